What follows belongs to an exercise in optimizing a design on an open flow for small area, a short achievable clock period and few clock cycles per item; a production flow would make more cautious choices.
In this exercise RTL edits were held to simulation tests only and were not proved equivalent to the original.
The runs stand in the order in which they began. Some may have run side by side, so a run need not build on the results above it, and the first need not be the original design.
Not every run is shown, and edits may drop behaviour that the tests do not exercise.

**config.mk**
```make
export PLATFORM = sky130hd
export DESIGN_NAME = dmem_bus
export DESIGN_NICKNAME = dmem_bus
export VERILOG_FILES = /design/flow/design.v
export SDC_FILE = /design/flow/constraint.sdc
export NUM_CORES = 4
export LEC_CHECK = 0
export CAP_MARGIN = 20
export CORE_MARGIN = 2
export CORE_UTILIZATION = 40
export SLEW_MARGIN = 20
```
**design.v**
```verilog
`default_nettype none
module dmem_bus #(
  parameter int N           = 32,
  parameter int ADDR_W      = 32,
  parameter int DEPTH       = 64,
  parameter int WAIT_CYCLES = 1     
) (
  input  logic              clk,
  input  logic              rst_n,
  input  logic              req_valid,
  output logic              req_ready,
  input  logic              req_write,
  input  logic [1:0]        req_size,
  input  logic              req_unsigned,
  input  logic [ADDR_W-1:0] req_addr,
  input  logic [N-1:0]      req_wdata,
  output logic              resp_valid,
  input  logic              resp_ready,
  output logic [N-1:0]      resp_rdata,
  output logic              resp_err
);
  localparam int IDX_W = $clog2(DEPTH);
  logic [N-1:0]     mem [DEPTH];
  logic             r_rdy;
  logic             w_accept;
  logic             w_req_err;
  logic             s1_v, s1_ld, s1_err;
  logic [3:0]       s1_be;
  logic [N-1:0]     s1_wd;
  logic [IDX_W-1:0] s1_idx;
  logic [1:0]       s1_bsel;    
  logic             s1_hsel;    
  logic             s1_b1ext;   
  logic             s1_hiext;   
  logic             s1_sgn;     
  logic             s1_sbyte;   
  logic             out_v, out_err;
  logic [N-1:0]     out_d;
  logic             sk_v, sk_err;
  logic [N-1:0]     sk_d;
  logic             w_pop, w_stall, w_out_load;
  logic             w_out_v_n, w_sk_v_n, w_s1_v_n;
  logic [N-1:0]     w_word;
  logic [7:0]       w_b0;
  logic [7:0]       w_b1;
  logic [15:0]      w_hi;
  logic             w_sign;
  logic [N-1:0]     w_res;
  logic             w_unused;
  assign w_unused = ^req_addr[ADDR_W-1:IDX_W+2];
  assign w_req_err = (req_size == 2'b11) ||
                     ((req_size == 2'b01) && req_addr[0]) ||
                     ((req_size == 2'b10) && (req_addr[1:0] != 2'b00));
  assign req_ready = r_rdy;
  assign w_accept  = req_valid && r_rdy;
  assign w_pop      = out_v && resp_ready;
  assign w_out_load = !out_v || resp_ready;
  assign w_stall    = s1_v && out_v && sk_v && !resp_ready;
  always_comb begin
    if (w_out_load) begin
      w_out_v_n = sk_v || s1_v;
      w_sk_v_n  = sk_v && s1_v;
    end else begin
      w_out_v_n = out_v;
      w_sk_v_n  = sk_v || s1_v;
    end
  end
  assign w_s1_v_n = w_stall || w_accept;
  always_ff @(posedge clk or negedge rst_n) begin
    if (!rst_n) begin
      r_rdy  <= 1'b0;
      out_v  <= 1'b0;
      sk_v   <= 1'b0;
      s1_v   <= 1'b0;
      s1_ld  <= 1'b0;
      s1_err <= 1'b0;
      s1_be  <= 4'b0;
    end else begin
      r_rdy  <= !(w_s1_v_n && w_out_v_n && w_sk_v_n);
      out_v  <= w_out_v_n;
      sk_v   <= w_sk_v_n;
      s1_v   <= w_s1_v_n;
      if (!w_stall) begin
        s1_ld  <= w_accept && !req_write && !w_req_err;
        s1_err <= w_accept && w_req_err;
      end
      if (w_accept && req_write && !w_req_err) begin
        case (req_size)
          2'b00:   s1_be <= 4'b0001 << req_addr[1:0];
          2'b01:   s1_be <= req_addr[1] ? 4'b1100 : 4'b0011;
          default: s1_be <= 4'b1111;
        endcase
      end else begin
        s1_be <= 4'b0;
      end
    end
  end
  always_ff @(posedge clk) begin
    if (r_rdy) begin
      s1_idx   <= req_addr[IDX_W+1:2];
      s1_bsel  <= (req_size == 2'b00) ? req_addr[1:0] :
                  (req_size == 2'b01) ? {req_addr[1], 1'b0} : 2'b00;
      s1_hsel  <= (req_size == 2'b01) && req_addr[1];
      s1_b1ext <= (req_size == 2'b00);
      s1_hiext <= (req_size != 2'b10);
      s1_sgn   <= !req_unsigned;
      s1_sbyte <= (req_size == 2'b00);
    end
  end
  always_ff @(posedge clk) begin
    case (req_size)
      2'b00:   s1_wd <= {4{req_wdata[7:0]}};
      2'b01:   s1_wd <= {2{req_wdata[15:0]}};
      default: s1_wd <= req_wdata;
    endcase
  end
  always_ff @(posedge clk) begin
    for (int k = 0; k < 4; k++) begin
      if (s1_be[k]) mem[s1_idx][8*k +: 8] <= s1_wd[8*k +: 8];
    end
  end
  assign w_word = mem[s1_idx];
  assign w_b0   = w_word[{s1_bsel, 3'b000} +: 8];
  assign w_b1   = s1_hsel ? w_word[31:24] : w_word[15:8];
  assign w_hi   = w_word[31:16];
  assign w_sign = s1_sgn && (s1_sbyte ? w_b0[7] : w_b1[7]);
  always_comb begin
    w_res[7:0]   = w_b0;
    w_res[15:8]  = s1_b1ext ? {8{w_sign}} : w_b1;
    w_res[31:16] = s1_hiext ? {16{w_sign}} : w_hi;
    if (!s1_ld) w_res = '0;
  end
  always_ff @(posedge clk) begin
    if (!(sk_v && !w_out_load)) begin
      sk_d   <= w_res;
      sk_err <= s1_err;
    end
  end
  always_ff @(posedge clk or negedge rst_n) begin
    if (!rst_n) begin
      out_d   <= '0;
      out_err <= 1'b0;
    end else if (w_out_load) begin
      if (sk_v) begin
        out_d   <= sk_d;
        out_err <= sk_err;
      end else begin
        out_d   <= w_res;
        out_err <= s1_err;
      end
    end
  end
  assign resp_valid = out_v;
  assign resp_rdata = out_d;
  assign resp_err   = out_err;
endmodule
`default_nettype wire
```
**run.sh**
```bash
#!/bin/bash
# synth_recipe.tcl (not shown) runs the flow's synth.tcl, then flattens the netlist and writes it again
# the make line also repeats each setting of config.mk as NAME=value (left out here)
make -C /OpenROAD-flow-scripts/flow DESIGN_CONFIG=/design/flow/config.mk WORK_HOME=/design/flow/orfs CLKGATE_MAP_FILE= SYNTH_SCRIPT=/design/flow/synth_recipe.tcl finish
```
**constraint.sdc**
```tcl
create_clock -name core_clock -period 5.0 [get_ports {clk}]
set_input_delay 1.0000 -clock core_clock [delete_from_list [all_inputs] [get_ports {clk}]]
set_output_delay 1.0000 -clock core_clock [all_outputs]
set_load 0.01 [all_outputs]
```
==> impl_metrics.py, run 1 <==
metrics = {
    "outcome": {
        "status": "finished clean",
    },
    "die": {
        "core_region_area_sq_mm": 0.2125,
        "ios": 107,
        "rows": 169,
        "die_w_um": 466.9,
        "start_util_pct": 40.32,
        "die_h_um": 466.9,
        "die-area_sq_mm": 0.2180,
    },
    "grt": {
        "busiest_layer": "met2",
        "grt_antenna_before_repair": 29,
        "gr-usage-met1_pct": 28.25,
        "grt.total_usage_pct": 20.01,
        "grt_max_degree": 73,
        "grtUsageMet3_pct": 4.294,
        "grt_use_met2_pct": 30.72,
        "grt_pass1_wl_um": 311300,
        "grt_pass1_vias": 41547,
        "grt.overflow.total": 0,
    },
    "sta": {
        "hold_violations": 0,
        "rsz0062_at_grt": "no",
        "worst_pin_slew_ns": 1.253,
        "setup_violations": 0,
        "max-slew-margin-rel_pct": 16.16,
        "worst_slack_ns": 0.9607,
        "fin_crit_ns": 4.039,
        "slew_viol_final": 0,
        "fmax_mhz": 247.6,
        "fin_crit_sh_pct": 80.79,
        "finalClockSkew_ns": 0.06322,
        "fin_setup_tns_ns": 0,
    },
    "synthesis": {
        "synthMuxAreaShare_pct": 16.51,
        "ys_seq_area_share_pct": 75.49,
        "ys_warn_count": 1,
        "ys_ff_latch": 2174,
        "async_flop_share_pct": 1.978,
        "yosysUniqueCellTypes": 58,
        "yosys.area.top_type_share_pct": 73.34,
        "synth_comb_area_leader": "multiplexers",
        "synthTopCellsByArea": "edfxtp_1 73%, mux4_2 13%, mux2i_1 2.5%",
        "synth_edf_count": 2093,
        "synthSimpleGateAreaFrac_pct": 3.881,
        "synthAdderAreaFrac_pct": 0.01168,
        "synth_xor_area_share_pct": 0.02044,
        "ys.flop_type": "edfxtp_1",
        "synth-compound-area-share_pct": 2.360,
        "syn_area_sq_mm": 0.08569,
        "synth_top_area_cell": "edfxtp_1",
        "netlist_instances": 4129,
        "avgSynthCellArea_sq_um": 20.75,
    },
    "placed_design": {
        "pre_cts_ws_ns": 0.9042,
        "placedCellCount": 6915,
        "place_area_sq_mm": 0.08997,
        "io_buffer_count": 82,
        "place_congestion": 0.8641,
        "detailed_place_hpwl_um": 141600,
    },
    "worst_setup_path": {
        "max_stage_delay_ns": 0.61,
        "critPathTopFamily": "multiplexers",
        "critPathMaxFanout": 23,
        "end_kind": "register",
        "worstPathRequired_ns": 5.60,
        "arrival_ns": 4.64,
        "path_buf_inv": 3,
        "cp_cell_sequence": "buf_12 > buf_4 > mux4_2 > mux4_2 > a22o_1 > a2111oi_0 > mux2i_1 > nand2_1 > inv_1",
        "critPathMostFrequentCell": "mux4_2",
        "path_class": "reg2reg",
        "critPathSlowestCell": "dfxtp_4",
        "worstSetupStartpointType": "register",
    },
    "clocking": {
        "clk_pin_slew_worst_paths_ns": 0.06,
        "clkSinkCount": 2174,
        "ctsHtreeMaxLevel": 4,
        "cts-root-buf": "clkbuf_16",
        "cts_hold_buf": 0,
        "postCtsSetupBuffers": 0,
        "cts_resized": 0,
        "cts_tree": "done",
        "numCtsBuffers": 213,
        "clockBufferDepth": 3,
        "clock_latency_ns": 0.86,
    },
    "routing": {
        "drc_errors": 0,
        "vias": 41763,
        "routed_wl_um": 219800,
        "postRouteAntennaNets": 0,
        "viasPerCell": 5.691,
        "drtIter0Drc": 5001,
        "dr.pass1.iters": 6,
        "routedWlPerCell_um": 29.95,
    },
    "final_layout": {
        "fill_cells": 17639,
        "fin_area_sq_mm": 0.09691,
        "fin_cells": 7339,
        "syn2layout_area_growth_pct": 13.09,
        "drive_gt1_share_pct": 23.29,
        "seq_area_sq_mm": 0.06477,
        "final_common_cell": "edfxtp_1",
        "multi_input_area_sq_mm": 0.01959,
        "layout_common_cells": "2093 x edfxtp_1, 503 x mux4_2, 256 x and2_1",
        "nNetsFinal": 4381,
    },
    "flow_run": {
        "maxCapViolCount": 0,
    },
    "min_path": {
        "hold_class": "in2async",
    },
}
cells by family after synthesis:
| logic type | count (synthesis) |
|---|---|
| compound gates | 294 |
| xor+xnor | 2 |
| buf+inv | 266 |
| fa+ha+maj | 1 |
| flops | 2174 |
| mux | 765 |
| simple gates | 627 |
cell type report:
cell class | instances | area share, %
flip-flops and latches | 2174 | 66.84
multi-input cells | 1689 | 20.21
clock buffers | 274 | 5.842
well taps | 2821 | 3.642
repair buffers | 212 | 2.094
clock inverters | 124 | 1.230
inverters | 19 | 0.07359
diodes | 26 | 0.06714
path summary, 6_finish.rpt:
check / from / end / slack (ns) / cells past startpoint
worst max-delay path: register / sk_d[0] / 0.96 / 9
worst min-delay path: rst_n / out_d[0] / 0.25 / 2
worst max register to register: register / sk_d[0] / 0.96 / 9
worst min register to register: s1_err / sk_err / 0.49 / 0
max in group asynchronous: rst_n / s1_be[1] / 4.26 / 2
min in group core_clock: s1_err / sk_err / 0.49 / 0
synth_stat cells, types with 29 or more instances:
master       n
a31oi_1     29
mux4_2     503
buf_4       52
a22oi_1     59
mux2i_1    210
o21ai_0     42
clkbuf_1   104
a21oi_1     54
nand2_1    132
buf_2       45
and2_1     257
edfxtp_1  2093
dfxtp_1     38
dfrtp_1     43
mux2_2      43
nand3_1     30
nor2_1     106
flip-flops by register name, indices dropped and copies added (netlist names), 2 cells and up, named ones only:
signal and cells:
s1_idx 6, sk_d 32, s1_wd 32, s1_be 4, mem 2048, out_d 32, s1_bsel 2
per-stage QoR:
stage,utilization (%),hold slack [ns]
global placement,42.33,0.4688
finish,45.60,0.2505
global route,45.58,0.2646
detailed placement,42.34,0.4769
floorplan,-,0.4463
CTS,45.56,0.2041
metal layers:
| metal | share of wire [%] | vias up | wire length (um) |
|---|---|---|---|
| met2 | 46 | 1681 | 102000 |
| met1 | 42 | 22315 | 91820 |
| li1 | - | 17364 | - |
| met4 | 3.8 | 8 | 8248 |
| met5 | 0.021 | - | 46 |
| met3 | 8.1 | 395 | 17730 |
Testbench counts, summed over its fixed seeds: cycles 24,016, items 24,000.
Power of run 1 is not shown: the default activity estimate is doubtful for this run.
==> run 2, diff against run 1 <==
==> design.v (replaced) <==
`default_nettype none
module dmem_bus #(
  parameter int N           = 32,
  parameter int ADDR_W      = 32,
  parameter int DEPTH       = 64,
  parameter int WAIT_CYCLES = 1     
) (
  input  logic              clk,
  input  logic              rst_n,
  input  logic              req_valid,
  output logic              req_ready,
  input  logic              req_write,
  input  logic [1:0]        req_size,
  input  logic              req_unsigned,
  input  logic [ADDR_W-1:0] req_addr,
  input  logic [N-1:0]      req_wdata,
  output logic              resp_valid,
  input  logic              resp_ready,
  output logic [N-1:0]      resp_rdata,
  output logic              resp_err
);
  localparam int IDX_W = $clog2(DEPTH);
  logic [DEPTH*N-1:0] mem;       
  logic             w_accept;
  logic             w_req_err;
  logic             s1_v, s1_ld, s1_err;
  logic [3:0]       s1_be;
  logic [N-1:0]     s1_wd;
  localparam int LO_W = IDX_W / 2;
  localparam int HI_W = IDX_W - LO_W;
  logic [(1<<LO_W)-1:0] s1_lo;    
  logic [(1<<HI_W)-1:0] s1_hi;    
  logic [6:0]       s1_ctl;
  logic             s2_v, s2_ld, s2_err;
  logic [N-1:0]     s2_word;
  logic [1:0]       s2_bsel;    
  logic             s2_hsel;    
  logic             s2_b1ext;   
  logic             s2_hiext;   
  logic             s2_sgn;     
  logic             s2_sbyte;   
  logic             out_v, out_err;
  logic [N-1:0]     out_d;
  logic             w_out_load, w_s2_stall, w_s1_stall;
  logic [N-1:0]     w_word;
  logic [7:0]       w_b0;
  logic [7:0]       w_b1;
  logic             w_sign;
  logic [N-1:0]     w_res;
  logic             w_unused;
  assign w_unused = ^req_addr[ADDR_W-1:IDX_W+2];
  assign w_req_err = (req_size == 2'b11) ||
                     ((req_size == 2'b01) && req_addr[0]) ||
                     ((req_size == 2'b10) && (req_addr[1:0] != 2'b00));
  assign w_out_load = !out_v || resp_ready;
  assign w_s2_stall = s2_v && !w_out_load;
  logic r_full;
  assign w_s1_stall = r_full && !resp_ready;
  assign req_ready = rst_n && !w_s1_stall;
  assign w_accept  = req_valid && req_ready;
  always_ff @(posedge clk or negedge rst_n) begin
    if (!rst_n) begin
      out_v  <= 1'b0;
      s2_v   <= 1'b0;
      s2_ld  <= 1'b0;
      s2_err <= 1'b0;
      s1_v   <= 1'b0;
      s1_ld  <= 1'b0;
      s1_err <= 1'b0;
      r_full <= 1'b0;
    end else begin
      r_full <= (w_out_load ? s2_v : out_v) &&
                (w_s2_stall || s1_v) &&
                (w_s1_stall || w_accept);
      if (w_out_load) out_v <= s2_v;
      if (!w_s2_stall) begin
        s2_v   <= s1_v;
        s2_ld  <= s1_ld;
        s2_err <= s1_err;
      end
      if (!w_s1_stall) begin
        s1_v   <= w_accept;
        s1_ld  <= w_accept && !req_write && !w_req_err;
        s1_err <= w_accept && w_req_err;
      end
    end
  end
  logic [3:0]   w_be;
  logic [N-1:0] w_wd;
  always_comb begin
    case (req_size)
      2'b00:   begin w_be = 4'b0001 << req_addr[1:0];           w_wd = {4{req_wdata[7:0]}}; end
      2'b01:   begin w_be = req_addr[1] ? 4'b1100 : 4'b0011; w_wd = {2{req_wdata[15:0]}}; end
      default: begin w_be = 4'b1111;                          w_wd = req_wdata; end
    endcase
    if (!(w_accept && req_write && !w_req_err)) w_be = 4'b0000;
  end
  always_ff @(posedge clk) begin
    s1_be <= w_be;
    for (int k = 0; k < 4; k++) s1_wd[8*k +: 8] <= w_wd[8*k +: 8] & {8{w_be[k]}};
  end
  always_ff @(posedge clk) begin
    if (!w_s1_stall) begin
      for (int i = 0; i < (1<<LO_W); i++) s1_lo[i] <= (req_addr[LO_W+1:2] == LO_W'(i));
      for (int i = 0; i < (1<<HI_W); i++) s1_hi[i] <= (req_addr[IDX_W+1:LO_W+2] == HI_W'(i));
      s1_ctl <= {(req_size == 2'b00) ? req_addr[1:0] :
                 (req_size == 2'b01) ? {req_addr[1], 1'b0} : 2'b00,
                 (req_size == 2'b01) && req_addr[1],
                 (req_size == 2'b00),
                 (req_size != 2'b10),
                 !req_unsigned,
                 (req_size == 2'b00)};
    end
  end
  logic [DEPTH-1:0]   w_sel;
  logic [4*DEPTH-1:0] w_keep;
  logic [DEPTH*N-1:0] w_mem_nxt;
  always_comb begin
    for (int w = 0; w < DEPTH; w++) begin
      w_sel[w] = s1_hi[w >> LO_W] && s1_lo[w & ((1<<LO_W)-1)];
      for (int k = 0; k < 4; k++) w_keep[4*w+k] = !(w_sel[w] && s1_be[k]);
    end
  end
  dmem_bus_wrnext #(.N(N), .DEPTH(DEPTH)) u_wrnext (
    .q   (mem),
    .keep(w_keep),
    .sel (w_sel),
    .wd  (s1_wd),
    .nxt (w_mem_nxt)
  );
  always_ff @(posedge clk) mem <= w_mem_nxt;
  dmem_bus_rdmux #(.N(N), .DEPTH(DEPTH)) u_rdmux (
    .sel (w_sel),
    .data(mem),
    .word(w_word)
  );
  always_ff @(posedge clk) begin
    if (!w_s2_stall) begin
      s2_word <= w_word;
      {s2_bsel, s2_hsel, s2_b1ext, s2_hiext, s2_sgn, s2_sbyte} <= s1_ctl;
    end
  end
  assign w_b0   = s2_word[{s2_bsel, 3'b000} +: 8];
  assign w_b1   = s2_hsel ? s2_word[31:24] : s2_word[15:8];
  assign w_sign = s2_sgn && (s2_sbyte ? w_b0[7] : w_b1[7]);
  always_comb begin
    w_res[7:0]   = w_b0;
    w_res[15:8]  = s2_b1ext ? {8{w_sign}} : w_b1;
    w_res[31:16] = s2_hiext ? {16{w_sign}} : s2_word[31:16];
    if (!s2_ld) w_res = '0;
  end
  always_ff @(posedge clk or negedge rst_n) begin
    if (!rst_n) begin
      out_d   <= '0;
      out_err <= 1'b0;
    end else if (w_out_load) begin
      out_d   <= w_res;
      out_err <= s2_err;
    end
  end
  assign resp_valid = out_v;
  assign resp_rdata = out_d;
  assign resp_err   = out_err;
endmodule
`default_nettype wire
module dmem_bus_wrnext #(
  parameter int N     = 32,
  parameter int DEPTH = 64
) (
  input  logic [DEPTH*N-1:0] q,
  input  logic [4*DEPTH-1:0] keep,
  input  logic [DEPTH-1:0]   sel,
  input  logic [N-1:0]       wd,
  output logic [DEPTH*N-1:0] nxt
);
  always_comb begin
    for (int w = 0; w < DEPTH; w++)
      for (int b = 0; b < N; b++)
        nxt[w*N+b] = (q[w*N+b] & keep[4*w+b/8]) | (wd[b] & sel[w]);
  end
endmodule
module dmem_bus_rdmux #(
  parameter int N     = 32,
  parameter int DEPTH = 64
) (
  input  logic [DEPTH-1:0]   sel,
  input  logic [DEPTH*N-1:0] data,
  output logic [N-1:0]       word
);
  localparam int G = (DEPTH + 2) / 3;
  logic [3*G-1:0]   s3;
  logic [3*G*N-1:0] d3;
  logic [G*N-1:0]   g;                     
  logic [N-1:0]     t [6];
  always_comb begin
    s3 = '0;
    d3 = '0;
    s3[DEPTH-1:0]   = sel;
    d3[DEPTH*N-1:0] = data;
  end
  for (genvar i = 0; i < G; i++) begin : g_aoi
    for (genvar b = 0; b < N; b++) begin : g_bit
      dmem_bus_aoi222 u_aoi (
        .a0(d3[(3*i)*N+b]),   .s0(s3[3*i]),
        .a1(d3[(3*i+1)*N+b]), .s1(s3[3*i+1]),
        .a2(d3[(3*i+2)*N+b]), .s2(s3[3*i+2]),
        .y (g[i*N+b])
      );
    end
  end
  always_comb begin
    for (int j = 0; j < 6; j++) begin
      t[j] = '1;
      for (int i = 4*j; i < 4*j+4 && i < G; i++) t[j] = t[j] & g[i*N +: N];
    end
    word = ~(t[0] & t[1] & t[2] & t[3] & t[4] & t[5]);
  end
endmodule
module dmem_bus_aoi222 (
  input  logic a0, s0, a1, s1, a2, s2,
  output logic y
);
  assign y = ~((a0 & s0) | (a1 & s1) | (a2 & s2));
endmodule
`default_nettype wire
--- a/config.mk
+++ b/config.mk
@@ -9,3 +9,8 @@
 export CORE_MARGIN = 2
 export CORE_UTILIZATION = 40
+export CTS_CLUSTER_DIAMETER = 60
+export CTS_CLUSTER_SIZE = 28
+export SETUP_SLACK_MARGIN = 2.5
 export SLEW_MARGIN = 20
+export SYNTH_HIERARCHICAL = 1
+export SYNTH_MINIMUM_KEEP_SIZE = 0
==> run 2 against run 1 <==
Compared with the run above:
- register-to-register slack improved by 0.89 ns
- largest cell class unchanged
- critical path type unchanged
- clock skew decreased by 0.033 ns
- critical path depth unchanged
- sequential share of layout area decreased by 16 points
==> impl_metrics.py, run 2 <==
metrics = {
    "clocking": {
        "cts_tree": "done",
        "clkSinkCount": 2185,
        "clockBufferDepth": 3,
        "ctsHtreeMaxLevel": 4,
        "clock_latency_ns": 0.81,
        "clk_pin_slew_worst_paths_ns": 0.10,
        "cts-root-buf": "clkbuf_16",
        "numCtsBuffers": 135,
    },
    "sta": {
        "fin_crit_ns": 3.145,
        "rsz0062_at_grt": "yes",
        "fmax_mhz": 318.0,
        "finalClockSkew_ns": 0.03043,
        "max-slew-margin-rel_pct": 24.42,
        "slew_viol_final": 0,
        "fin_crit_sh_pct": 62.89,
        "setup_violations": 0,
        "fin_setup_tns_ns": 0,
        "worst_slack_ns": 1.855,
        "hold_violations": 0,
        "worst_pin_slew_ns": 1.134,
    },
    "synthesis": {
        "ys_warn_count": 10,
        "avgSynthCellArea_sq_um": 12.09,
        "async_flop_share_pct": 1.876,
        "ys_top_cells_by_count": "2084 x dfxtp_1, 2056 x a22o_1, 704 x a222oi_1",
        "synth_top_area_cell": "dfxtp_1",
        "yosysUniqueCellTypes": 45,
        "netlist_instances": 6531,
        "syn_area_sq_mm": 0.07899,
        "yosys.area.top_type_share_pct": 52.82,
        "ys_seq_area_share_pct": 56.40,
        "ys_ff_latch": 2185,
        "ys.flop_type": "dfxtp_1",
        "yosysMostFrequentCell": "dfxtp_1",
        "synthTopCellsByArea": "dfxtp_1 53%, a22o_1 23%, a222oi_1 8.9%",
        "synth_edf_count": 60,
    },
    "worst_setup_path": {
        "cp_cell_sequence": "buf_6 > buf_6 > and2_4 > buf_6 > buf_4 > a222oi_1 > nand4_1 > nor4_4 > nand4_1",
        "path_buf_inv": 4,
        "critPathSlowestCell": "nor4_4",
        "critPathMaxFanout": 5,
        "critPathMostFrequentCell": "buf_6",
        "worstPathRequired_ns": 5.47,
        "critPathTopFamily": "simple AND/OR/NAND/NOR gates",
        "worstSetupStartpointType": "register",
        "end_kind": "register",
        "max_stage_delay_ns": 0.55,
        "arrival_ns": 3.62,
        "r2r_setup_slack_ns": 1.86,
        "path_class": "reg2reg",
    },
    "die": {
        "start_util_pct": 40.13,
        "ios": 107,
        "die_w_um": 448.4,
        "die-area_sq_mm": 0.2010,
        "rows": 163,
        "core_region_area_sq_mm": 0.1968,
        "die_h_um": 448.4,
    },
    "placed_design": {
        "pre_cts_ws_ns": 1.310,
        "io_buffer_count": 82,
        "place_congestion": 0.8232,
        "detailed_place_hpwl_um": 147800,
        "placedCellCount": 8750,
    },
    "routing": {
        "routed_wl_um": 248000,
        "routedWlPerCell_um": 27.03,
        "vias": 59849,
        "dr.pass1.iters": 11,
        "viasPerCell": 6.522,
        "drtIter0Drc": 9163,
        "postRouteAntennaNets": 0,
        "drc_errors": 0,
    },
    "final_layout": {
        "seq_area_sq_mm": 0.04461,
        "final_common_cell": "a22o_1",
        "fin_cells": 9176,
        "top_register": "mem",
        "layout_common_cells": "2056 x a22o_1, 2048 x dfxtp_1, 704 x a222oi_1",
        "multi_input_area_sq_mm": 0.03051,
        "nNetsFinal": 6487,
        "fin_util_pct": 44.28,
        "syn2layout_area_growth_pct": 10.33,
        "drive_gt1_share_pct": 11.25,
        "largest_register_ffs": 2048,
        "fill_cells": 17767,
    },
    "grt": {
        "grt_max_degree": 69,
        "grt.total_usage_pct": 23.26,
        "grt_pass1_wl_um": 363400,
        "grt_pass1_vias": 55159,
        "grt_antenna_before_repair": 11,
        "grt.overflow.total": 0,
    },
    "outcome": {
        "status": "finished clean",
    },
    "min_path": {
        "hold_class": "in2async",
    },
    "flow_run": {
        "maxCapViolCount": 0,
    },
}
==> run 2: timing repair <==
| item | CTS | global route |
|---|---|---|
| pin swaps | 116 | 85 |
| resized for setup | 237 | 74 |
| endpoints found under the hold margin | 3 | 0 |
| setup buffers | 100 | 29 |
| setup endpoints to repair | 525 | 204 |
| hold buffers | 1 | 0 |
| gates cloned | 26 | 11 |
==> run 2: final cells by class <==
cell class	instances	share of cell area (%)
clock buffers	156	4.289
repair inverters	1	0.007179
well taps	2640	3.790
repair buffers	378	4.312
diodes	9	0.02584
clock inverters	93	1.331
flip-flops and latches	2185	51.19
inverters	7	0.03877
multi-input cells	3707	35.01
==> run 2: cell families (layout without fill, tap and decap cells) <==
group / after synthesis / count (layout) / synth area share, %
compound gates: 2815 / 2815 / 32.20
flops: 2185 / 2185 / 56.40
buf+inv: 794 / 635 / 6.284
simple gates: 717 / 745 / 4.724
mux: 19 / 19 / 0.3881
other cells: 1 / 137 / 0.004748
==> run 2: metrics by stage <==
step | hold slack [ns] | area, sq um
3_5_place_dp | 0.4112 | 80020
4_1_cts | 0.2718 | 86590
6_report | 0.3082 | 87150
5_1_grt | 0.3151 | 87140
2_1_floorplan | 0.4003 | 79470
3_3_place_gp | 0.4288 | 80010
==> run 2: per-layer routing <==
metal  track usage, %  part of all wire [%]  up-vias
met2            35.75                    45     2733
met3            3.484                   7.2      343
met4            7.872                   3.2        2
li1                 -                     -    26461
met5                0                 0.044        -
met1            33.23                    44    30310
==> run 2: modules after synthesis, one instance, submodules excluded, a selection <==
module | flip-flops and latches | area, sq um | cells
dmem_bus | 2185 | 48040 | 2882
dmem_bus_aoi222 | 0 | 10.01 | 1
==> run 2: final timing paths <==
| kind | cells after the start | end | start |
|---|---|---|---|
| setup / recovery | 9 | s2_word[27] | s1_lo[1] |
| min in group core_clock | 0 | s2_sgn | s1_ctl[1] |
| hold reg to reg | 0 | s2_sgn | s1_ctl[1] |
| max in group asynchronous | 2 | s1_err | rst_n |
| hold / removal | 2 | out_d[15] | rst_n |
| setup reg to reg | 9 | s2_word[27] | s1_lo[1] |
Testbench counts for the RTL of run 2, summed over its fixed seeds: cycles 24,024, items 24,000.
Power of run 2 is not shown: the default activity estimate is doubtful for this run.
==> run 3, diff against run 2 <==
--- a/design.v
+++ b/design.v
@@ -27,8 +27,5 @@
   logic [3:0]       s1_be;
   logic [N-1:0]     s1_wd;
-  localparam int LO_W = IDX_W / 2;
-  localparam int HI_W = IDX_W - LO_W;
-  logic [(1<<LO_W)-1:0] s1_lo;    
-  logic [(1<<HI_W)-1:0] s1_hi;    
+  logic [DEPTH-1:0] s1_sel;      
   logic [6:0]       s1_ctl;
   logic             s2_v, s2_ld, s2_err;
@@ -55,7 +52,12 @@
   assign w_out_load = !out_v || resp_ready;
   assign w_s2_stall = s2_v && !w_out_load;
-  logic r_full;
-  assign w_s1_stall = r_full && !resp_ready;
-  assign req_ready = rst_n && !w_s1_stall;
+  logic r_room;
+  assign w_s1_stall = !r_room && !resp_ready;
+  dmem_bus_rdy u_rdy (
+    .rst_n     (rst_n),
+    .resp_ready(resp_ready),
+    .room      (r_room),
+    .ready     (req_ready)
+  );
   assign w_accept  = req_valid && req_ready;
   always_ff @(posedge clk or negedge rst_n) begin
@@ -68,9 +70,9 @@
       s1_ld  <= 1'b0;
       s1_err <= 1'b0;
-      r_full <= 1'b0;
+      r_room <= 1'b0;
     end else begin
-      r_full <= (w_out_load ? s2_v : out_v) &&
-                (w_s2_stall || s1_v) &&
-                (w_s1_stall || w_accept);
+      r_room <= !((w_out_load ? s2_v : out_v) &&
+                  (w_s2_stall || s1_v) &&
+                  (w_s1_stall || w_accept));
       if (w_out_load) out_v <= s2_v;
       if (!w_s2_stall) begin
@@ -102,6 +104,5 @@
   always_ff @(posedge clk) begin
     if (!w_s1_stall) begin
-      for (int i = 0; i < (1<<LO_W); i++) s1_lo[i] <= (req_addr[LO_W+1:2] == LO_W'(i));
-      for (int i = 0; i < (1<<HI_W); i++) s1_hi[i] <= (req_addr[IDX_W+1:LO_W+2] == HI_W'(i));
+      for (int w = 0; w < DEPTH; w++) s1_sel[w] <= (req_addr[IDX_W+1:2] == IDX_W'(w));
       s1_ctl <= {(req_size == 2'b00) ? req_addr[1:0] :
                  (req_size == 2'b01) ? {req_addr[1], 1'b0} : 2'b00,
@@ -118,5 +119,5 @@
   always_comb begin
     for (int w = 0; w < DEPTH; w++) begin
-      w_sel[w] = s1_hi[w >> LO_W] && s1_lo[w & ((1<<LO_W)-1)];
+      w_sel[w] = s1_sel[w];
       for (int k = 0; k < 4; k++) w_keep[4*w+k] = !(w_sel[w] && s1_be[k]);
     end
@@ -217,4 +218,12 @@
   end
 endmodule
+module dmem_bus_rdy (
+  input  logic rst_n,
+  input  logic resp_ready,
+  input  logic room,
+  output logic ready
+);
+  assign ready = rst_n & (resp_ready | room);
+endmodule
 module dmem_bus_aoi222 (
   input  logic a0, s0, a1, s1, a2, s2,
==> flow/run.sh (new file) <==
#!/bin/bash
# Layout flow: the standard flow (standard.sh, with its unchanged
# synthesis), run to finish with two settings changed on make's command line:
#  - MATCH_CELL_FOOTPRINT=0: timing repair may resize a cell to any cell of
#    the same function, not only to one of the same footprint;
#  - the port buffers that buffer_ports inserts are buf_4 cells.
# The make output goes to flow_make.log; ORFS writes each step's full log
# under orfs/logs/.
set -o pipefail
bash standard.sh MATCH_CELL_FOOTPRINT=0 \
  "BUFFER_PORTS_ARGS=-buffer_cell sky130_fd_sc_hd__buf_4" finish \
  > flow_make.log 2>&1
==> standard.sh (new file) <==
#!/bin/bash
# synth_recipe.tcl (not shown) runs the flow's synth.tcl, then flattens the netlist and writes it again
# the make line also repeats each setting of config.mk as NAME=value (left out here)
make -C /OpenROAD-flow-scripts/flow DESIGN_CONFIG=/design/flow/config.mk WORK_HOME=/design/flow/orfs CLKGATE_MAP_FILE= SYNTH_SCRIPT=/design/flow/synth_recipe.tcl "${@:-finish}"
--- a/config.mk
+++ b/config.mk
@@ -11,5 +11,6 @@
 export CTS_CLUSTER_DIAMETER = 60
 export CTS_CLUSTER_SIZE = 28
-export SETUP_SLACK_MARGIN = 2.5
+export PLACE_DENSITY = 0.5
+export SETUP_SLACK_MARGIN = 2.6
 export SLEW_MARGIN = 20
 export SYNTH_HIERARCHICAL = 1
removed: run.sh
==> run 3 against run 2 <==
Compared with the run above:
- die area grew 1.3%
- global-route usage is 0.78 points higher
- area after synthesis increased by 1.3%
- critical path depth down 1
- core utilization grew 0.41 points
- sequential cell count increased by 48
- clock-buffer cell count grew 17
- wire length grew 5.3%
- final cell count rose by 0.58%
- fmax up 12%
- highest routed layer is now met4
- synthesized cell count decreased by 0.32%
==> impl_metrics.py, run 3 <==
metrics = {
    "outcome": {
        "status": "finished clean",
    },
    "placed_design": {
        "place_congestion": 0.8166,
        "io_buffer_count": 82,
        "detailed_place_hpwl_um": 149200,
    },
    "sta": {
        "setup_violations": 0,
        "hold_violations": 0,
        "fin_crit_sh_pct": 56.40,
        "worst_pin_slew_ns": 1.039,
        "fin_setup_tns_ns": 0,
        "fin_crit_ns": 2.820,
        "rsz0062_at_grt": "yes",
        "fmax_mhz": 354.6,
        "max-slew-margin-rel_pct": 30.76,
        "finalClockSkew_ns": 0.02381,
        "slew_viol_final": 0,
    },
    "final_layout": {
        "syn2layout_area_growth_pct": 11.28,
        "top_register": "mem",
        "top_regs": "mem x2048, s1_sel x64",
        "largest_register_ffs": 2048,
        "final_common_cell": "a22o_1",
        "drive_gt1_share_pct": 11.42,
        "fill_cells": 17984,
        "layout_common_cells": "2057 x a22o_1, 2048 x dfxtp_1, 704 x a222oi_1",
        "nNetsFinal": 6518,
    },
    "synthesis": {
        "ys_top_cells_by_count": "2084 x dfxtp_1, 2057 x a22o_1, 704 x a222oi_1",
        "synth_edf_count": 108,
        "yosysMostFrequentCell": "dfxtp_1",
        "ys_warn_count": 10,
        "avgSynthCellArea_sq_um": 12.29,
        "yosysUniqueCellTypes": 42,
        "synth_top_area_cell": "dfxtp_1",
        "ys_ff_latch": 2233,
        "syn_area_sq_mm": 0.08002,
        "synthTopCellsByArea": "dfxtp_1 52%, a22o_1 23%, a222oi_1 8.8%",
        "yosys.area.top_type_share_pct": 52.14,
        "netlist_instances": 6510,
        "ys.flop_type": "dfxtp_1",
        "ys_seq_area_share_pct": 57.47,
        "async_flop_share_pct": 1.836,
    },
    "worst_setup_path": {
        "worstPathRequired_ns": 5.54,
        "end_kind": "register",
        "arrival_ns": 3.36,
        "path_class": "reg2reg",
        "critPathMaxFanout": 6,
        "worstSetupStartpointType": "register",
    },
    "grt": {
        "grt_pass1_vias": 54321,
        "grt.total_usage_pct": 24.03,
        "grt.overflow.total": 0,
        "busiest_layer": "met1",
        "grtUsageMet3_pct": 3.194,
        "grt_antenna_before_repair": 2,
        "grt_pass1_wl_um": 376100,
        "gr-usage-met1_pct": 37.69,
        "grt_use_met2_pct": 33.98,
        "grt_max_degree": 69,
    },
    "clocking": {
        "clockBufferDepth": 3,
        "clock_latency_ns": 0.82,
        "cts-root-buf": "clkbuf_16",
        "cts_tree": "done",
        "numCtsBuffers": 149,
        "clk_pin_slew_worst_paths_ns": 0.09,
        "clkSinkCount": 2233,
        "ctsHtreeMaxLevel": 4,
    },
    "die": {
        "core_region_area_sq_mm": 0.1992,
        "rows": 164,
        "die_h_um": 451.3,
        "die-area_sq_mm": 0.2036,
        "die_w_um": 451.3,
        "ios": 107,
        "start_util_pct": 40.16,
    },
    "routing": {
        "routed_wl_um": 261000,
        "postRouteAntennaNets": 0,
        "drc_errors": 0,
        "vias": 59121,
        "drtIter0Drc": 8864,
        "dr.pass1.iters": 14,
        "viasPerCell": 6.406,
        "routedWlPerCell_um": 28.29,
    },
    "min_path": {
        "hold_class": "in2async",
    },
    "flow_run": {
        "maxCapViolCount": 0,
    },
}
[run 3: per-module statistics from Yosys (local to each module, per instance), a selection]
module / cells / copies in the design / flops+latches / cell area, sq um
dmem_bus: 2860 / 1 / 2233 / 49080
dmem_bus_rdy: 1 / 1 / 0 / 7.507
dmem_bus_aoi222: 1 / 704 / 0 / 10.01
[run 3: kinds of logic (layout without fill, tap and decap cells)]
logic type | Yosys count | in the layout | synth area share, %
AOI/OAI and AO/OA | 2839 | 2839 | 31.94
DFF | 2233 | 2233 | 57.47
buffers and inverters | 737 | 670 | 5.924
and+or+nand+nor | 671 | 671 | 4.178
muxes | 29 | 29 | 0.4831
other | 1 | 131 | 0.004686
[run 3: cell type report]
class / count / area [sq um] / area share [%]
well taps: 2656 / 3323 / 3.732
diodes: 3 / 7.507 / 0.008430
multi-input cells: 3667 / 30150 / 33.85
clock buffers: 173 / 4156 / 4.668
inverters: 6 / 26.28 / 0.02951
flip-flops and latches: 2233 / 46040 / 51.70
repair buffers: 389 / 4167 / 4.679
clock inverters: 102 / 1186 / 1.332
[run 3: path summary, 6_finish.rpt]
path | from | end | slack, ns | cells past startpoint
max | s1_sel[62] | s2_word[2] | 2.18 | 8
min | rst_n | out_d[14] | 0.14 | 2
max reg2reg | s1_sel[62] | s2_word[2] | 2.18 | 8
min reg2reg | s1_ctl[2] | s2_hiext | 0.42 | 0
max in group asynchronous | rst_n | r_room | 4.64 | 2
min in group core_clock | s1_ctl[2] | s2_hiext | 0.42 | 0
[run 3: layer usage]
| layer | vias up | part of all wire, % |
|---|---|---|
| li1 | 26600 | - |
| met3 | 267 | 7.1 |
| met1 | 29987 | 48 |
| met2 | 2267 | 42 |
| met5 | - | 0 |
| met4 | 0 | 2.4 |
[run 3: critical path, cell delays in order (launching register included)]
cell and delay [ns]:
edfxtp_1 0.44, buf_6 0.15, buf_8 0.13, buf_12 0.14, buf_4 0.16, a222oi_1 0.54
nand4_1 0.43, nor4_4 0.43, nand4_1 0.13
[run 3: what timing repair did]
| item | CTS | global route |
|---|---|---|
| hold endpoints to repair | 41 | 0 |
| pin swaps | 70 | 33 |
| endpoints found under the setup margin | 67 | 67 |
| gates cloned | 16 | 6 |
| hold buffers | 1 | 0 |
| setup buffers | 99 | 21 |
| resized for setup | 120 | 11 |
[run 3: per-stage QoR]
stage	worst slack, ns	cells	cell area, sq um	hold WS, ns	util [%]
detailed placement	1.645	8808	81530	0.4056	40.92
global placement	1.619	8807	81520	0.4029	40.92
CTS	2.187	9199	88700	0.07034	44.52
finish	2.180	9229	89050	0.1400	44.69
global route	2.188	9226	89040	0.09968	44.69
floorplan	2.451	6637	80510	0.4003	-
Testbench counts for the RTL of run 3, summed over its fixed seeds: cycles 24,024, items 24,000.
Power of run 3 is not shown: the default activity estimate is doubtful for this run.
==> run 4, diff against run 3 <==
--- a/design.v
+++ b/design.v
@@ -30,4 +30,5 @@
   logic [6:0]       s1_ctl;
   logic             s2_v, s2_ld, s2_err;
+  logic [2*N-1:0]   s2_pn;      
   logic [N-1:0]     s2_word;
   logic [1:0]       s2_bsel;    
@@ -40,5 +41,5 @@
   logic [N-1:0]     out_d;
   logic             w_out_load, w_s2_stall, w_s1_stall;
-  logic [N-1:0]     w_word;
+  logic [2*N-1:0]   w_pn;
   logic [7:0]       w_b0;
   logic [7:0]       w_b1;
@@ -134,12 +135,13 @@
     .sel (w_sel),
     .data(mem),
-    .word(w_word)
+    .part_n(w_pn)
   );
   always_ff @(posedge clk) begin
     if (!w_s2_stall) begin
-      s2_word <= w_word;
+      s2_pn <= w_pn;
       {s2_bsel, s2_hsel, s2_b1ext, s2_hiext, s2_sgn, s2_sbyte} <= s1_ctl;
     end
   end
+  assign s2_word = ~(s2_pn[N-1:0] & s2_pn[2*N-1:N]);
   assign w_b0   = s2_word[{s2_bsel, 3'b000} +: 8];
   assign w_b1   = s2_hsel ? s2_word[31:24] : s2_word[15:8];
@@ -187,5 +189,5 @@
   input  logic [DEPTH-1:0]   sel,
   input  logic [DEPTH*N-1:0] data,
-  output logic [N-1:0]       word
+  output logic [2*N-1:0]     part_n
 );
   localparam int G = (DEPTH + 2) / 3;
@@ -193,5 +195,4 @@
   logic [3*G*N-1:0] d3;
   logic [G*N-1:0]   g;                     
-  logic [N-1:0]     t [6];
   always_comb begin
     s3 = '0;
@@ -211,9 +212,8 @@
   end
   always_comb begin
-    for (int j = 0; j < 6; j++) begin
-      t[j] = '1;
-      for (int i = 4*j; i < 4*j+4 && i < G; i++) t[j] = t[j] & g[i*N +: N];
-    end
-    word = ~(t[0] & t[1] & t[2] & t[3] & t[4] & t[5]);
+    part_n = '1;
+    for (int i = 0; i < G; i++)
+      if (i < G/2) part_n[N-1:0]   = part_n[N-1:0]   & g[i*N +: N];
+      else         part_n[2*N-1:N] = part_n[2*N-1:N] & g[i*N +: N];
   end
 endmodule
==> run.sh (new file) <==
#!/bin/bash
# synth_recipe.tcl (not shown) runs the flow's synth.tcl, then flattens the netlist and writes it again
# the make line also repeats each setting of config.mk as NAME=value (left out here)
make -C /OpenROAD-flow-scripts/flow DESIGN_CONFIG=/design/flow/config.mk WORK_HOME=/design/flow/orfs CLKGATE_MAP_FILE= SYNTH_SCRIPT=/design/flow/synth_recipe.tcl finish
--- a/config.mk
+++ b/config.mk
@@ -11,5 +11,4 @@
 export CTS_CLUSTER_DIAMETER = 60
 export CTS_CLUSTER_SIZE = 28
-export PLACE_DENSITY = 0.5
 export SETUP_SLACK_MARGIN = 2.6
 export SLEW_MARGIN = 20
removed: flow/run.sh
removed: standard.sh
==> run 4 against run 3 <==
Compared with the run above:
- sequential share of layout area up 2.0 points
- critical path depth fell by 6
- final cell count shrank 0.63%
- design area down 1.7%
- global-route usage shrank 2.0 points
- sequential cell count rose by 32
- non-clock buffer count shrank 166
- critical endpoint is now req_ready
- first-iteration DRC count increased by 1.3%
- worst hold slack better by 0.10 ns
- core utilization is 1.4 points lower
- die area is 1.8% higher
- highest routed layer unchanged
==> impl_metrics.py, run 4 <==
metrics = {
    "synthesis": {
        "yosys.area.top_type_share_pct": 51.22,
        "ys_seq_area_share_pct": 57.64,
        "synth_top_area_cell": "dfxtp_1",
        "ys_ff_latch": 2265,
        "yosysMostFrequentCell": "dfxtp_1",
        "async_flop_share_pct": 1.810,
        "synthSimpleGateAreaFrac_pct": 4.585,
        "synth_xor_area_share_pct": 0,
        "synthTopCellsByArea": "dfxtp_1 51%, a22o_1 22%, a222oi_1 8.7%",
        "synthMuxAreaShare_pct": 0.4639,
        "yosysUniqueCellTypes": 49,
        "syn_area_sq_mm": 0.08145,
        "ys_top_cells_by_count": "2084 x dfxtp_1, 2056 x a22o_1, 704 x a222oi_1",
        "synth_comb_area_leader": "compound AO/OA/AOI/OAI gates",
        "ys.flop_type": "dfxtp_1",
        "ys_warn_count": 9,
        "synthAdderAreaFrac_pct": 0,
        "synth-compound-area-share_pct": 31.45,
        "netlist_instances": 6620,
        "avgSynthCellArea_sq_um": 12.30,
        "synth_edf_count": 140,
    },
    "worst_setup_path": {
        "end_kind": "primary output",
        "path_buf_inv": 1,
        "cp_cell_sequence": "o21a_1 > buf_2",
        "r2r_end": "s2_pn[53]",
        "ff2ff_path_depth": 4,
        "worstPathRequired_ns": 4.00,
        "critPathTopFamily": "flip-flops",
        "reg2reg_from": "s1_sel[42]",
        "r2r_setup_slack_ns": 2.61,
        "critPathSlowestCell": "dfrtp_1",
        "arrival_ns": 1.54,
        "critPathMaxFanout": 2,
        "worstSetupStartpointType": "register",
        "max_stage_delay_ns": 0.39,
        "path_class": "reg2out",
    },
    "clocking": {
        "clk_pin_slew_worst_paths_ns": 0.10,
        "cts_hold_buf": 0,
        "cts-root-buf": "clkbuf_16",
        "clock_latency_ns": 0.84,
        "numCtsBuffers": 137,
        "clkSinkCount": 2265,
        "ctsHtreeMaxLevel": 4,
        "clockBufferDepth": 3,
        "cts_tree": "done",
    },
    "final_layout": {
        "largest_register_ffs": 2048,
        "nNetsFinal": 6454,
        "fill_cells": 18432,
        "top_register": "mem",
        "syn2layout_area_growth_pct": 7.458,
        "top_regs": "mem x2048, s1_sel x64, s2_pn x64",
        "drive_gt1_share_pct": 8.450,
        "final_common_cell": "a22o_1",
        "layout_common_cells": "2056 x a22o_1, 2048 x dfxtp_1, 704 x a222oi_1",
    },
    "sta": {
        "fmax_mhz": 393.9,
        "fin_crit_ns": 2.539,
        "hold_violations": 0,
        "rsz0062_at_grt": "yes",
        "slew_viol_final": 0,
        "fin_setup_tns_ns": 0,
        "max-slew-margin-rel_pct": 34.80,
        "worst_pin_slew_ns": 0.9780,
        "fin_crit_sh_pct": 50.77,
        "setup_violations": 0,
        "finalClockSkew_ns": 0.05004,
    },
    "grt": {
        "grt.overflow.total": 0,
        "grt.total_usage_pct": 22.08,
        "grt_max_degree": 69,
        "grt_antenna_before_repair": 8,
        "grt_pass1_vias": 54771,
        "grt_pass1_wl_um": 358000,
    },
    "routing": {
        "routedWlPerCell_um": 26.10,
        "drtIter0Drc": 8976,
        "viasPerCell": 6.436,
        "vias": 59025,
        "dr.pass1.iters": 13,
        "postRouteAntennaNets": 0,
        "drc_errors": 0,
        "routed_wl_um": 239400,
    },
    "min_path": {
        "hold_class": "in2async",
    },
    "flow_run": {
        "maxCapViolCount": 0,
    },
    "die": {
        "die-area_sq_mm": 0.2072,
        "die_h_um": 455.2,
        "start_util_pct": 40.26,
        "rows": 165,
        "ios": 107,
        "core_region_area_sq_mm": 0.2023,
        "die_w_um": 455.2,
    },
    "placed_design": {
        "detailed_place_hpwl_um": 148800,
        "place_congestion": 0.9092,
        "io_buffer_count": 82,
    },
    "outcome": {
        "status": "finished clean",
    },
}
run 4: modules after synthesis, one instance, submodules excluded, excerpt:
module,flops+latches,cells inside
dmem_bus,2265,2938
dmem_bus_aoi222,0,1
dmem_bus_rdy,0,1
run 4: cells by family after synthesis:
kind of cell / Yosys count
DFF: 2265
muxes: 25
AOI/OAI and AO/OA: 2843
and+or+nand+nor: 750
buffers and inverters: 736
other: 1
run 4: how the worst max path moves through the flow:
stage                     start        end  slack [ns]  depth (start not counted)
CTS                      r_room  req_ready        2.41                          2
finish                   r_room  req_ready        2.46                          2
global route             r_room  req_ready        2.39                          2
floorplan            resp_ready  s1_ctl[1]        2.45                          2
global placement    req_size[1]  s1_wd[28]        1.63                          7
detailed placement   resp_ready  req_ready        1.62                          3
run 4: through the flow:
step	setup WS (ns)	hold WS, ns	utilization, %	instance area (sq um)	instances
6_report	2.461	0.2426	43.26	87520	9171
5_1_grt	2.395	0.2563	43.26	87520	9170
4_1_cts	2.406	0.2012	43.19	87380	9158
3_5_place_dp	1.620	0.4273	40.70	82350	8890
3_3_place_gp	1.631	0.4122	40.70	82350	8890
2_1_floorplan	2.451	0.4003	-	81940	6747
run 4: final cells by class:
class | instances | area [sq um] | share of cell area, %
tap | 2672 | 3343 | 3.820
clock inverter | 92 | 1257 | 1.437
antenna | 2 | 5.005 | 0.005718
clock buffer | 162 | 3795 | 4.336
sequential | 2265 | 47000 | 53.69
inverter | 9 | 37.54 | 0.04289
timing repair buffer | 223 | 1826 | 2.086
multi-input combinational | 3746 | 30270 | 34.58
run 4: routing by layer:
metal  track usage (%)  vias up  share of wire (%)
li1                  -    26504                  -
met1             31.31    29989                 44
met2             34.42     2262                 46
met3             2.878      270                6.1
met4             7.843        0                3.4
met5                 0        -                  0
run 4: what timing repair did:
action	CTS	global route
setup endpoints to repair	57	51
gates resized for setup	149	14
setup buffers	14	11
pin swaps	1	10
Testbench counts for the RTL of run 4, summed over its fixed seeds: cycles 24,024, items 24,000.
Power of run 4 is not shown: the default activity estimate is doubtful for this run.
==> run 5, diff against run 4 <==
--- a/design.v
+++ b/design.v
@@ -51,18 +51,29 @@
                      ((req_size == 2'b01) && req_addr[0]) ||
                      ((req_size == 2'b10) && (req_addr[1:0] != 2'b00));
+  logic             r_rdy;
+  logic             sk_v, sk_err;
+  logic [N-1:0]     sk_d;
+  logic             w_out_v_n, w_sk_v_n, w_s2_v_n, w_s1_v_n;
   assign w_out_load = !out_v || resp_ready;
-  assign w_s2_stall = s2_v && !w_out_load;
-  logic r_room;
-  assign w_s1_stall = !r_room && !resp_ready;
-  dmem_bus_rdy u_rdy (
-    .rst_n     (rst_n),
-    .resp_ready(resp_ready),
-    .room      (r_room),
-    .ready     (req_ready)
-  );
-  assign w_accept  = req_valid && req_ready;
+  assign w_s2_stall = s2_v && out_v && sk_v && !resp_ready;
+  assign w_s1_stall = s1_v && w_s2_stall;
+  assign req_ready = r_rdy;
+  assign w_accept  = req_valid && r_rdy;
+  always_comb begin
+    if (w_out_load) begin
+      w_out_v_n = sk_v || s2_v;
+      w_sk_v_n  = sk_v && s2_v;
+    end else begin
+      w_out_v_n = out_v;
+      w_sk_v_n  = sk_v || s2_v;
+    end
+  end
+  assign w_s2_v_n = w_s2_stall || s1_v;
+  assign w_s1_v_n = w_s1_stall || w_accept;
   always_ff @(posedge clk or negedge rst_n) begin
     if (!rst_n) begin
+      r_rdy  <= 1'b0;
       out_v  <= 1'b0;
+      sk_v   <= 1'b0;
       s2_v   <= 1'b0;
       s2_ld  <= 1'b0;
@@ -71,17 +82,15 @@
       s1_ld  <= 1'b0;
       s1_err <= 1'b0;
-      r_room <= 1'b0;
     end else begin
-      r_room <= !((w_out_load ? s2_v : out_v) &&
-                  (w_s2_stall || s1_v) &&
-                  (w_s1_stall || w_accept));
-      if (w_out_load) out_v <= s2_v;
+      r_rdy  <= !(w_s1_v_n && w_s2_v_n && w_out_v_n && w_sk_v_n);
+      out_v  <= w_out_v_n;
+      sk_v   <= w_sk_v_n;
+      s2_v   <= w_s2_v_n;
+      s1_v   <= w_s1_v_n;
       if (!w_s2_stall) begin
-        s2_v   <= s1_v;
         s2_ld  <= s1_ld;
         s2_err <= s1_err;
       end
       if (!w_s1_stall) begin
-        s1_v   <= w_accept;
         s1_ld  <= w_accept && !req_write && !w_req_err;
         s1_err <= w_accept && w_req_err;
@@ -153,4 +162,10 @@
     if (!s2_ld) w_res = '0;
   end
+  always_ff @(posedge clk) begin
+    if (!(sk_v && !w_out_load)) begin
+      sk_d   <= w_res;
+      sk_err <= s2_err;
+    end
+  end
   always_ff @(posedge clk or negedge rst_n) begin
     if (!rst_n) begin
@@ -158,6 +173,11 @@
       out_err <= 1'b0;
     end else if (w_out_load) begin
-      out_d   <= w_res;
-      out_err <= s2_err;
+      if (sk_v) begin
+        out_d   <= sk_d;
+        out_err <= sk_err;
+      end else begin
+        out_d   <= w_res;
+        out_err <= s2_err;
+      end
     end
   end
@@ -218,12 +238,4 @@
   end
 endmodule
-module dmem_bus_rdy (
-  input  logic rst_n,
-  input  logic resp_ready,
-  input  logic room,
-  output logic ready
-);
-  assign ready = rst_n & (resp_ready | room);
-endmodule
 module dmem_bus_aoi222 (
   input  logic a0, s0, a1, s1, a2, s2,
==> flow/run.sh (new file) <==
#!/bin/bash
# Layout flow: the standard flow (standard.sh, with its unchanged
# synthesis), run to finish with two settings changed on make's command line:
#  - MATCH_CELL_FOOTPRINT=0: timing repair may resize a cell to any cell of
#    the same function, not only to one of the same footprint;
#  - the port buffers that buffer_ports inserts are buf_4 cells.
# The make output goes to flow_make.log; ORFS writes each step's full log
# under orfs/logs/.
set -o pipefail
bash standard.sh MATCH_CELL_FOOTPRINT=0 \
  "BUFFER_PORTS_ARGS=-buffer_cell sky130_fd_sc_hd__buf_4" finish \
  > flow_make.log 2>&1
==> standard.sh (new file) <==
#!/bin/bash
# synth_recipe.tcl (not shown) runs the flow's synth.tcl, then flattens the netlist and writes it again
# the make line also repeats each setting of config.mk as NAME=value (left out here)
make -C /OpenROAD-flow-scripts/flow DESIGN_CONFIG=/design/flow/config.mk WORK_HOME=/design/flow/orfs CLKGATE_MAP_FILE= SYNTH_SCRIPT=/design/flow/synth_recipe.tcl "${@:-finish}"
--- a/config.mk
+++ b/config.mk
@@ -11,4 +11,5 @@
 export CTS_CLUSTER_DIAMETER = 60
 export CTS_CLUSTER_SIZE = 28
+export PLACE_DENSITY = 0.5
 export SETUP_SLACK_MARGIN = 2.6
 export SLEW_MARGIN = 20
removed: run.sh
==> run 5 against run 4 <==
Compared with the run above:
- area after synthesis increased by 1.7%
- global-route usage increased by 0.71 points
- first-iteration DRC count decreased by 18%
- non-clock buffer count increased by 31
- sequential share of layout area decreased by 0.59 points
- sequential cell count increased by 34
- critical path type is now reg2reg
- critical endpoint is now out_d[17]
==> impl_metrics.py, run 5 <==
metrics = {
    "min_path": {
        "hold_class": "in2async",
    },
    "grt": {
        "grt_pass1_wl_um": 374000,
        "grt_pass1_vias": 55961,
        "grt.overflow.total": 0,
        "grt_antenna_before_repair": 10,
        "grt.total_usage_pct": 22.79,
        "grt_max_degree": 69,
    },
    "final_layout": {
        "fin_cells": 9424,
        "fin_area_sq_mm": 0.09042,
        "top_register": "mem",
        "largest_register_ffs": 2048,
        "syn2layout_area_growth_pct": 9.155,
        "nNetsFinal": 6629,
        "layout_common_cells": "2048 x a22o_1, 2048 x dfxtp_1, 704 x a222oi_1",
        "drive_gt1_share_pct": 9.904,
        "top_regs": "mem x2048, s1_sel x64, s2_pn x64",
    },
    "routing": {
        "dr.pass1.iters": 10,
        "routedWlPerCell_um": 26.64,
        "routed_wl_um": 251000,
        "drtIter0Drc": 7364,
        "viasPerCell": 6.283,
        "postRouteAntennaNets": 0,
        "vias": 59212,
        "drc_errors": 0,
    },
    "synthesis": {
        "syn_area_sq_mm": 0.08283,
        "yosys.area.top_type_share_pct": 50.37,
        "synth_edf_count": 173,
        "ys_warn_count": 9,
        "avgSynthCellArea_sq_um": 12.27,
        "yosysUniqueCellTypes": 45,
        "synthTopCellsByArea": "dfxtp_1 50%, a22o_1 22%, a222oi_1 8.5%",
        "yosysMostFrequentCell": "dfxtp_1",
        "ys_top_cells_by_count": "2084 x dfxtp_1, 2048 x a22o_1, 704 x a222oi_1",
        "ys_seq_area_share_pct": 57.91,
        "ys_ff_latch": 2299,
        "synth_top_area_cell": "dfxtp_1",
        "ys.flop_type": "dfxtp_1",
        "async_flop_share_pct": 1.827,
        "netlist_instances": 6753,
    },
    "sta": {
        "fin_crit_sh_pct": 48.41,
        "fmax_mhz": 413.2,
        "max-slew-margin-rel_pct": 35.25,
        "worst_pin_slew_ns": 0.9713,
        "fin_crit_ns": 2.420,
        "setup_violations": 0,
        "fin_setup_tns_ns": 0,
        "slew_viol_final": 0,
        "finalClockSkew_ns": 0.04584,
        "timing.hold.ws_ns": 0.1687,
        "hold_violations": 0,
        "rsz0062_at_grt": "yes",
    },
    "clocking": {
        "cts_tree": "done",
        "clkSinkCount": 2299,
        "clockBufferDepth": 3,
        "cts-root-buf": "clkbuf_16",
        "clock_latency_ns": 0.83,
        "numCtsBuffers": 160,
        "ctsHtreeMaxLevel": 4,
        "cts_hold_buf": 0,
        "clk_pin_slew_worst_paths_ns": 0.10,
    },
    "worst_setup_path": {
        "path_class": "reg2reg",
        "worstSetupStartpointType": "register",
        "critPathMaxFanout": 16,
        "worstPathRequired_ns": 5.69,
        "arrival_ns": 3.12,
        "end_kind": "register",
    },
    "die": {
        "die_w_um": 459.1,
        "ios": 107,
        "rows": 167,
        "core_region_area_sq_mm": 0.2064,
        "start_util_pct": 40.12,
        "die_h_um": 459.1,
        "die-area_sq_mm": 0.2107,
    },
    "placed_design": {
        "place_area_sq_mm": 0.08381,
        "placedCellCount": 9051,
        "detailed_place_hpwl_um": 156600,
        "place_congestion": 0.8175,
        "io_buffer_count": 82,
    },
    "flow_run": {
        "maxCapViolCount": 0,
    },
    "outcome": {
        "status": "finished clean",
    },
}
-- run 5: through the flow --
stage          util (%)  setup WS [ns]
6_report          43.80          2.580
5_1_grt           43.80          2.510
4_1_cts           43.66          2.504
3_5_place_dp      40.60          1.902
3_3_place_gp      40.60          1.947
2_1_floorplan         -          1.426
-- run 5: per-module statistics from Yosys, one instance, submodules excluded, a selection --
module | times used | flip-flops and latches | cell area [sq um] | cells inside
dmem_bus | 1 | 2299 | 51620 | 3072
dmem_bus_aoi222 | 704 | 0 | 10.01 | 1
-- run 5: worst max-delay path, stage by stage, from the launching register on --
cell and delay [ns]:
edfxtp_1 0.42, nand2_1 0.38, mux4_2 0.68, a21o_2 0.26, a2bb2oi_4 0.43, o22ai_1 0.15
-- run 5: path summary, 6_finish.rpt --
path | cells past startpoint | end | startpoint | slack (ns)
worst max-delay path | 5 | out_d[17] | s2_pn[39] | 2.58
worst min-delay path | 1 | out_d[28] | rst_n | 0.17
worst min register to register | 0 | s2_bsel[0] | s1_ctl[5] | 0.41
min in group core_clock | 2 | s1_ld | req_write | 0.38
worst max register to register | 5 | out_d[17] | s2_pn[39] | 2.58
max in group asynchronous | 1 | out_d[2] | rst_n | 4.39
-- run 5: cell families (layout without fill, tap and decap cells) --
group	after synthesis	after routing	share of synthesized area, %
AND/OR/NAND/NOR	828	828	4.938
multiplexers	27	27	0.4818
adder cells (fa/ha/maj)	2	2	0.02417
XOR/XNOR	1	1	0.01058
buffers and inverters	748	562	5.762
other	1	154	0.004527
flip-flops	2299	2299	57.91
AO/OA/AOI/OAI	2847	2847	30.87
-- run 5: layout make-up --
cell class                      instances  area [sq um]
Antenna cell                           26         65.06
Clock buffer                          190          4483
Clock inverter                        109          1419
Fill cell                           18703        116000
Inverter                                9         37.54
Multi-Input combinational cell       3833         30660
Sequential cell                      2299         48010
Tap cell                             2704          3383
Timing Repair Buffer                  254          2361
-- run 5: routing by layer --
layer	global-route usage, %	vias up	wire length [um]
li1	-	27125	-
met4	7.677	0	7354
met5	0	-	0
met1	32.89	30000	117100
met2	35.12	1823	114200
met3	2.839	264	12400
-- run 5: repair_timing --
action                                 in CTS  in global routing
pin swaps                                   3                 11
gates resized for setup                    38                  9
setup buffers                              26                 22
endpoints found under the hold margin       0                  0
setup endpoints to repair                 132                 69
Testbench counts for the RTL of run 5, summed over its fixed seeds: cycles 24,024, items 24,000.
Power of run 5 is not shown: the default activity estimate is doubtful for this run.
==> run 6, diff against run 5 <==
==> design.v: back to that of run 4 <==
--- a/config.mk
+++ b/config.mk
@@ -11,5 +11,4 @@
 export CTS_CLUSTER_DIAMETER = 60
 export CTS_CLUSTER_SIZE = 28
-export PLACE_DENSITY = 0.5
 export SETUP_SLACK_MARGIN = 2.6
 export SLEW_MARGIN = 20
==> run 6 against run 5 <==
Compared with the run above:
- sequential share of layout area increased by 0.51 points
- register-to-register slack improved by 0.04 ns
- via count decreased by 0.76%
- global-route usage decreased by 0.52 points
- sequential cell count decreased by 34
- clock-buffer cell count decreased by 36
- highest routed layer is now met5
- critical path type is now reg2out
- fmax decreased by 4.8%
- design area decreased by 3.1%
- worst setup slack got worse by 0.12 ns
- die area decreased by 1.7%
- final cell count decreased by 2.4%
- still clean
==> impl_metrics.py, run 6 <==
metrics = {
    "placed_design": {
        "place_congestion": 0.8724,
        "io_buffer_count": 82,
        "detailed_place_hpwl_um": 149900,
    },
    "sta": {
        "slew_viol_final": 0,
        "fin_crit_sh_pct": 50.84,
        "setup_violations": 0,
        "fin_setup_tns_ns": 0,
        "finalClockSkew_ns": 0.04185,
        "max-slew-margin-rel_pct": 25.40,
        "worst_pin_slew_ns": 1.088,
        "fmax_mhz": 393.4,
        "hold_violations": 0,
        "fin_crit_ns": 2.542,
        "rsz0062_at_grt": "yes",
    },
    "die": {
        "start_util_pct": 40.26,
        "die_w_um": 455.2,
        "die-area_sq_mm": 0.2072,
        "ios": 107,
        "die_h_um": 455.2,
        "core_region_area_sq_mm": 0.2023,
        "rows": 165,
    },
    "final_layout": {
        "nNetsFinal": 6476,
        "syn2layout_area_growth_pct": 7.622,
        "fill_cells": 18421,
        "drive_gt1_share_pct": 9.433,
        "largest_register_ffs": 2048,
        "layout_common_cells": "2056 x a22o_1, 2048 x dfxtp_1, 704 x a222oi_1",
        "top_register": "mem",
        "final_common_cell": "a22o_1",
        "top_regs": "mem x2048, s1_sel x64, s2_pn x64",
    },
    "worst_setup_path": {
        "r2r_end": "s2_pn[20]",
        "r2r_setup_slack_ns": 2.62,
        "ff2ff_path_depth": 4,
        "worstPathRequired_ns": 4.00,
        "end_kind": "primary output",
        "arrival_ns": 1.54,
        "crit_start": "r_room",
        "reg2reg_from": "s1_sel[2]",
        "path_class": "reg2out",
        "worstSetupStartpointType": "register",
        "critPathMaxFanout": 2,
    },
    "clocking": {
        "clk_pin_slew_worst_paths_ns": 0.10,
        "clock_latency_ns": 0.84,
        "clockBufferDepth": 3,
        "clkSinkCount": 2265,
        "cts_tree": "done",
        "ctsHtreeMaxLevel": 4,
        "numCtsBuffers": 138,
        "cts-root-buf": "clkbuf_16",
    },
    "grt": {
        "grt.overflow.total": 0,
        "grt_pass1_vias": 54850,
        "grt_pass1_wl_um": 358700,
        "grt_max_degree": 69,
        "grt.total_usage_pct": 22.27,
        "grt_antenna_before_repair": 6,
    },
    "synthesis": {
        "yosysMostFrequentCell": "dfxtp_1",
        "ys_top_cells_by_count": "2084 x dfxtp_1, 2056 x a22o_1, 704 x a222oi_1",
        "ys.flop_type": "dfxtp_1",
        "synth_top_area_cell": "dfxtp_1",
        "avgSynthCellArea_sq_um": 12.30,
        "yosysUniqueCellTypes": 49,
        "synth_edf_count": 140,
        "syn_area_sq_mm": 0.08145,
        "ys_ff_latch": 2265,
        "netlist_instances": 6620,
        "synthTopCellsByArea": "dfxtp_1 51%, a22o_1 22%, a222oi_1 8.7%",
        "async_flop_share_pct": 1.810,
        "yosys.area.top_type_share_pct": 51.22,
        "ys_seq_area_share_pct": 57.64,
        "ys_warn_count": 9,
    },
    "routing": {
        "drc_errors": 0,
        "routedWlPerCell_um": 26.37,
        "viasPerCell": 6.390,
        "drtIter0Drc": 8472,
        "dr.pass1.iters": 13,
        "routed_wl_um": 242500,
        "postRouteAntennaNets": 0,
        "vias": 58764,
    },
    "flow_run": {
        "maxCapViolCount": 0,
    },
    "outcome": {
        "status": "finished clean",
    },
    "min_path": {
        "hold_class": "in2async",
    },
}
[run 6: area by class of cell]
cell class | count | area (sq um) | area share [%]
multi-input cells | 3746 | 30230 | 34.48
clock inverters | 102 | 1301 | 1.484
diodes | 4 | 10.01 | 0.01142
inverters | 9 | 37.54 | 0.04282
flip-flops and latches | 2265 | 47000 | 53.61
clock buffers | 154 | 3606 | 4.114
well taps | 2672 | 3343 | 3.814
repair buffers | 244 | 2140 | 2.441
[run 6: what timing repair did]
action | 4_1_cts | 5_1_grt
endpoints found under the setup margin | 51 | 98
setup buffers | 12 | 17
hold endpoints to repair | 41 | 0
gates resized for setup | 39 | 2
pin swaps | 1 | 3
hold buffers | 1 | 0
[run 6: worst max path at each step]
stage	endpoint	slack, ns	depth (start not counted)
floorplan	s1_ctl[1]	2.45	2
global placement	s1_wd[4]	1.83	5
detailed placement	s1_wd[4]	1.79	5
CTS	req_ready	2.40	2
global route	req_ready	2.36	2
finish	req_ready	2.46	2
[run 6: kinds of logic (layout without fill, tap and decap cells)]
kind of cell / Yosys count / count (layout) / share of synthesized area, %
AOI/OAI and AO/OA: 2843 / 2843 / 31.45
and+or+nand+nor: 750 / 750 / 4.585
other: 1 / 132 / 0.004604
DFF: 2265 / 2265 / 57.64
buffers and inverters: 736 / 509 / 5.854
muxes: 25 / 25 / 0.4639
[run 6: metrics by stage]
stage	cells	util, %	worst slack (ns)	hold WS, ns	cell area, sq um
2_1_floorplan	6747	-	2.451	0.4003	81940
3_3_place_gp	8905	40.68	1.829	0.4101	82300
3_5_place_dp	8905	40.68	1.788	0.4065	82300
4_1_cts	9174	43.24	2.399	0.02908	87480
5_1_grt	9194	43.32	2.356	0.05324	87650
6_report	9196	43.33	2.458	0.1001	87660
[run 6: layer usage]
layer | part of all wire, % | GRT usage, %
met1 | 44 | 30.98
met2 | 47 | 35.34
met3 | 6.2 | 3.009
met4 | 3.6 | 7.910
met5 | 0.0062 | 0
[run 6: critical path: stages (launching register included)]
cell     delay, ns
dfrtp_1       0.39
o21a_1        0.20
buf_6         0.12
[run 6: modules after synthesis (local to each module, per instance), excerpt]
module           copies in the design  flops+latches
dmem_bus                            1           2265
dmem_bus_rdy                        1              0
dmem_bus_aoi222                   704              0
Testbench counts for the RTL of run 6, summed over its fixed seeds: cycles 24,024, items 24,000.
Power of run 6 is not shown: the default activity estimate is doubtful for this run.
==> run 7, diff against run 6 <==
==> design.v: back to that of run 5 <==
--- a/config.mk
+++ b/config.mk
@@ -8,5 +8,5 @@
 export CAP_MARGIN = 20
 export CORE_MARGIN = 2
-export CORE_UTILIZATION = 40
+export CORE_UTILIZATION = 45
 export CTS_CLUSTER_DIAMETER = 60
 export CTS_CLUSTER_SIZE = 28
==> run 7 against run 6 <==
Compared with the run above:
- still clean
- global-route usage grew 2.0 points
- critical path depth grew 2
- core utilization grew 5.1 points
- final cell count shrank 1.1%
==> impl_metrics.py, run 7 <==
metrics = {
    "outcome": {
        "status": "finished clean",
    },
    "die": {
        "start_util_pct": 45.24,
        "core_region_area_sq_mm": 0.1831,
        "die_h_um": 433.0,
        "die_w_um": 433.0,
        "die-area_sq_mm": 0.1875,
        "ios": 107,
        "rows": 157,
    },
    "flow_run": {
        "maxCapViolCount": 0,
    },
    "sta": {
        "max-slew-margin-rel_pct": 34.63,
        "slew_viol_final": 0,
        "setup_violations": 0,
        "fin_crit_sh_pct": 48.58,
        "worst_slack_ns": 2.571,
        "rsz0062_at_grt": "yes",
        "hold_violations": 0,
        "fmax_mhz": 411.7,
        "fin_setup_tns_ns": 0,
        "worst_pin_slew_ns": 0.9806,
        "fin_crit_ns": 2.429,
        "finalClockSkew_ns": 0.04169,
    },
    "worst_setup_path": {
        "worstPathRequired_ns": 5.65,
        "end_kind": "register",
        "arrival_ns": 3.08,
        "critPathMaxFanout": 68,
        "worstSetupStartpointType": "register",
        "path_class": "reg2reg",
        "ff2ff_path_depth": 4,
    },
    "clocking": {
        "clk_pin_slew_worst_paths_ns": 0.11,
        "cts_tree": "done",
        "cts_hold_buf": 0,
        "clkSinkCount": 2299,
        "ctsHtreeMaxLevel": 4,
        "clock_latency_ns": 0.82,
        "clockBufferDepth": 3,
        "cts-root-buf": "clkbuf_16",
        "numCtsBuffers": 140,
    },
    "routing": {
        "drtIter0Drc": 8587,
        "drc_errors": 0,
        "postRouteAntennaNets": 0,
        "dr.pass1.iters": 11,
        "routed_wl_um": 237900,
        "vias": 59415,
        "routedWlPerCell_um": 26.15,
        "viasPerCell": 6.532,
    },
    "synthesis": {
        "synth_top_area_cell": "dfxtp_1",
        "synth_xor_area_share_pct": 0.01057,
        "synth-compound-area-share_pct": 30.87,
        "avgSynthCellArea_sq_um": 12.27,
        "synth_edf_count": 173,
        "ys_ff_latch": 2299,
        "synthAdderAreaFrac_pct": 0.02417,
        "ys_warn_count": 9,
        "synthSimpleGateAreaFrac_pct": 4.938,
        "ys_top_cells_by_count": "2084 x dfxtp_1, 2048 x a22o_1, 704 x a222oi_1",
        "yosysUniqueCellTypes": 45,
        "synthTopCellsByArea": "dfxtp_1 50%, a22o_1 22%, a222oi_1 8.5%",
        "yosysMostFrequentCell": "dfxtp_1",
        "ys_seq_area_share_pct": 57.91,
        "ys.flop_type": "dfxtp_1",
        "yosys.area.top_type_share_pct": 50.37,
        "netlist_instances": 6753,
        "async_flop_share_pct": 1.827,
        "synthMuxAreaShare_pct": 0.4818,
        "synth_comb_area_leader": "compound AO/OA/AOI/OAI gates",
        "syn_area_sq_mm": 0.08283,
    },
    "final_layout": {
        "syn2layout_area_growth_pct": 7.125,
        "largest_register_ffs": 2048,
        "fin_cells": 9096,
        "drive_gt1_share_pct": 8.899,
        "top_regs": "mem x2048, s1_sel x64, s2_pn x64",
        "layout_common_cells": "2048 x a22o_1, 2048 x dfxtp_1, 704 x a222oi_1",
        "top_register": "mem",
        "fill_cells": 16106,
        "nNetsFinal": 6572,
    },
    "placed_design": {
        "place_congestion": 0.8471,
        "detailed_place_hpwl_um": 147200,
        "io_buffer_count": 82,
        "pre_cts_ws_ns": 1.806,
        "placedCellCount": 8805,
    },
    "grt": {
        "grt_antenna_before_repair": 7,
        "busiest_layer": "met2",
        "grt_use_met2_pct": 37.04,
        "grt_max_degree": 70,
        "grt_pass1_wl_um": 356400,
        "grt.total_usage_pct": 24.25,
        "gr-usage-met1_pct": 35.53,
        "grt.overflow.total": 0,
        "grt_pass1_vias": 55021,
        "grtUsageMet3_pct": 2.993,
    },
    "min_path": {
        "hold_class": "in2async",
    },
}
[run 7: cell count changes in the layout (fill, tap and decap cells not counted), sizes merged, moves of 10 or more]
cell    change
nor3       +18
nor2       +42
edfxtp     +33
a21oi      +26
buf        -28
o21ai      -30
clkbuf     +14
nand2      -10
nand3      +19
o22ai      +15
[run 7: per-layer routing]
metal  vias up  share of wire, %
li1      26982                 -
met1     30039                46
met2      2125                45
met3       269               6.0
met4         0               2.8
met5         -                 0
[run 7: repair_timing]
action | in CTS | in global routing
hold endpoints to repair | 0 | 0
endpoints found under the setup margin | 110 | 92
setup buffers | 11 | 5
pin swaps | 3 | 10
cloned | 0 | 1
gates resized for setup | 29 | 8
[run 7: kinds of logic after synthesis]
| kind of cell | count (synthesis) |
|---|---|
| multiplexers | 27 |
| AO/OA/AOI/OAI | 2847 |
| buffers and inverters | 748 |
| flip-flops | 2299 |
| other | 1 |
| XOR/XNOR | 1 |
| AND/OR/NAND/NOR | 828 |
| adder cells (fa/ha/maj) | 2 |
[run 7: area by class of cell]
class                   instances  area [sq um]  area share (%)
multi-input cells            3833         30630           34.52
clock buffers                 167          3935           4.435
well taps                    2464          3083           3.474
flip-flops and latches       2299         48010           54.11
diodes                         13         32.53         0.03666
inverters                       9         37.54         0.04230
clock inverters                94          1059           1.193
repair buffers                217          1944           2.191
[run 7: worst paths after layout]
path	slack, ns	to	start
max	2.57	s2_pn[12]	s1_sel[12]
min	0.19	out_d[31]	rst_n
max reg2reg	2.57	s2_pn[12]	s1_sel[12]
min reg2reg	0.43	s2_sgn	s1_ctl[1]
max in group asynchronous	4.41	out_d[0]	rst_n
min in group core_clock	0.38	s1_ld	req_write
[run 7: metrics by stage]
step                      utilization (%)  cell area, sq um  hold WS [ns]
after floorplan                         -             83350        0.4003
after global placement              45.56             83420        0.4048
after detailed placement            45.56             83420        0.4045
after CTS                           48.40             88610        0.1510
after global routing                48.47             88740        0.1997
final                               48.47             88740        0.1902
[run 7: per-module statistics from Yosys, one instance, submodules excluded, a selection]
module / flip-flops and latches / times used
dmem_bus: 2299 / 1
dmem_bus_aoi222: 0 / 704
[run 7: critical path, stage by stage (launching register included)]
cell and delay (ns):
edfxtp_1 0.41, buf_6 0.25, a222oi_1 0.67, nand4_1 0.50
nor3_4 0.35
Testbench counts for the RTL of run 7, summed over its fixed seeds: cycles 24,024, items 24,000.
Power of run 7 is not shown: the default activity estimate is doubtful for this run.
==> run 8, diff against run 7 <==
==> design.v: back to that of run 4 <==
==> run.sh (new file) <==
#!/bin/bash
# synth_recipe.tcl (not shown) runs the flow's synth.tcl, then flattens the netlist and writes it again
# the make line also repeats each setting of config.mk as NAME=value (left out here)
make -C /OpenROAD-flow-scripts/flow DESIGN_CONFIG=/design/flow/config.mk WORK_HOME=/design/flow/orfs CLKGATE_MAP_FILE= SYNTH_SCRIPT=/design/flow/synth_recipe.tcl finish
--- a/config.mk
+++ b/config.mk
@@ -8,8 +8,8 @@
 export CAP_MARGIN = 20
 export CORE_MARGIN = 2
-export CORE_UTILIZATION = 45
+export CORE_UTILIZATION = 40
 export CTS_CLUSTER_DIAMETER = 60
 export CTS_CLUSTER_SIZE = 28
-export SETUP_SLACK_MARGIN = 2.6
+export SETUP_SLACK_MARGIN = 2.5
 export SLEW_MARGIN = 20
 export SYNTH_HIERARCHICAL = 1
removed: flow/run.sh
removed: standard.sh
==> run 8 against run 7 <==
Compared with the run above:
- fmax fell by 4.2%
- clock-buffer cell count fell by 5
- global-route usage fell by 2.2 points
- still clean
- worst setup slack got worse by 0.11 ns
==> impl_metrics.py, run 8 <==
metrics = {
    "outcome": {
        "status": "finished clean",
    },
    "grt": {
        "grt.overflow.total": 0,
        "grt_pass1_vias": 54763,
        "grt_max_degree": 69,
        "grt.total_usage_pct": 22.05,
        "grt_pass1_wl_um": 357500,
        "grt_antenna_before_repair": 7,
    },
    "worst_setup_path": {
        "end_kind": "primary output",
        "max_stage_delay_ns": 0.39,
        "crit_end": "req_ready",
        "path_buf_inv": 1,
        "cp_num_cells": 2,
        "arrival_ns": 1.54,
        "reg2reg_from": "s1_sel[9]",
        "critPathSlowestCell": "dfrtp_1",
        "cp_cell_sequence": "o21a_1 > buf_2",
        "crit_start": "r_room",
        "worstSetupStartpointType": "register",
        "path_class": "reg2out",
        "r2r_end": "s2_pn[7]",
        "r2r_setup_slack_ns": 2.53,
        "worstPathRequired_ns": 4.00,
        "ff2ff_path_depth": 4,
        "critPathTopFamily": "flip-flops",
        "critPathMaxFanout": 2,
    },
    "die": {
        "core_region_area_sq_mm": 0.2023,
        "ios": 107,
        "die_h_um": 455.2,
        "die_w_um": 455.2,
        "die-area_sq_mm": 0.2072,
        "rows": 165,
        "start_util_pct": 40.26,
    },
    "sta": {
        "rsz0062_at_grt": "yes",
        "fmax_mhz": 394.4,
        "worst_pin_slew_ns": 0.9755,
        "hold_violations": 0,
        "fin_crit_ns": 2.536,
        "finalClockSkew_ns": 0.05009,
        "max-slew-margin-rel_pct": 34.97,
        "fin_setup_tns_ns": 0,
        "fin_crit_sh_pct": 50.72,
        "setup_violations": 0,
        "slew_viol_final": 0,
    },
    "clocking": {
        "clock_latency_ns": 0.84,
        "clk_pin_slew_worst_paths_ns": 0.10,
        "numCtsBuffers": 137,
        "ctsHtreeMaxLevel": 4,
        "clockBufferDepth": 3,
        "cts-root-buf": "clkbuf_16",
        "clkSinkCount": 2265,
        "cts_tree": "done",
    },
    "synthesis": {
        "yosysMostFrequentCell": "dfxtp_1",
        "ys.flop_type": "dfxtp_1",
        "avgSynthCellArea_sq_um": 12.30,
        "netlist_instances": 6620,
        "ys_top_cells_by_count": "2084 x dfxtp_1, 2056 x a22o_1, 704 x a222oi_1",
        "async_flop_share_pct": 1.810,
        "synthTopCellsByArea": "dfxtp_1 51%, a22o_1 22%, a222oi_1 8.7%",
        "yosys.area.top_type_share_pct": 51.22,
        "yosysUniqueCellTypes": 49,
        "ys_seq_area_share_pct": 57.64,
        "synth_top_area_cell": "dfxtp_1",
        "syn_area_sq_mm": 0.08145,
        "synth_edf_count": 140,
        "ys_ff_latch": 2265,
        "ys_warn_count": 9,
    },
    "routing": {
        "routed_wl_um": 239100,
        "dr.pass1.iters": 11,
        "postRouteAntennaNets": 0,
        "vias": 58862,
        "drc_errors": 0,
        "viasPerCell": 6.427,
        "routedWlPerCell_um": 26.11,
        "drtIter0Drc": 8827,
    },
    "final_layout": {
        "multi_input_area_sq_mm": 0.03023,
        "seq_area_sq_mm": 0.04700,
        "top_regs": "mem x2048, s1_sel x64, s2_pn x64",
        "layout_common_cells": "2056 x a22o_1, 2048 x dfxtp_1, 704 x a222oi_1",
        "nNetsFinal": 6441,
        "largest_register_ffs": 2048,
        "syn2layout_area_growth_pct": 7.258,
        "top_register": "mem",
        "drive_gt1_share_pct": 8.220,
        "final_common_cell": "a22o_1",
        "fill_cells": 18444,
    },
    "placed_design": {
        "place_congestion": 0.9092,
        "io_buffer_count": 82,
        "detailed_place_hpwl_um": 148800,
    },
    "min_path": {
        "hold_class": "in2async",
    },
    "flow_run": {
        "maxCapViolCount": 0,
    },
}
==> run 8: cell count changes after synthesis, sizes merged, moves of 19 or more <==
cell,before,now
nor2,137,95
a21oi,45,19
nand3,97,78
o21ai,14,44
clkbuf,61,34
edfxtp,173,140
==> run 8: layer usage <==
layer / vias up / wire, um / global-route usage (%) / part of all wire (%)
li1: 26466 / - / - / -
met1: 29888 / 106400 / 31.28 / 44
met2: 2220 / 109700 / 34.28 / 46
met3: 288 / 14540 / 2.856 / 6.1
met4: 0 / 8537 / 8.029 / 3.6
met5: - / 0 / 0 / 0
==> run 8: per-stage QoR <==
| step | std cells | area [sq um] | hold WS [ns] | util, % | worst slack [ns] |
|---|---|---|---|---|---|
| 2_1_floorplan | 6747 | 81940 | 0.4003 | - | 2.451 |
| 3_3_place_gp | 8890 | 82350 | 0.4122 | 40.70 | 1.631 |
| 3_5_place_dp | 8890 | 82350 | 0.4273 | 40.70 | 1.620 |
| 4_1_cts | 9151 | 87310 | 0.2012 | 43.15 | 2.406 |
| 5_1_grt | 9157 | 87360 | 0.2563 | 43.18 | 2.395 |
| 6_report | 9158 | 87360 | 0.2394 | 43.18 | 2.464 |
==> run 8: cell families after synthesis <==
group                  after synthesis  synth area share [%]
muxes                               25                0.4639
other                                1              0.004604
AOI/OAI and AO/OA                 2843                 31.45
and+or+nand+nor                    750                 4.585
buffers and inverters              736                 5.854
DFF                               2265                 57.64
==> run 8: worst min path at each step <==
stage / start / to / slack (ns) / cells after the start
after floorplan: s1_ctl[5] / s2_bsel[0] / 0.40 / 0
after global placement: s1_ctl[1] / s2_sgn / 0.41 / 0
after detailed placement: s1_ctl[1] / s2_sgn / 0.43 / 0
after CTS: rst_n / s2_ld / 0.20 / 2
after global routing: rst_n / r_room / 0.26 / 2
final: rst_n / out_d[18] / 0.24 / 2
==> run 8: layout make-up <==
cell class | instances | share of cell area [%]
Sequential cell | 2265 | 53.79
Multi-Input combinational cell | 3746 | 34.60
Clock buffer | 162 | 4.344
Tap cell | 2672 | 3.827
Timing Repair Buffer | 210 | 1.946
Clock inverter | 92 | 1.439
Inverter | 9 | 0.04297
Antenna cell | 2 | 0.005729
==> run 8: worst reg2reg max path: stages (launching register included) <==
cell and delay [ns]:
edfxtp_1 0.73, buf_4 0.44, a222oi_1 0.52, nand4_1 0.31
nor3_2 0.31
==> run 8: repair_timing <==
| action | in CTS | in global routing |
|---|---|---|
| hold buffers | 0 | 0 |
| gates resized for setup | 136 | 4 |
| pin swaps | 1 | 0 |
| setup buffers | 7 | 5 |
| setup endpoints to repair | 38 | 21 |
==> run 8: Yosys stat by module, one instance, submodules excluded, a selection <==
module / area, sq um / cells / flip-flops and latches / times used
dmem_bus: 50230 / 2938 / 2265 / 1
dmem_bus_aoi222: 10.01 / 1 / 0 / 704
dmem_bus_rdy: 7.507 / 1 / 0 / 1
Testbench counts for the RTL of run 8, summed over its fixed seeds: cycles 24,024, items 24,000.
Power of run 8 is not shown: the default activity estimate is doubtful for this run.
==> run 9, diff against run 8 <==
--- a/design.v
+++ b/design.v
@@ -224,5 +224,5 @@
   output logic ready
 );
-  assign ready = rst_n & (resp_ready | room);
+  assign ready = (rst_n & resp_ready) | room;
 endmodule
 module dmem_bus_aoi222 (
--- a/config.mk
+++ b/config.mk
@@ -11,5 +11,5 @@
 export CTS_CLUSTER_DIAMETER = 60
 export CTS_CLUSTER_SIZE = 28
-export SETUP_SLACK_MARGIN = 2.5
+export SETUP_SLACK_MARGIN = 2.6
 export SLEW_MARGIN = 20
 export SYNTH_HIERARCHICAL = 1
==> run 9 against run 8 <==
Compared with the run above:
- core utilization is 0.33 points higher
- via count about the same
- final cell count increased by 0.61%
- sequential share of layout area down 0.40 points
- critical path type is now in2out
- largest cell class unchanged
==> impl_metrics.py, run 9 <==
metrics = {
    "routing": {
        "postRouteAntennaNets": 0,
        "viasPerCell": 6.392,
        "dr.pass1.iters": 12,
        "routed_wl_um": 240200,
        "drc_errors": 0,
        "drtIter0Drc": 8491,
        "routedWlPerCell_um": 26.07,
        "vias": 58897,
    },
    "clocking": {
        "clock_latency_ns": 0.85,
        "clockBufferDepth": 3,
        "cts-root-buf": "clkbuf_16",
        "clkSinkCount": 2265,
        "numCtsBuffers": 140,
        "cts_tree": "done",
        "ctsHtreeMaxLevel": 4,
        "clk_pin_slew_worst_paths_ns": 0.09,
    },
    "grt": {
        "grt_pass1_wl_um": 357600,
        "grt_max_degree": 69,
        "grt.total_usage_pct": 22.09,
        "grt_pass1_vias": 54844,
        "grt.overflow.total": 0,
        "grt_antenna_before_repair": 6,
    },
    "sta": {
        "finalClockSkew_ns": 0.04514,
        "fin_setup_tns_ns": 0,
        "rsz0062_at_grt": "yes",
        "slew_viol_final": 0,
        "hold_violations": 0,
        "worst_pin_slew_ns": 1.137,
        "fin_crit_sh_pct": 51.45,
        "max-slew-margin-rel_pct": 24.22,
        "fmax_mhz": 388.8,
        "fin_crit_ns": 2.572,
        "setup_violations": 0,
    },
    "die": {
        "die_w_um": 455.2,
        "ios": 107,
        "start_util_pct": 40.26,
        "die_h_um": 455.2,
        "rows": 165,
        "core_region_area_sq_mm": 0.2023,
        "die-area_sq_mm": 0.2072,
    },
    "synthesis": {
        "async_flop_share_pct": 1.810,
        "yosysMostFrequentCell": "dfxtp_1",
        "netlist_instances": 6620,
        "ys_seq_area_share_pct": 57.64,
        "avgSynthCellArea_sq_um": 12.30,
        "ys_ff_latch": 2265,
        "ys_top_cells_by_count": "2084 x dfxtp_1, 2056 x a22o_1, 704 x a222oi_1",
        "yosys.area.top_type_share_pct": 51.22,
        "synth_edf_count": 140,
        "ys_warn_count": 9,
        "syn_area_sq_mm": 0.08145,
        "ys.flop_type": "dfxtp_1",
        "yosysUniqueCellTypes": 49,
        "synth_top_area_cell": "dfxtp_1",
        "synthTopCellsByArea": "dfxtp_1 51%, a22o_1 22%, a222oi_1 8.7%",
    },
    "final_layout": {
        "top_regs": "mem x2048, s1_sel x64, s2_pn x64",
        "fill_cells": 18231,
        "multi_input_area_sq_mm": 0.03026,
        "syn2layout_area_growth_pct": 8.082,
        "top_register": "mem",
        "drive_gt1_share_pct": 9.083,
        "largest_register_ffs": 2048,
        "layout_common_cells": "2056 x a22o_1, 2048 x dfxtp_1, 704 x a222oi_1",
        "nNetsFinal": 6493,
        "seq_area_sq_mm": 0.04701,
        "final_common_cell": "a22o_1",
    },
    "worst_setup_path": {
        "critPathMaxFanout": 5,
        "end_kind": "primary output",
        "worstPathRequired_ns": 4.00,
        "arrival_ns": 1.57,
        "worstSetupStartpointType": "primary input",
        "path_class": "in2out",
    },
    "placed_design": {
        "detailed_place_hpwl_um": 150500,
        "io_buffer_count": 82,
        "place_congestion": 0.9016,
    },
    "min_path": {
        "hold_class": "in2async",
    },
    "outcome": {
        "status": "finished clean",
    },
    "flow_run": {
        "maxCapViolCount": 0,
    },
}
[run 9: cell types whose count changed after synthesis, sizes merged]
cell and delta:
a21o +1, o21a -1
[run 9: repair_timing]
item                       4_1_cts  5_1_grt
setup endpoints to repair      172      113
setup buffers                   28       29
gates cloned                     2        0
hold buffers                     0        0
gates resized for setup        155       14
pin swaps                        2        9
[run 9: metal layers]
metal  wire [um]  up-vias  track usage, %
li1            -    26603               -
met2      110100     2191           34.44
met5           0        -               0
met1      106300    29790           31.13
met3       14670      313           2.756
met4        9181        0           8.591
[run 9: logic make-up (layout without fill, tap and decap cells)]
group	after synthesis	after routing	synth area share, %
AO/OA/AOI/OAI	2843	2843	31.45
AND/OR/NAND/NOR	750	750	4.585
flip-flops	2265	2265	57.64
other	1	130	0.004604
multiplexers	25	25	0.4639
buffers and inverters	736	529	5.854
[run 9: path summary, 6_finish.rpt]
kind	startpoint	end	slack, ns	cells after the start
setup / recovery	resp_ready	req_ready	2.43	3
hold reg to reg	s1_ctl[1]	s2_sgn	0.44	0
hold / removal	rst_n	out_d[28]	0.26	3
setup reg to reg	r_room	s1_sel[59]	2.52	4
max in group asynchronous	rst_n	out_d[6]	4.56	3
min in group core_clock	s1_ctl[1]	s2_sgn	0.44	0
[run 9: area by class of cell]
type                    count  area share (%)
diodes                      2        0.005685
clock buffers             157           4.277
clock inverters           104           1.546
inverters                   9         0.04264
multi-input cells        3746           34.37
flip-flops and latches   2265           53.40
well taps                2672           3.798
repair buffers            259           2.558
[run 9: worst max-delay path, stage by stage]
cell             delay (ns)
clkdlybuf4s15_2        0.23
a21o_1                 0.20
buf_2                  0.14
[run 9: Yosys stat by module (local to each module, per instance), a selection]
module / cells inside / times used / cell area [sq um]
dmem_bus: 2938 / 1 / 50230
dmem_bus_aoi222: 1 / 704 / 10.01
dmem_bus_rdy: 1 / 1 / 7.507
[run 9: metrics by stage]
| stage | cells | hold slack (ns) | cell area (sq um) | setup WS, ns | util [%] |
|---|---|---|---|---|---|
| after floorplan | 6747 | 0.4003 | 81940 | 2.451 | - |
| after global placement | 8892 | 0.4115 | 82430 | 1.422 | 40.74 |
| after detailed placement | 8892 | 0.4146 | 82430 | 1.387 | 40.74 |
| after CTS | 9183 | 0.1985 | 87740 | 2.397 | 43.37 |
| after global routing | 9214 | 0.2413 | 88030 | 2.374 | 43.51 |
| final | 9214 | 0.2567 | 88030 | 2.428 | 43.51 |
Testbench counts for the RTL of run 9, summed over its fixed seeds: cycles 24,024, items 24,000.
Power of run 9 is not shown: the default activity estimate is doubtful for this run.

[afterwards: timing with drivers on the ports]
In the flow no input, the clock included, has a driving cell. The finished layouts below were timed again as built, in two steps. Step 1 (the two cells are an assumption about what drives the block):
set clk [get_ports {clk}]
set_driving_cell -lib_cell sky130_fd_sc_hd__clkbuf_16 $clk
set_driving_cell -lib_cell sky130_fd_sc_hd__buf_2 [delete_from_list [all_inputs] $clk]
Step 2 also shifts input and output timing later by t, the mid clock arrival at the registers, as if the neighbouring blocks saw the same clock. Slacks: ideal / step 1 / step 2; pairs: ideal / step 1.
run	shift t [ns]	setup WS [ns]	worst setup path at the end	slew at the worst register clock pin (ns)
run 1	0.918	0.961 / 0.961 / 0.961	register to register	0.07 / 0.07
run 2	0.889	1.855 / 1.855 / 1.855	register to register	0.11 / 0.11
run 3	0.893	2.180 / 2.180 / 2.150	input to register	0.10 / 0.10
run 4	0.905	2.461 / 2.372 / 1.960	input to register	0.11 / 0.11
run 5	0.891	2.580 / 2.498 / 2.082	input to register	0.10 / 0.10
run 6	0.903	2.458 / 2.367 / 2.049	input to register	0.11 / 0.11
run 7	0.884	2.571 / 2.534 / 2.000	input to register	0.11 / 0.11
run 8	0.907	2.464 / 2.375 / 1.954	input to register	0.10 / 0.10
run 9	0.913	2.428 / 2.360 / 1.759	input to register	0.11 / 0.11
After both steps every run listed still meets setup and hold. For run 9, which loses most, drivers alone change the setup slack by -0.068 ns; drivers and shift together by -0.669 ns.
